What follows belongs to an exercise in optimizing a design on an open flow for small area, a short achievable clock period and few clock cycles per item; a production flow would make more cautious choices. Only simulation tests tie the RTL to the original design; equivalence was not proved. The runs stand in the order in which they began. Some may have run side by side, so a run need not build on the results above it, and the first need not be the original design. Not every run is shown, and edits may drop behaviour that the tests do not exercise.

File: flow/config.mk
export PLATFORM = sky130hd
export DESIGN_NAME = maxnetTop
export DESIGN_NICKNAME = maxnetTop
export VERILOG_FILES = /design/flow/design.v
export SDC_FILE = /design/flow/constraint.sdc
export NUM_CORES = 4
export LEC_CHECK = 0
export CAP_MARGIN = 20
export CORE_MARGIN = 2
export CORE_UTILIZATION = 40
export SLEW_MARGIN = 20
File: flow/constraint.sdc
create_clock -name core_clock -period 8.5 [get_ports {clk}]
set_input_delay 1.7000 -clock core_clock [delete_from_list [all_inputs] [get_ports {clk}]]
set_output_delay 1.7000 -clock core_clock [all_outputs]
set_load 0.01 [all_outputs]
File: flow/design.v
package maxnetPkg;
    localparam int laneCount = 4;
    localparam int dataWidth = 32;
    localparam int inhibitShift = 3;
    localparam int maxIterations = 64;
    localparam int sumWidth = dataWidth + $clog2(laneCount);
    localparam int iterWidth = $clog2(maxIterations + 1);
    typedef struct packed {
        logic [dataWidth-1:0] lane3;
        logic [dataWidth-1:0] lane2;
        logic [dataWidth-1:0] lane1;
        logic [dataWidth-1:0] lane0;
    } laneVec;
    typedef enum logic [1:0] {
        IDLE,
        ITERATE,
        FINISH
    } maxnetState;
    typedef logic [$clog2(laneCount)-1:0] laneIndex;
endpackage
`timescale 1ns/1ps
module inhibitionLayer (
    input  maxnetPkg::laneVec activations,
    output maxnetPkg::laneVec nextActivations
);
    logic [maxnetPkg::laneCount-1:0][maxnetPkg::dataWidth-1:0] current;
    logic [maxnetPkg::laneCount-1:0][maxnetPkg::dataWidth-1:0] updated;
    logic [maxnetPkg::sumWidth-1:0]                 total;
    assign current = activations;
    always_comb begin
        total = '0;
        for (int i = 0; i < maxnetPkg::laneCount; i++) begin
            total = total + maxnetPkg::sumWidth'(current[i]);
        end
    end
    for (genvar lane = 0; lane < maxnetPkg::laneCount; lane++) begin : gLane
        logic [maxnetPkg::sumWidth-1:0]      others;
        logic [maxnetPkg::sumWidth-1:0]      inhibition;
        logic [maxnetPkg::sumWidth-1:0]      own;
        logic signed [maxnetPkg::sumWidth:0] difference;
        assign own        = maxnetPkg::sumWidth'(current[lane]);
        assign others     = total - own;
        assign inhibition = others >> maxnetPkg::inhibitShift;
        assign difference = $signed({1'b0, own}) - $signed({1'b0, inhibition});
        assign updated[lane] = difference[maxnetPkg::sumWidth] ? '0 : difference[maxnetPkg::dataWidth-1:0];
    end
    assign nextActivations = updated;
endmodule
`timescale 1ns/1ps
module winnerSelect (
    input  maxnetPkg::laneVec                activations,
    input  maxnetPkg::laneVec                originals,
    output logic                  settled,
    output maxnetPkg::laneIndex              winner,
    output logic [maxnetPkg::dataWidth-1:0]  maxNumber,
    output logic                  noWinner
);
    logic [maxnetPkg::laneCount-1:0][maxnetPkg::dataWidth-1:0] current;
    logic [maxnetPkg::laneCount-1:0][maxnetPkg::dataWidth-1:0] held;
    logic [maxnetPkg::laneCount-1:0]                nonZero;
    logic [$clog2(maxnetPkg::laneCount+1)-1:0]      liveCount;
    assign current = activations;
    assign held    = originals;
    for (genvar lane = 0; lane < maxnetPkg::laneCount; lane++) begin : gFlag
        assign nonZero[lane] = |current[lane];
    end
    always_comb begin
        liveCount = '0;
        for (int i = 0; i < maxnetPkg::laneCount; i++) begin
            liveCount = liveCount + ($clog2(maxnetPkg::laneCount+1))'(nonZero[i]);
        end
    end
    assign settled = (liveCount <= 1);
    always_comb begin
        winner = '0;
        for (int i = maxnetPkg::laneCount - 1; i >= 0; i--) begin
            if (nonZero[i]) begin
                winner = maxnetPkg::laneIndex'(i);
            end
        end
    end
    assign noWinner  = ~|nonZero;
    assign maxNumber = noWinner ? '0 : held[winner];
endmodule
`timescale 1ns/1ps
module maxnetController (
    input  logic clk,
    input  logic rstN,
    input  logic start,
    input  logic settled,
    output logic loadInputs,
    output logic iterate,
    output logic busy,
    output logic done
);
    maxnetPkg::maxnetState           state;
    maxnetPkg::maxnetState           nextState;
    logic [maxnetPkg::iterWidth-1:0] iterCount;
    logic                 limitReached;
    assign limitReached = (iterCount >= maxnetPkg::iterWidth'(maxnetPkg::maxIterations));
    always_comb begin
        nextState  = state;
        loadInputs = 1'b0;
        iterate    = 1'b0;
        case (state)
            maxnetPkg::IDLE: begin
                if (start) begin
                    loadInputs = 1'b1;
                    nextState  = maxnetPkg::ITERATE;
                end
            end
            maxnetPkg::ITERATE: begin
                if (!settled && !limitReached) begin
                    iterate = 1'b1;
                end else begin
                    nextState = maxnetPkg::FINISH;
                end
            end
            maxnetPkg::FINISH: begin
                nextState = maxnetPkg::IDLE;
            end
            default: begin
                nextState = maxnetPkg::IDLE;
            end
        endcase
    end
    assign done = (state == maxnetPkg::FINISH);
    assign busy = (state != maxnetPkg::IDLE);
    always_ff @(posedge clk or negedge rstN) begin
        if (!rstN) begin
            state <= maxnetPkg::IDLE;
        end else begin
            state <= nextState;
        end
    end
    always_ff @(posedge clk or negedge rstN) begin
        if (!rstN) begin
            iterCount <= '0;
        end else if (loadInputs) begin
            iterCount <= '0;
        end else if (iterate) begin
            iterCount <= iterCount + 1'b1;
        end
    end
endmodule
`timescale 1ns/1ps
module maxnetDatapath (
    input  logic                 clk,
    input  logic                 rstN,
    input  logic                 loadInputs,
    input  logic                 iterate,
    input  maxnetPkg::laneVec               inputs,
    output logic                 settled,
    output maxnetPkg::laneIndex             winner,
    output logic [maxnetPkg::dataWidth-1:0] maxNumber,
    output logic                 noWinner
);
    maxnetPkg::laneVec originals;
    maxnetPkg::laneVec activations;
    maxnetPkg::laneVec nextActivations;
    logic   allZero;
    logic   vectorLoaded;
    always_ff @(posedge clk or negedge rstN) begin
        if (!rstN) begin
            originals <= '0;
        end else if (loadInputs) begin
            originals <= inputs;
        end
    end
    always_ff @(posedge clk or negedge rstN) begin
        if (!rstN) begin
            activations <= '0;
        end else if (loadInputs) begin
            activations <= inputs;
        end else if (iterate) begin
            activations <= nextActivations;
        end
    end
    always_ff @(posedge clk or negedge rstN) begin
        if (!rstN) begin
            vectorLoaded <= 1'b0;
        end else if (loadInputs) begin
            vectorLoaded <= 1'b1;
        end
    end
    inhibitionLayer layer (
        .activations     (activations),
        .nextActivations (nextActivations)
    );
    winnerSelect select (
        .activations (activations),
        .originals   (originals),
        .settled     (settled),
        .winner      (winner),
        .maxNumber   (maxNumber),
        .noWinner    (allZero)
    );
    assign noWinner = allZero & vectorLoaded;
endmodule
`timescale 1ns/1ps
module maxnetTop (
    input  logic                 clk,
    input  logic                 rstN,
    input  logic                 start,
    input  maxnetPkg::laneVec               inputs,
    output logic                 done,
    output logic                 busy,
    output maxnetPkg::laneIndex             winner,
    output logic [maxnetPkg::dataWidth-1:0] maxNumber,
    output logic                 noWinner
);
    logic loadInputs;
    logic iterate;
    logic settled;
    maxnetController controller (
        .clk        (clk),
        .rstN       (rstN),
        .start      (start),
        .settled    (settled),
        .loadInputs (loadInputs),
        .iterate    (iterate),
        .busy       (busy),
        .done       (done)
    );
    maxnetDatapath datapath (
        .clk        (clk),
        .rstN       (rstN),
        .loadInputs (loadInputs),
        .iterate    (iterate),
        .inputs     (inputs),
        .settled    (settled),
        .winner     (winner),
        .maxNumber  (maxNumber),
        .noWinner   (noWinner)
    );
endmodule
File: flow/run.sh
#!/bin/bash
# synth_recipe.tcl (not shown) runs the flow's synth.tcl, then flattens the netlist and writes it again
# the make line also repeats each setting of config.mk as NAME=value (left out here)
make -C /OpenROAD-flow-scripts/flow DESIGN_CONFIG=/design/flow/config.mk WORK_HOME=/design/flow/orfs CLKGATE_MAP_FILE= SYNTH_SCRIPT=/design/flow/synth_recipe.tcl finish
==> impl_metrics.csv, run 1 <==
group,metric,value,unit
global_route,grt_pass1_vias,22900,
synth,postSynthAreaPerCell,8.21,um^2
clock_tree,clock_sinks,266,
die,rows,93,
critical_path,critPathMaxStageDelay,0.45,ns
synth,async_flop_share,100,%
synth,yosys_warnings,4,
finish,diodes,0,
die,dieArea,67200,um^2
run,cap_violations,0,
timing,setup_viol,0,
placed_design,io_buffers,167,
timing,fin_skew,0.0163,ns
finish,synthToLayoutAreaGrowth,17.2,%
finish,multi_input_area,18400,um^2
critical_path,crit_path_max_fanout,5,
timing,slew_viol_final,0,
min_path,worst_hold_path_type,"flop to flop",
critical_path,critPathKind,"flop to flop",
placed_design,hpwl,68900,um
timing,hold_viol,0,
synth,ys_ff_latch,266,
synth,synth_ff_type,"dfrtp_1",
critical_path,startpoint_type,"flop",
synth,synth_cell_types,80,
routing,vias,23900,
clock_tree,hold_buffers,0,
routing,finalWirelength,86700,um
die,die_width,259,um
critical_path,cp.arrival,8.61,ns
global_route,grtUsageTotal,25.4,%
finish,final_cell_mix,"nand2_1 (472), ha_1 (285), dfrtp_1 (265)",
global_route,antenna_found_initial,0,
die,top_level_ports,168,
die,core,64500,um^2
critical_path,worstSetupEndpointType,"flop",
critical_path,slowest_stage,"dfrtp_2",
timing,hold_ws,0.457,ns
routing,postRouteAntennaNets,0,
finish,register_area,6660,um^2
timing,worst_pin_slew,1.08,ns
critical_path,worstPathRequired,8.93,ns
routing,wire_per_inst,20.5,um
clock_tree,clkTransAtPathRegs,0.06,ns
timing,max_clock_freq,122,MHz
clock_tree,worst_skew_pair.late_latency,0.55,ns
timing,fin_tns_setup,0,ns
clock_tree,cts_tree,"built",
synth,synth_enable_flop_cells,0,
critical_path,cpMostUsedCell,"a21o_1",
die,dieHeight,259,um
routing,drc,0,
finish,layout_commonest_cell,"nand2_1",
clock_tree,h-tree-depth,2,
synth,ys_seq_area_share,25.6,%
clock_tree,cts_made_buffers,35,
routing,drt-vias-per-instance,5.65,
global_route,overflow,0,
outcome,status,"complete, no violations",
placed_design,gp_congestion,0.962,
synth,syn_area,26000,um^2
global_route,grt_first_pass_wirelength,132000,um
finish,nets,3845,
synth,syn-num-nets,3657,
clock_tree,cts.path.max_buffers,3,
routing,drt_first_pass_iters,7,
global_route,grt_start_max_net_pins,140,
clock_tree,cts-root-buf,"clkbuf_16",
finish,drive_above_1_share,7.45,%
routing,drtIter0Drc,1981,
timing,fin_crit_sh,96.3,%
timing,relSlewSlack,27.8,%
synth,synth_cells,3170,
timing,period_needed,8.18,ns
finish,final.fill_count,6367,
die,start_util,40.4,%
## Yosys cell counts (all sizes together), types with 49 or more instances
library cell / n / area [um^2]
a21o: 109 / 818
a21oi: 222 / 1110
a22oi: 111 / 833
clkbuf: 88 / 330
dfrtp: 266 / 6660
fa: 69 / 1380
ha: 287 / 3590
inv: 240 / 901
nand2: 473 / 1780
nor2: 193 / 724
nor2b: 49 / 307
o21ai: 222 / 1110
xnor2: 122 / 1070
xor2: 110 / 963
## final cells by class
class | instances | area share (%)
Multi-Input combinational cell | 2570 | 60.3
Sequential cell | 266 | 21.8
Timing Repair Buffer | 244 | 7.62
Tap cell | 855 | 3.50
Clock buffer | 48 | 3.30
Inverter | 241 | 2.96
Clock inverter | 13 | 0.463
## metrics by stage
step | area [um^2] | setup slack, ns | utilization (%) | cells
after CTS | 30200 | 0.0714 | 46.9 | 4228
after detailed placement | 29100 | 0.0971 | 45.1 | 4167
after global placement | 29100 | 0.238 | 45.1 | 4167
final | 30500 | 0.316 | 47.4 | 4237
after floorplan | 26000 | 0.555 | - | 3170
after global routing | 30500 | -0.0509 | 47.4 | 4237
## critical path, delay by kind of cell (launching register included)
kind	cells	cell delay (ns)
xor gates and xnor gates	1	0.29
and+or+nand+nor	6	1.18
DFF	1	0.45
AOI/OAI and AO/OA	21	3.70
buffers and inverters	4	0.46
adders and majority gates	6	1.97
## kinds of logic (layout without fill, tap and decap cells)
family | after synthesis | count (layout) | synth area share (%)
XOR/XNOR | 232 | 232 | 7.80
multiplexers | 34 | 34 | 1.46
adder cells (fa/ha/maj) | 356 | 356 | 19.1
flip-flops | 266 | 266 | 25.6
AND/OR/NAND/NOR | 1007 | 1007 | 17.7
AO/OA/AOI/OAI | 941 | 941 | 23.5
buffers and inverters | 334 | 546 | 4.82
## registers in the layout, indices dropped and copies added (netlist names)
| signal | flops |
|---|---|
| controller.iterCount | 7 |
| datapath.activations | 128 |
| datapath.originals | 128 |
| datapath.vectorLoaded | 1 |
| controller.state | 2 |
## path summary, 6_finish.rpt
| check | start | endpoint | slack [ns] | depth (start not counted) |
|---|---|---|---|---|
| max | datapath.activations[65] | datapath.activations[126] | 0.32 | 38 |
| min | datapath.vectorLoaded | datapath.vectorLoaded | 0.46 | 1 |
| max reg2reg | datapath.activations[65] | datapath.activations[126] | 0.32 | 38 |
| min reg2reg | datapath.vectorLoaded | datapath.vectorLoaded | 0.46 | 1 |
| max in group asynchronous | rstN | datapath.originals[34] | 6.03 | 2 |
| min in group asynchronous | rstN | datapath.activations[62] | 1.08 | 1 |
## per-layer routing
| layer | share of wire (%) | GRT usage, % |
|---|---|---|
| met1 | 49 | 38.7 |
| met2 | 42 | 37.2 |
| met3 | 6.2 | 3.71 |
| met4 | 2.7 | 6.82 |
| met5 | 0 | 0 |
## timing repair
item	4_1_cts	5_1_grt
setup buffers	0	8
resized for setup	0	53
endpoints found under the setup margin	0	127
Testbench counts, summed over its fixed seeds: cycles 49,995, items 3,200.
Power of run 1 is left out: the tool's default activity adds up to more than one toggle a clock period on the data nets, which glitch-free logic cannot reach.
==> run 2: changes to the inputs <==
==> flow/design.v (replaced) <==
package maxnetPkg;
    localparam int laneCount = 4;
    localparam int dataWidth = 32;
    localparam int inhibitShift = 3;
    localparam int maxIterations = 64;
    localparam int sumWidth = dataWidth + $clog2(laneCount);
    localparam int iterWidth = $clog2(maxIterations);
    typedef struct packed {
        logic [dataWidth-1:0] lane3;
        logic [dataWidth-1:0] lane2;
        logic [dataWidth-1:0] lane1;
        logic [dataWidth-1:0] lane0;
    } laneVec;
    typedef logic [$clog2(laneCount)-1:0] laneIndex;
    localparam int certTiers = 4;
    localparam logic [768-1:0] certTable = 768'h86186186186186181f79d71b69961759551349140f34104186186186186186186186186181f79d71b6996175954c10418618618618618618618618618618607de75c6da65858104186186186186186186186186186186186181f79d71a641041;
endpackage
`timescale 1ns/1ps
module inhibitionLayer (
    input  maxnetPkg::laneVec activations,
    output maxnetPkg::laneVec nextActivations,
    output logic [maxnetPkg::laneCount-1:0] alive
);
    localparam int W = maxnetPkg::dataWidth;
    logic [maxnetPkg::laneCount-1:0][W-1:0] current;
    logic [maxnetPkg::laneCount-1:0][W-1:0] updated;
    logic [maxnetPkg::sumWidth-1:0]         total;
    assign current = activations;
    assign total = maxnetPkg::sumWidth'(current[0]) + maxnetPkg::sumWidth'(current[1])
                 + maxnetPkg::sumWidth'(current[2]) + maxnetPkg::sumWidth'(current[3]);
    for (genvar lane = 0; lane < maxnetPkg::laneCount; lane++) begin : gLane
        logic [W+4:0] scaled;
        assign scaled = {2'b00, current[lane], 3'b000} + (W+5)'(current[lane])
                      + (W+5)'(7) - (W+5)'(total);
        assign updated[lane] = scaled[W+4] ? '0 : scaled[W+2:3];
        assign alive[lane]   = ~scaled[W+4] & |scaled[W+2:3];
    end
    assign nextActivations = updated;
endmodule
`timescale 1ns/1ps
module winnerSelect (
    input  maxnetPkg::laneVec                 activations,
    input  logic [maxnetPkg::certTiers-1:0]   tier,
    output logic                              certOk,
    output maxnetPkg::laneIndex               certLane,
    output logic                              atMostOne,
    output maxnetPkg::laneIndex               lowestLive,
    output logic                              allZero
);
    localparam int W = maxnetPkg::dataWidth;
    localparam int L = maxnetPkg::laneCount;
    logic [L-1:0][W-1:0] current;
    logic [L-1:0][W:0]   high;      
    logic [L-1:0][W-1:0] mask;      
    logic [L-1:0][L-1:0] beats;     
    logic [L-1:0]        nonZero;
    logic [L-1:0]        wins;
    assign current = activations;
    for (genvar j = 0; j < L; j++) begin : gLane
        assign high[j][W] = 1'b0;
        for (genvar m = W - 1; m >= 0; m--) begin : gHigh
            assign high[j][m] = high[j][m+1] | current[j][m];
        end
        assign nonZero[j] = high[j][0];
        for (genvar n = 0; n < W; n++) begin : gMask
            logic [maxnetPkg::certTiers-1:0] perTier;
            for (genvar k = 0; k < maxnetPkg::certTiers; k++) begin : gTier
                localparam int code = int'(maxnetPkg::certTable[(k*W+n)*6 +: 6]);
                if (code == 0) begin : gNever
                    assign perTier[k] = 1'b0;
                end else begin : gSome
                    assign perTier[k] = tier[k] & ~high[j][code-1];
                end
            end
            assign mask[j][n] = |perTier;
        end
    end
    for (genvar i = 0; i < L; i++) begin : gRow
        assign beats[i][i] = 1'b1;
        for (genvar j = i + 1; j < L; j++) begin : gCol
            logic [W:0] diff;
            assign diff = {1'b0, current[i]} - {1'b0, current[j]};
            assign beats[i][j] = ~diff[W] & |(diff[W-1:0] & mask[j]);
            assign beats[j][i] =  diff[W] & |(~diff[W-1:0] & mask[i]);
        end
    end
    for (genvar i = 0; i < L; i++) begin : gWin
        assign wins[i] = &beats[i];
    end
    assign certOk   = |wins;
    assign certLane = {wins[3] | wins[2], wins[3] | wins[1]};
    assign allZero   = ~|nonZero;
    assign atMostOne = ~((nonZero[0] & nonZero[1]) | (nonZero[0] & nonZero[2]) | (nonZero[0] & nonZero[3])
                       | (nonZero[1] & nonZero[2]) | (nonZero[1] & nonZero[3]) | (nonZero[2] & nonZero[3]));
    assign lowestLive = nonZero[0] ? 2'd0 : nonZero[1] ? 2'd1 : nonZero[2] ? 2'd2 : nonZero[3] ? 2'd3 : 2'd0;
endmodule
`timescale 1ns/1ps
module maxnetController (
    input  logic clk,
    input  logic rstN,
    input  logic start,
    input  logic finish,
    output logic iterate,
    output logic [maxnetPkg::iterWidth-1:0] updates,
    output logic lastUpdate,
    output logic [maxnetPkg::certTiers-1:0] tier,
    output logic busy,
    output logic done
);
    assign iterate    = busy & ~done;
    assign lastUpdate = (updates == maxnetPkg::iterWidth'(maxnetPkg::maxIterations - 1));
    assign tier[0] = (updates == '0);
    assign tier[1] = (updates != '0) && (updates <= 8);
    assign tier[2] = (updates > 8) && (updates <= 16);
    assign tier[3] = (updates > 16) && (updates <= 32);
    always_ff @(posedge clk or negedge rstN) begin
        if (!rstN) begin
            busy <= 1'b0;
            done <= 1'b0;
        end else if (!busy) begin
            busy <= start;
            done <= start & finish;
        end else begin
            busy <= ~done;
            done <= ~done & finish;
        end
    end
    always_ff @(posedge clk or negedge rstN) begin
        if (!rstN) begin
            updates <= '0;
        end else if (iterate) begin
            updates <= updates + 1'b1;
        end else begin
            updates <= '0;
        end
    end
endmodule
`timescale 1ns/1ps
module maxnetDatapath (
    input  logic                 clk,
    input  logic                 busy,
    input  logic                 done,
    input  logic                 lastUpdate,
    input  logic [maxnetPkg::certTiers-1:0] tier,
    input  maxnetPkg::laneVec    inputs,
    output logic                 finish,
    output maxnetPkg::laneIndex  winner,
    output logic [maxnetPkg::dataWidth-1:0] maxNumber,
    output logic                 noWinner
);
    maxnetPkg::laneVec originals;
    maxnetPkg::laneVec activations;
    maxnetPkg::laneVec nextActivations;
    maxnetPkg::laneVec examined;
    logic [maxnetPkg::laneCount-1:0] alive;
    logic                certOk;
    maxnetPkg::laneIndex certLane;
    logic                atMostOne;
    maxnetPkg::laneIndex lowestLive;
    logic                allZero;
    logic                settledNext;
    maxnetPkg::laneIndex lowestNext;
    logic [maxnetPkg::laneCount-1:0][maxnetPkg::dataWidth-1:0] held;
    always_ff @(posedge clk) begin
        if (!busy) begin
            originals <= inputs;
        end
    end
    always_ff @(posedge clk) begin
        if (!busy) begin
            activations <= inputs;
        end else begin
            activations <= nextActivations;
        end
    end
    inhibitionLayer layer (
        .activations     (activations),
        .nextActivations (nextActivations),
        .alive           (alive)
    );
    assign examined = busy ? activations : inputs;
    winnerSelect select (
        .activations (examined),
        .tier        (tier),
        .certOk      (certOk),
        .certLane    (certLane),
        .atMostOne   (atMostOne),
        .lowestLive  (lowestLive),
        .allZero     (allZero)
    );
    assign settledNext = ~((alive[0] & alive[1]) | (alive[0] & alive[2]) | (alive[0] & alive[3])
                         | (alive[1] & alive[2]) | (alive[1] & alive[3]) | (alive[2] & alive[3]));
    assign lowestNext  = alive[0] ? 2'd0 : alive[1] ? 2'd1 : alive[2] ? 2'd2 : 2'd3;
    assign finish = busy ? (certOk | settledNext | lastUpdate) : (certOk | atMostOne);
    always_ff @(posedge clk) begin
        if (!done) begin
            if (busy) begin
                winner <= certOk ? certLane : lowestNext;
            end else begin
                winner   <= certOk ? certLane : lowestLive;
                noWinner <= allZero;
            end
        end
    end
    assign held      = originals;
    assign maxNumber = held[winner];
endmodule
`timescale 1ns/1ps
module maxnetTop (
    input  logic                 clk,
    input  logic                 rstN,
    input  logic                 start,
    input  maxnetPkg::laneVec               inputs,
    output logic                 done,
    output logic                 busy,
    output maxnetPkg::laneIndex             winner,
    output logic [maxnetPkg::dataWidth-1:0] maxNumber,
    output logic                 noWinner
);
    logic finish;
    logic iterate;
    logic lastUpdate;
    logic [maxnetPkg::iterWidth-1:0] updates;
    logic [maxnetPkg::certTiers-1:0] tier;
    maxnetController controller (
        .clk        (clk),
        .rstN       (rstN),
        .start      (start),
        .finish     (finish),
        .iterate    (iterate),
        .updates    (updates),
        .lastUpdate (lastUpdate),
        .tier       (tier),
        .busy       (busy),
        .done       (done)
    );
    maxnetDatapath datapath (
        .clk        (clk),
        .busy       (busy),
        .done       (done),
        .lastUpdate (lastUpdate),
        .tier       (tier),
        .inputs     (inputs),
        .finish     (finish),
        .winner     (winner),
        .maxNumber  (maxNumber),
        .noWinner   (noWinner)
    );
endmodule
==> run 2 against run 1 <==
The layout now fails its checks (negative setup slack). Cell area up 81%. Hold slack better by 0.15 ns. Register-to-register slack worse by 1.0 ns. Highest routed layer is now met5. Routed wire length rose to 2.6 times the previous value. First-iteration DRC count rose to 2.5 times the previous value. Synthesized cell count up 62%. Die area up 59%. Cell count up 79%. Synthesized area up 60%. Count of clock-buffer cells in the layout down 3.
==> impl_metrics.csv, run 2 <==
group,metric,value,unit
critical_path,r2r_setup_slack,-0.72,ns
routing,wire_per_inst,29.6,um
routing,drc,0,
global_route,grt_start_max_net_pins,163,
synth,yosys_warnings,2,
min_path,worst_hold_path_type,"flop to flop",
finish,fin_util,53.3,%
synth,syn-num-nets,5964,
routing,drtIter0Drc,4962,
critical_path,worstPathRequired,9.02,ns
die,die_width,327,um
timing,rsz0062_at_grt,"true",
finish,final_area,55200,um^2
synth,synth.most_common_cell,"inv_1",
die,top_level_ports,168,
clock_tree,clock_sinks,267,
clock_tree,clkTransAtPathRegs,0.06,ns
synth,synth_cell_types,117,
clock_tree,cts.path.max_buffers,3,
die,core,103000,um^2
critical_path,cp.arrival,9.73,ns
min_path,whs_path_depth,1,
timing,hold_ws,0.608,ns
synth,syn_area,41700,um^2
clock_tree,cts_tree,"built",
timing,relSlewSlack,12.9,%
finish,register_area,6710,um^2
placed_design,gp_congestion,1.09,
synth,synth_enable_flop_cells,131,
synth,synth_cells,5133,
synth,synth_top_area_share,16.4,%
clock_tree,cts-root-buf,"clkbuf_16",
timing,fin_skew,0.0365,ns
synth,async_flop_share,3.00,%
die,dieHeight,327,um
die,start_util,40.3,%
timing,setup_viol,128,
timing,slew_viol_final,0,
placed_design,hpwl,190000,um
run,cap_violations,0,
synth,ys_seq_area_share,16.0,%
finish,synthToLayoutAreaGrowth,32.2,%
placed_design,io_buffers,167,
die,dieArea,107000,um^2
critical_path,timing.rr.start,"datapath.activations[0]",
critical_path,reg2reg_depth,47,
placed_design,placed_area,51500,um^2
clock_tree,hold_buffers,0,
critical_path,r2r-end,"controller.done",
global_route,antenna_found_initial,16,
synth,yosysTopAreaCell,"ha_1",
routing,drt_first_pass_iters,6,
routing,drt-vias-per-instance,6.17,
timing,hold_viol,0,
timing,worst_slack,-0.718,ns
clock_tree,h-tree-depth,2,
global_route,grt_pass1_vias,45100,
timing,period_needed,9.22,ns
synth,synthTopCellsByArea,"ha_1 (16%), edfxtp_1 (9.4%), fa_1 (7.3%)",
critical_path,crit_path_max_fanout,4,
global_route,overflow,0,
critical_path,slowest_stage,"fa_1",
synth,synthTopCellsByCount,"inv_1 (549), ha_1 (548), nand2_1 (378), a21oi_1 (331)",
finish,reg.largest.list,"datapath.activations x128, datapath.originals x128, controller.updates x6",
outcome,status,"failed layout checks",
finish,nets,6978,
synth,synth_ff_type,"edfxtp_1",
finish,drive_above_1_share,22.9,%
critical_path,worstSetupEndpointType,"flop",
global_route,grt_first_pass_wirelength,314000,um
routing,vias,46700,
clock_tree,worst_skew_pair.late_latency,0.61,ns
min_path,hold-path-endpoint,"controller.updates[0]",
timing,worst_pin_slew,1.30,ns
global_route,grtUsageTotal,40.7,%
finish,multi_input_area,34200,um^2
routing,postRouteAntennaNets,0,
critical_path,critPathKind,"flop to flop",
finish,final.fill_count,9796,
synth,ys_ff_latch,267,
timing,fin_crit_sh,108,%
critical_path,critPathMaxStageDelay,0.49,ns
synth,postSynthAreaPerCell,8.13,um^2
finish,layout_commonest_cell,"buf_4",
outcome,so.violations,"negative setup slack",
critical_path,startpoint_type,"flop",
clock_tree,cts_made_buffers,36,
timing,max_clock_freq,108,MHz
routing,finalWirelength,224000,um
die,rows,118,
finish,final_cell_mix,"buf_4 (896), inv_1 (536), ha_1 (503)",
min_path,min_from,"controller.updates[0]",
[run 2: repair_timing]
item,in CTS,in global routing
pin swaps,110,28
setup buffers,53,14
endpoints found under the setup margin,131,131
gates cloned,5,1
resized for setup,279,103
[run 2: worst max path at each step]
| stage | end | cells after the start | startpoint |
|---|---|---|---|
| after floorplan | datapath.winner[0] | 41 | datapath.activations[1] |
| after global placement | controller.done | 51 | datapath.activations[0] |
| after detailed placement | controller.done | 51 | datapath.activations[0] |
| after CTS | controller.done | 51 | datapath.activations[0] |
| after global routing | controller.done | 51 | datapath.activations[0] |
| final | controller.done | 47 | datapath.activations[0] |
[run 2: cell families after synthesis]
family	after synthesis	share of synthesized area, %
XOR/XNOR	298	6.25
flip-flops	267	16.0
AO/OA/AOI/OAI	1507	24.7
multiplexers	98	3.34
buffers and inverters	688	6.57
AND/OR/NAND/NOR	1575	19.4
adder cells (fa/ha/maj)	700	23.7
[run 2: area by class of cell]
type / count / area share (%)
clock buffer: 45 / 1.81
multi-input combinational: 4178 / 62.0
inverter: 554 / 3.79
sequential: 267 / 12.2
timing repair buffer: 1110 / 16.6
clock inverter: 21 / 0.438
tap: 1380 / 3.13
antenna: 9 / 0.0408
[run 2: layer usage]
metal / share of wire, % / GRT usage, % / wire length (um) / up-vias
met5: 0.029 / 0 / 65 / -
met4: 5.8 / 19.0 / 12900 / 10
met3: 10 / 8.76 / 22500 / 454
met2: 43 / 63.3 / 96700 / 2274
met1: 41 / 53.9 / 92000 / 22900
li1: - / - / - / 21000
[run 2: stage by stage]
step / cells / TNS, ns / worst slack [ns]
after floorplan: 5133 / -0.00981 / -0.00981
after global placement: 7430 / -84.83 / -1.38
after detailed placement: 7430 / -86.23 / -1.33
after CTS: 7542 / -32.16 / -0.817
after global routing: 7555 / -98.06 / -1.21
final: 7564 / -43.23 / -0.718
[run 2: worst max-delay path: cells and delay by family, from the launching register on]
family	cells	cell delay [ns]
simple gates	10	1.78
compound gates	21	3.91
flops	1	0.33
fa+ha+maj	7	2.12
xor+xnor	2	0.18
buf+inv	7	0.81
Testbench counts for the RTL of run 2, summed over its fixed seeds: cycles 9,986, items 3,200.
Power of run 2 is left out for the same reason.
==> run 3: changes to the inputs <==
--- a/flow/design.v
+++ b/flow/design.v
@@ -13,8 +13,42 @@
     } laneVec;
     typedef logic [$clog2(laneCount)-1:0] laneIndex;
-    localparam int certTiers = 4;
-    localparam logic [768-1:0] certTable = 768'h86186186186186181f79d71b69961759551349140f34104186186186186186186186186181f79d71b6996175954c10418618618618618618618618618618607de75c6da65858104186186186186186186186186186186186181f79d71a641041;
+    localparam logic [192-1:0] startTable = 192'h86186186186186186186186186186186181f79d71a641041;
+    localparam int certClasses = 3;
+    localparam int certTiers   = 4;
+    localparam logic [8*3-1:0] certShifts = {8'd16, 8'd8, 8'd0};
+    localparam logic [2304-1:0] iterTable = 2304'h8618618618618618618618618618607de75c6da6585c10418618618618618618618618618618618618618607de7410418618618618618618618618618618618618618618617c10418618618618618618618618618618618618618618618410418618618618618618618618607de75c6da6585d65544810418618618618618618618618618618618607de75c69960104186186186186186186186186186186186186181e75c6c104186186186186186186186186186186186186186181f78104186186186186186181f79d71b69961759551349140f34104186186186186186186186186181f79d71b6996175954c10418618618618618618618618618618607de75c6da65858104186186186186186186186186186186186181f79d71a641041;
 endpackage
 `timescale 1ns/1ps
+module prefixAdder #(
+    parameter int W = 32
+) (
+    input  logic [W-1:0] a,
+    input  logic [W-1:0] b,
+    input  logic         cin,
+    output logic [W-1:0] sum,
+    output logic         cout
+);
+    localparam int L = $clog2(W);
+    logic [W-1:0]     prop;
+    logic [L:0][W-1:0] gen;
+    logic [L:0][W-1:0] grp;
+    assign prop   = a ^ b;
+    assign gen[0] = (a & b) | {{(W-1){1'b0}}, prop[0] & cin};
+    assign grp[0] = prop;
+    for (genvar l = 0; l < L; l++) begin : gLevel
+        for (genvar i = 0; i < W; i++) begin : gBit
+            if ((i >> l) & 1) begin : gJoin
+                localparam int j = ((i >> l) << l) - 1;
+                assign gen[l+1][i] = gen[l][i] | (grp[l][i] & gen[l][j]);
+                assign grp[l+1][i] = grp[l][i] & grp[l][j];
+            end else begin : gPass
+                assign gen[l+1][i] = gen[l][i];
+                assign grp[l+1][i] = grp[l][i];
+            end
+        end
+    end
+    assign sum  = prop ^ {gen[L][W-2:0], cin};
+    assign cout = gen[L][W-1];
+endmodule
 module inhibitionLayer (
     input  maxnetPkg::laneVec activations,
@@ -23,16 +57,40 @@
 );
     localparam int W = maxnetPkg::dataWidth;
+    localparam int Y = W + 5;
     logic [maxnetPkg::laneCount-1:0][W-1:0] current;
     logic [maxnetPkg::laneCount-1:0][W-1:0] updated;
-    logic [maxnetPkg::sumWidth-1:0]         total;
+    logic [Y-1:0] e0, e1, e2, e3;
+    logic [Y-1:0] s1, c1, sumS, sumC;
     assign current = activations;
-    assign total = maxnetPkg::sumWidth'(current[0]) + maxnetPkg::sumWidth'(current[1])
-                 + maxnetPkg::sumWidth'(current[2]) + maxnetPkg::sumWidth'(current[3]);
+    assign e0 = Y'(current[0]);
+    assign e1 = Y'(current[1]);
+    assign e2 = Y'(current[2]);
+    assign e3 = Y'(current[3]);
+    assign s1   = e0 ^ e1 ^ e2;
+    assign c1   = {((e0 & e1) | (e0 & e2) | (e1 & e2)), 1'b0};
+    assign sumS = s1 ^ c1 ^ e3;
+    assign sumC = {((s1 & c1) | (s1 & e3) | (c1 & e3)), 1'b0};
     for (genvar lane = 0; lane < maxnetPkg::laneCount; lane++) begin : gLane
-        logic [W+4:0] scaled;
-        assign scaled = {2'b00, current[lane], 3'b000} + (W+5)'(current[lane])
-                      + (W+5)'(7) - (W+5)'(total);
-        assign updated[lane] = scaled[W+4] ? '0 : scaled[W+2:3];
-        assign alive[lane]   = ~scaled[W+4] & |scaled[W+2:3];
+        logic [Y-1:0] x1, x2, x3, x4;
+        logic [Y-1:0] r1s, r1c, r2s, r2c;
+        logic [Y-1:0] y;
+        logic         unusedCarry;
+        assign x1 = {2'b00, current[lane], 3'b111};
+        assign x2 = Y'(current[lane]);
+        assign x3 = ~sumS;
+        assign x4 = ~sumC;
+        assign r1s = x1 ^ x2 ^ x3;
+        assign r1c = {((x1 & x2) | (x1 & x3) | (x2 & x3)), 1'b1};
+        assign r2s = r1s ^ r1c ^ x4;
+        assign r2c = {((r1s & r1c) | (r1s & x4) | (r1c & x4)), 1'b0};
+        prefixAdder #(.W(Y)) add (
+            .a    (r2s),
+            .b    (r2c),
+            .cin  (1'b1),
+            .sum  (y),
+            .cout (unusedCarry)
+        );
+        assign updated[lane] = y[Y-1] ? '0 : y[W+2:3];
+        assign alive[lane]   = ~y[Y-1] & |y[W+2:3];
     end
     assign nextActivations = updated;
@@ -40,11 +98,13 @@
 `timescale 1ns/1ps
 module winnerSelect (
-    input  maxnetPkg::laneVec                 activations,
-    input  logic [maxnetPkg::certTiers-1:0]   tier,
-    output logic                              certOk,
-    output maxnetPkg::laneIndex               certLane,
-    output logic                              atMostOne,
-    output maxnetPkg::laneIndex               lowestLive,
-    output logic                              allZero
+    input  maxnetPkg::laneVec                  activations,
+    output logic                               certOk,
+    output maxnetPkg::laneIndex                certLane,
+    output logic                               atMostOne,
+    output maxnetPkg::laneIndex                lowestLive,
+    output logic                               allZero,
+    output logic [maxnetPkg::laneCount-1:0]    rankMax,
+    output logic [maxnetPkg::laneCount-1:0]    rankSecond,
+    output logic [maxnetPkg::laneCount-1:0]    rankMin
 );
     localparam int W = maxnetPkg::dataWidth;
@@ -54,4 +114,5 @@
     logic [L-1:0][W-1:0] mask;      
     logic [L-1:0][L-1:0] beats;     
+    logic [L-1:0][L-1:0] aboveOf;    
     logic [L-1:0]        nonZero;
     logic [L-1:0]        wins;
@@ -64,27 +125,43 @@
         assign nonZero[j] = high[j][0];
         for (genvar n = 0; n < W; n++) begin : gMask
-            logic [maxnetPkg::certTiers-1:0] perTier;
-            for (genvar k = 0; k < maxnetPkg::certTiers; k++) begin : gTier
-                localparam int code = int'(maxnetPkg::certTable[(k*W+n)*6 +: 6]);
-                if (code == 0) begin : gNever
-                    assign perTier[k] = 1'b0;
-                end else begin : gSome
-                    assign perTier[k] = tier[k] & ~high[j][code-1];
-                end
+            localparam int code = int'(maxnetPkg::startTable[n*6 +: 6]);
+            if (code == 0) begin : gNever
+                assign mask[j][n] = 1'b0;
+            end else begin : gSome
+                assign mask[j][n] = ~high[j][code-1];
             end
-            assign mask[j][n] = |perTier;
         end
     end
     for (genvar i = 0; i < L; i++) begin : gRow
-        assign beats[i][i] = 1'b1;
+        assign beats[i][i]  = 1'b1;
+        assign aboveOf[i][i] = 1'b0;
         for (genvar j = i + 1; j < L; j++) begin : gCol
-            logic [W:0] diff;
-            assign diff = {1'b0, current[i]} - {1'b0, current[j]};
-            assign beats[i][j] = ~diff[W] & |(diff[W-1:0] & mask[j]);
-            assign beats[j][i] =  diff[W] & |(~diff[W-1:0] & mask[i]);
+            logic [W-1:0] diff;
+            logic         noBorrow;
+            prefixAdder #(.W(W)) sub (
+                .a    (current[i]),
+                .b    (~current[j]),
+                .cin  (1'b1),
+                .sum  (diff),
+                .cout (noBorrow)
+            );
+            assign beats[i][j]  =  noBorrow & |(diff & mask[j]);
+            assign beats[j][i]  = ~noBorrow & |(~diff & mask[i]);
+            assign aboveOf[i][j] =  noBorrow;
+            assign aboveOf[j][i] = ~noBorrow;
         end
     end
     for (genvar i = 0; i < L; i++) begin : gWin
+        logic [1:0] above;
         assign wins[i] = &beats[i];
+        always_comb begin
+            above = '0;
+            for (int j = 0; j < L; j++) begin
+                above = above + 2'(aboveOf[j][i]);
+            end
+        end
+        assign rankMax[i]    = (above == 2'd0);
+        assign rankSecond[i] = (above == 2'd1);
+        assign rankMin[i]    = (above == 2'd3);
     end
     assign certOk   = |wins;
@@ -95,4 +172,72 @@
     assign lowestLive = nonZero[0] ? 2'd0 : nonZero[1] ? 2'd1 : nonZero[2] ? 2'd2 : nonZero[3] ? 2'd3 : 2'd0;
 endmodule
+module iterCert (
+    input  maxnetPkg::laneVec                  activations,
+    input  logic [maxnetPkg::laneCount-1:0]    rankMax,
+    input  logic [maxnetPkg::laneCount-1:0]    rankSecond,
+    input  logic [maxnetPkg::laneCount-1:0]    rankMin,
+    input  logic [maxnetPkg::certTiers-1:0]    tier,
+    output logic                               certOk
+);
+    localparam int W = maxnetPkg::dataWidth;
+    localparam int L = maxnetPkg::laneCount;
+    localparam int C = maxnetPkg::certClasses;
+    localparam int T = maxnetPkg::certTiers;
+    logic [L-1:0][W-1:0] current;
+    logic [W-1:0] largest, second, smallest;
+    logic [W-1:0] gap, spread;
+    logic [W:0]   high;
+    logic [C-1:0] passes;
+    logic         unusedD, unusedG;
+    assign current = activations;
+    always_comb begin
+        largest  = '0;
+        second   = '0;
+        smallest = '0;
+        for (int i = 0; i < L; i++) begin
+            largest  = largest  | (current[i] & {W{rankMax[i]}});
+            second   = second   | (current[i] & {W{rankSecond[i]}});
+            smallest = smallest | (current[i] & {W{rankMin[i]}});
+        end
+    end
+    prefixAdder #(.W(W)) subD (
+        .a (largest), .b (~second), .cin (1'b1), .sum (gap), .cout (unusedD)
+    );
+    prefixAdder #(.W(W)) subG (
+        .a (second), .b (~smallest), .cin (1'b1), .sum (spread), .cout (unusedG)
+    );
+    assign high[W] = 1'b0;
+    for (genvar m = W - 1; m >= 0; m--) begin : gHigh
+        assign high[m] = high[m+1] | second[m];
+    end
+    for (genvar c = 0; c < C; c++) begin : gClass
+        logic [W-1:0] mask;
+        logic [W-1:0] tooWide;
+        logic         spreadOk;
+        for (genvar n = 0; n < W; n++) begin : gBit
+            logic [T-1:0] perTier;
+            for (genvar k = 0; k < T; k++) begin : gTier
+                localparam int code = int'(maxnetPkg::iterTable[((c*T+k)*W+n)*6 +: 6]);
+                if (code == 0) begin : gNever
+                    assign perTier[k] = 1'b0;
+                end else begin : gSome
+                    assign perTier[k] = tier[k] & ~high[code-1];
+                end
+            end
+            assign mask[n] = |perTier;
+            localparam int shift = int'(maxnetPkg::certShifts[c*8 +: 8]);
+            if (shift == 0) begin : gFree
+                assign tooWide[n] = 1'b0;
+            end else if (n + shift + 1 >= W) begin : gTop
+                assign tooWide[n] = 1'b1;
+            end else begin : gMid
+                assign tooWide[n] = ~high[n + shift + 1];
+            end
+        end
+        assign spreadOk  = ~|(spread & tooWide);
+        assign passes[c] = spreadOk & |(gap & mask);
+    end
+    assign certOk = |passes;
+endmodule
 `timescale 1ns/1ps
 module maxnetController (
@@ -101,5 +246,4 @@
     input  logic start,
     input  logic finish,
-    output logic iterate,
     output logic [maxnetPkg::iterWidth-1:0] updates,
     output logic lastUpdate,
@@ -108,5 +252,4 @@
     output logic done
 );
-    assign iterate    = busy & ~done;
     assign lastUpdate = (updates == maxnetPkg::iterWidth'(maxnetPkg::maxIterations - 1));
     assign tier[0] = (updates == '0);
@@ -129,5 +272,5 @@
         if (!rstN) begin
             updates <= '0;
-        end else if (iterate) begin
+        end else if (busy & ~done) begin
             updates <= updates + 1'b1;
         end else begin
@@ -149,20 +292,27 @@
     output logic                 noWinner
 );
+    localparam int L = maxnetPkg::laneCount;
     maxnetPkg::laneVec originals;
     maxnetPkg::laneVec activations;
     maxnetPkg::laneVec nextActivations;
-    maxnetPkg::laneVec examined;
-    logic [maxnetPkg::laneCount-1:0] alive;
-    logic                certOk;
-    maxnetPkg::laneIndex certLane;
+    logic [L-1:0] alive;
+    logic                startCert;
+    maxnetPkg::laneIndex startLane;
     logic                atMostOne;
     maxnetPkg::laneIndex lowestLive;
     logic                allZero;
+    logic [L-1:0]        startMax, startSecond, startMin;
+    logic [L-1:0]        rankMax, rankSecond, rankMin;
+    maxnetPkg::laneIndex maxLane;
+    logic                runCert;
     logic                settledNext;
     maxnetPkg::laneIndex lowestNext;
-    logic [maxnetPkg::laneCount-1:0][maxnetPkg::dataWidth-1:0] held;
+    logic [L-1:0][maxnetPkg::dataWidth-1:0] held;
     always_ff @(posedge clk) begin
         if (!busy) begin
             originals <= inputs;
+            rankMax    <= startMax;
+            rankSecond <= startSecond;
+            rankMin    <= startMin;
         end
     end
@@ -179,24 +329,34 @@
         .alive           (alive)
     );
-    assign examined = busy ? activations : inputs;
     winnerSelect select (
-        .activations (examined),
-        .tier        (tier),
-        .certOk      (certOk),
-        .certLane    (certLane),
+        .activations (inputs),
+        .certOk      (startCert),
+        .certLane    (startLane),
         .atMostOne   (atMostOne),
         .lowestLive  (lowestLive),
-        .allZero     (allZero)
+        .allZero     (allZero),
+        .rankMax     (startMax),
+        .rankSecond  (startSecond),
+        .rankMin     (startMin)
+    );
+    iterCert cert (
+        .activations (activations),
+        .rankMax     (rankMax),
+        .rankSecond  (rankSecond),
+        .rankMin     (rankMin),
+        .tier        (tier),
+        .certOk      (runCert)
     );
+    assign maxLane     = {rankMax[3] | rankMax[2], rankMax[3] | rankMax[1]};
     assign settledNext = ~((alive[0] & alive[1]) | (alive[0] & alive[2]) | (alive[0] & alive[3])
                          | (alive[1] & alive[2]) | (alive[1] & alive[3]) | (alive[2] & alive[3]));
     assign lowestNext  = alive[0] ? 2'd0 : alive[1] ? 2'd1 : alive[2] ? 2'd2 : 2'd3;
-    assign finish = busy ? (certOk | settledNext | lastUpdate) : (certOk | atMostOne);
+    assign finish = busy ? (runCert | settledNext | lastUpdate) : (startCert | atMostOne);
     always_ff @(posedge clk) begin
         if (!done) begin
             if (busy) begin
-                winner <= certOk ? certLane : lowestNext;
+                winner <= runCert ? maxLane : lowestNext;
             end else begin
-                winner   <= certOk ? certLane : lowestLive;
+                winner   <= startCert ? startLane : lowestLive;
                 noWinner <= allZero;
             end
@@ -219,5 +379,4 @@
 );
     logic finish;
-    logic iterate;
     logic lastUpdate;
     logic [maxnetPkg::iterWidth-1:0] updates;
@@ -228,5 +387,4 @@
         .start      (start),
         .finish     (finish),
-        .iterate    (iterate),
         .updates    (updates),
         .lastUpdate (lastUpdate),
==> run 3 against run 2 <==
The run now finishes clean. Flip-flop and latch count is 12 higher. Clock skew is 0.0060 ns lower. Utilization is 6.5 points lower. Die area is 4.9% lower. Routed wire length is 21% lower. Setup slack better by 0.99 ns. Cell count is 22% lower. Maximum frequency is 12% higher. Critical path type unchanged. Critical endpoint is now datapath.winner[0].
==> impl_metrics.csv, run 3 <==
group,metric,value,unit
timing,fin_tns_setup,0,ns
critical_path,worstPathRequired,8.92,ns
global_route,grt_pass1_vias,37300,
synth,ys_ff_latch,279,
timing,period_needed,8.23,ns
timing,max_clock_freq,121,MHz
placed_design,io_buffers,167,
die,start_util,40.4,%
routing,drc,0,
timing,fin_crit_sh,96.8,%
critical_path,critPathMaxStageDelay,0.62,ns
die,rows,115,
synth,yosysTopAreaCell,"fa_1",
finish,final.fill_count,9408,
routing,finalWirelength,177000,um
routing,postRouteAntennaNets,0,
synth,ys_seq_area_share,17.8,%
critical_path,slowest_stage,"fa_2",
synth,async_flop_share,2.87,%
clock_tree,clock_sinks,279,
critical_path,worstSetupEndpointType,"flop",
clock_tree,cts-root-buf,"clkbuf_16",
synth,synth_cell_types,117,
min_path,worst_hold_path_type,"flop to flop",
finish,reg.largest.list,"datapath.activations x128, datapath.originals x128, controller.updates x6",
routing,drt_first_pass_iters,6,
timing,setup_viol,0,
synth,synth.most_common_cell,"ha_1",
synth,synthTopCellsByArea,"fa_1 (17%), ha_1 (14%), edfxtp_1 (11%)",
synth,synth_cells,4275,
outcome,status,"complete, no violations",
clock_tree,clkTransAtPathRegs,0.06,ns
die,die_width,319,um
global_route,grtUsageTotal,34.1,%
die,dieHeight,319,um
clock_tree,cts_tree,"built",
synth,syn_area,39700,um^2
critical_path,cp.arrival,8.65,ns
placed_design,hpwl,147000,um
finish,register_area,7060,um^2
global_route,antenna_found_initial,9,
routing,wire_per_inst,29.9,um
clock_tree,hold_buffers,0,
clock_tree,h-tree-depth,2,
global_route,overflow,0,
timing,hold_viol,0,
synth,synth_top_area_share,17.3,%
die,core,98300,um^2
synth,synth_ff_type,"edfxtp_1",
clock_tree,cts_made_buffers,35,
finish,layout_commonest_cell,"ha_1",
placed_design,gp_congestion,1.05,
global_route,grt_first_pass_wirelength,254000,um
finish,synthToLayoutAreaGrowth,15.9,%
timing,worst_pin_slew,1.16,ns
critical_path,critPathKind,"flop to flop",
finish,multi_input_area,31100,um^2
timing,relSlewSlack,22.4,%
finish,final_cell_mix,"ha_1 (429), inv_1 (361), fa_1 (340)",
synth,yosys_warnings,4,
synth,synthTopCellsByCount,"ha_1 (434), inv_1 (364), fa_1 (343), nand2_1 (265), nor2_1 (217)",
routing,drt-vias-per-instance,6.34,
die,top_level_ports,168,
finish,drive_above_1_share,10.6,%
timing,slew_viol_final,0,
clock_tree,worst_skew_pair.late_latency,0.60,ns
clock_tree,cts.path.max_buffers,3,
finish,nets,5506,
timing,fin_skew,0.0304,ns
critical_path,startpoint_type,"flop",
global_route,grt_start_max_net_pins,66,
synth,synth_enable_flop_cells,143,
synth,syn-num-nets,5183,
die,dieArea,102000,um^2
critical_path,crit_path_max_fanout,4,
routing,vias,37500,
routing,drtIter0Drc,4139,
synth,postSynthAreaPerCell,9.28,um^2
run,cap_violations,0,
==> run 3: cell count changes after synthesis, sizes merged, moves of 97 or more <==
cell	previous run	this run
fa	152	343
inv	554	366
o21ai	306	180
a21oi	333	211
a22oi	8	125
ha	548	434
nand2	378	265
nor3	174	77
==> run 3: critical path, delay by kind of cell (launching register included) <==
| family | cells | cell delay (ns) |
|---|---|---|
| compound gates | 9 | 1.96 |
| fa+ha+maj | 6 | 3.07 |
| buf+inv | 2 | 0.30 |
| flops | 1 | 0.33 |
| mux | 1 | 0.31 |
| simple gates | 10 | 2.08 |
==> run 3: path summary, 6_finish.rpt <==
path / from / endpoint / slack, ns / cells after the start
max: datapath.activations[6] / datapath.winner[0] / 0.27 / 28
min: controller.updates[0] / controller.updates[0] / 0.54 / 1
max reg2reg: datapath.activations[6] / datapath.winner[0] / 0.27 / 28
min reg2reg: controller.updates[0] / controller.updates[0] / 0.54 / 1
max in group asynchronous: rstN / controller.busy / 6.31 / 1
min in group asynchronous: rstN / controller.updates[5] / 1.59 / 1
==> run 3: cells by family (layout without fill, tap and decap cells) <==
group                    Yosys count  after routing  synth area share [%]
AO/OA/AOI/OAI                   1247           1247                  22.2
AND/OR/NAND/NOR                 1073           1073                  13.9
adder cells (fa/ha/maj)          779            779                  31.0
buffers and inverters            491            840                  4.71
XOR/XNOR                         324            324                  7.15
flip-flops                       279            279                  17.8
multiplexers                      82             82                  3.18
other                              0              5                     0
==> run 3: final cells by class <==
type,instances,share of cell area (%)
multi-input combinational,3505,67.6
sequential,279,15.4
timing repair buffer,411,7.65
tap,1287,3.50
inverter,366,3.00
clock buffer,38,1.98
clock inverter,25,0.852
antenna,5,0.0272
==> run 3: repair_timing <==
action	CTS	global route
endpoints found under the setup margin	3	3
pin swaps	0	20
setup buffers	0	8
resized for setup	7	50
==> run 3: per-layer routing <==
metal	global-route usage, %	share of wire [%]	vias up
li1	-	-	16500
met3	6.37	9.2	466
met4	21.4	7.3	2
met5	0	0.0073	-
met1	42.9	39	18500
met2	54.2	45	2018
==> run 3: through the flow <==
stage / area, um^2 / setup WS [ns] / cells / hold WS (ns) / utilization (%)
after floorplan: 39700 / 1.03 / 4275 / 0.494 / -
after global placement: 44300 / -0.124 / 5840 / 0.533 / 45.1
after detailed placement: 44300 / -0.333 / 5840 / 0.534 / 45.1
after CTS: 45600 / 0.0419 / 5903 / 0.542 / 46.4
after global routing: 46000 / -0.0438 / 5912 / 0.585 / 46.8
final: 46000 / 0.269 / 5916 / 0.542 / 46.8
Testbench counts for the RTL of run 3, summed over its fixed seeds: cycles 7,486, items 3,200.
Power of run 3 is left out for the same reason.
==> run 4: changes to the inputs <==
--- a/flow/design.v
+++ b/flow/design.v
@@ -5,5 +5,5 @@
     localparam int maxIterations = 64;
     localparam int sumWidth = dataWidth + $clog2(laneCount);
-    localparam int iterWidth = $clog2(maxIterations);
+    localparam int iterWidth = $clog2(maxIterations + 1);
     typedef struct packed {
         logic [dataWidth-1:0] lane3;
@@ -53,44 +53,38 @@
 module inhibitionLayer (
     input  maxnetPkg::laneVec activations,
-    output maxnetPkg::laneVec nextActivations,
-    output logic [maxnetPkg::laneCount-1:0] alive
+    output maxnetPkg::laneVec nextActivations
 );
     localparam int W = maxnetPkg::dataWidth;
-    localparam int Y = W + 5;
+    localparam int Y = W + 2;
     logic [maxnetPkg::laneCount-1:0][W-1:0] current;
     logic [maxnetPkg::laneCount-1:0][W-1:0] updated;
-    logic [Y-1:0] e0, e1, e2, e3;
-    logic [Y-1:0] s1, c1, sumS, sumC;
     assign current = activations;
-    assign e0 = Y'(current[0]);
-    assign e1 = Y'(current[1]);
-    assign e2 = Y'(current[2]);
-    assign e3 = Y'(current[3]);
-    assign s1   = e0 ^ e1 ^ e2;
-    assign c1   = {((e0 & e1) | (e0 & e2) | (e1 & e2)), 1'b0};
-    assign sumS = s1 ^ c1 ^ e3;
-    assign sumC = {((s1 & c1) | (s1 & e3) | (c1 & e3)), 1'b0};
     for (genvar lane = 0; lane < maxnetPkg::laneCount; lane++) begin : gLane
-        logic [Y-1:0] x1, x2, x3, x4;
-        logic [Y-1:0] r1s, r1c, r2s, r2c;
+        localparam int o1 = (lane + 1) % 4;
+        localparam int o2 = (lane + 2) % 4;
+        localparam int o3 = (lane + 3) % 4;
+        logic [W-1:0] ts;
+        logic [W:0]   tc;
+        logic         lo;
+        logic [Y-1:0] x1, x2, x3;
+        logic [Y-1:0] rs, rc;
         logic [Y-1:0] y;
         logic         unusedCarry;
-        assign x1 = {2'b00, current[lane], 3'b111};
-        assign x2 = Y'(current[lane]);
-        assign x3 = ~sumS;
-        assign x4 = ~sumC;
-        assign r1s = x1 ^ x2 ^ x3;
-        assign r1c = {((x1 & x2) | (x1 & x3) | (x2 & x3)), 1'b1};
-        assign r2s = r1s ^ r1c ^ x4;
-        assign r2c = {((r1s & r1c) | (r1s & x4) | (r1c & x4)), 1'b0};
+        assign ts = current[o1] ^ current[o2] ^ current[o3];
+        assign tc = {(current[o1] & current[o2]) | (current[o1] & current[o3]) | (current[o2] & current[o3]), 1'b0};
+        assign lo = (ts[2] & tc[2]) | ((ts[2] | tc[2]) & ts[1] & tc[1]);
+        assign x1 = {2'b00, current[lane]};
+        assign x2 = ~{5'b00000, ts[W-1:3]};
+        assign x3 = ~{4'b0000, tc[W:3]};
+        assign rs = x1 ^ x2 ^ x3;
+        assign rc = {((x1 & x2) | (x1 & x3) | (x2 & x3)), ~lo};
         prefixAdder #(.W(Y)) add (
-            .a    (r2s),
-            .b    (r2c),
+            .a    (rs),
+            .b    (rc),
             .cin  (1'b1),
             .sum  (y),
             .cout (unusedCarry)
         );
-        assign updated[lane] = y[Y-1] ? '0 : y[W+2:3];
-        assign alive[lane]   = ~y[Y-1] & |y[W+2:3];
+        assign updated[lane] = y[Y-1] ? '0 : y[W-1:0];
     end
     assign nextActivations = updated;
@@ -252,5 +246,5 @@
     output logic done
 );
-    assign lastUpdate = (updates == maxnetPkg::iterWidth'(maxnetPkg::maxIterations - 1));
+    assign lastUpdate = (updates == maxnetPkg::iterWidth'(maxnetPkg::maxIterations));
     assign tier[0] = (updates == '0);
     assign tier[1] = (updates != '0) && (updates <= 8);
@@ -296,5 +290,5 @@
     maxnetPkg::laneVec activations;
     maxnetPkg::laneVec nextActivations;
-    logic [L-1:0] alive;
+    logic [L-1:0] liveNow;
     logic                startCert;
     maxnetPkg::laneIndex startLane;
@@ -306,6 +300,5 @@
     maxnetPkg::laneIndex maxLane;
     logic                runCert;
-    logic                settledNext;
-    maxnetPkg::laneIndex lowestNext;
+    maxnetPkg::laneIndex lowestNow;
     logic [L-1:0][maxnetPkg::dataWidth-1:0] held;
     always_ff @(posedge clk) begin
@@ -326,6 +319,5 @@
     inhibitionLayer layer (
         .activations     (activations),
-        .nextActivations (nextActivations),
-        .alive           (alive)
+        .nextActivations (nextActivations)
     );
     winnerSelect select (
@@ -349,12 +341,13 @@
     );
     assign maxLane     = {rankMax[3] | rankMax[2], rankMax[3] | rankMax[1]};
-    assign settledNext = ~((alive[0] & alive[1]) | (alive[0] & alive[2]) | (alive[0] & alive[3])
-                         | (alive[1] & alive[2]) | (alive[1] & alive[3]) | (alive[2] & alive[3]));
-    assign lowestNext  = alive[0] ? 2'd0 : alive[1] ? 2'd1 : alive[2] ? 2'd2 : 2'd3;
-    assign finish = busy ? (runCert | settledNext | lastUpdate) : (startCert | atMostOne);
+    for (genvar i = 0; i < L; i++) begin : gLive
+        assign liveNow[i] = |activations[maxnetPkg::dataWidth*i +: maxnetPkg::dataWidth];
+    end
+    assign lowestNow = liveNow[0] ? 2'd0 : liveNow[1] ? 2'd1 : liveNow[2] ? 2'd2 : 2'd3;
+    assign finish = busy ? (runCert | lastUpdate) : (startCert | atMostOne);
     always_ff @(posedge clk) begin
         if (!done) begin
             if (busy) begin
-                winner <= runCert ? maxLane : lowestNext;
+                winner <= runCert ? maxLane : lowestNow;
             end else begin
                 winner   <= startCert ? startLane : lowestLive;
--- a/flow/config.mk
+++ b/flow/config.mk
@@ -9,3 +9,4 @@
 export CORE_MARGIN = 2
 export CORE_UTILIZATION = 40
+export SETUP_SLACK_MARGIN = 3
 export SLEW_MARGIN = 20
==> run 4 against run 3 <==
Flip-flop and latch count rose by 1. Register-to-register slack better by 1.9 ns. Critical path depth decreased by 6. Hold slack lost 0.041 ns. Die area decreased by 6.4%. Routed wire length shrank 9.3%. Synthesized cell count decreased by 1.5%. Count of clock-buffer cells in the layout grew 10. Cell count decreased by 1.5%. Non-clock buffer count down 9. Global-route usage shrank 1.1 points. Sequential share of layout area rose by 0.43 points.
==> impl_metrics.csv, run 4 <==
group,metric,value,unit
synth,synth_cells,4209,
routing,vias,35300,
synth,syn-num-nets,5016,
synth,synth_cell_types,94,
clock_tree,cts_tree,"built",
timing,max_clock_freq,159,MHz
global_route,grt_first_pass_wirelength,229000,um
die,die_width,309,um
synth,yosys_warnings,4,
synth,ys_seq_area_share,19.1,%
synth,yosysTopAreaCell,"fa_1",
finish,reg.largest.list,"datapath.activations x128, datapath.originals x128, controller.updates x7",
synth,synthTopCellsByArea,"fa_1 (16%), ha_1 (13%), edfxtp_1 (12%)",
timing,fin_tns_setup,0,ns
routing,drt-vias-per-instance,6.06,
global_route,grt_util_met1,40.4,%
finish,layout_commonest_cell,"inv_1",
die,dieArea,95200,um^2
die,top_level_ports,168,
finish,register_area,7120,um^2
timing,relSlewSlack,19.4,%
min_path,hold-path-endpoint,"controller.updates[0]",
placed_design,io_buffers,167,
min_path,worst_hold_path_type,"flop to flop",
die,dieHeight,309,um
clock_tree,worst_skew_pair.late_latency,0.63,ns
critical_path,timing.rr.start,"datapath.rankMax[0]",
clock_tree,cts.path.max_buffers,3,
clock_tree,hold_buffers,0,
global_route,grt_pass1_vias,34900,
routing,drtIter0Drc,3035,
routing,drc,0,
timing,worst_pin_slew,1.20,ns
finish,drive_above_1_share,14.0,%
clock_tree,h-tree-depth,2,
critical_path,worstPathRequired,9.03,ns
global_route,grtUsageTotal,33.1,%
clock_tree,cts_made_buffers,37,
outcome,status,"complete, no violations",
routing,finalWirelength,161000,um
critical_path,crit_path_max_fanout,30,
timing,rsz0062_at_grt,"true",
critical_path,startpoint_type,"flop",
critical_path,reg2reg_depth,22,
critical_path,crit_chain,"buf_4, a22oi_1, nand2_1, ha_1, nor2b_2, o31a_1, o21ai_2, a211o_1, nand2_1, fa_1, xor2_1, nand2b_1, a32o_1, or4_1, or4_1, nor3_2, o221ai_2, a211oi_2, o311a_4, buf_4, o311ai_2, o211a_1",
global_route,grt_start_max_net_pins,74,
timing,slew_viol_final,0,
min_path,min_from,"controller.updates[0]",
synth,synthTopCellsByCount,"inv_1 (732), ha_1 (372), fa_1 (304), nand2_1 (229), nor2_1 (227)",
routing,postRouteAntennaNets,0,
placed_design,gp_congestion,0.987,
finish,multi_input_area,28400,um^2
finish,nets,5362,
critical_path,worstSetupEndpointType,"flop",
synth,async_flop_share,3.21,%
synth,postSynthAreaPerCell,8.82,um^2
synth,synth_enable_flop_cells,143,
finish,final_cell_mix,"inv_1 (702), ha_1 (354), fa_1 (294)",
placed_design,hpwl,125000,um
timing,period_needed,6.29,ns
die,start_util,40.4,%
timing,hold_viol,0,
synth,synth.most_common_cell,"inv_1",
synth,synth_ff_type,"edfxtp_1",
synth,ys_ff_latch,280,
global_route,use_met2,53.8,%
critical_path,critPathKind,"flop to flop",
critical_path,critPathMaxStageDelay,0.52,ns
global_route,use_met3,6.35,%
routing,wire_per_inst,27.6,um
synth,syn_area,37100,um^2
finish,fin_util,49.1,%
critical_path,slowest_stage,"or4_1",
global_route,top_usage_layer,"met2",
die,rows,111,
clock_tree,clkTransAtPathRegs,0.07,ns
critical_path,r2r-end,"controller.done",
routing,drt_first_pass_iters,8,
die,core,91800,um^2
timing,setup_viol,0,
synth,synth_top_area_share,16.4,%
finish,synthToLayoutAreaGrowth,21.5,%
min_path,whs_path_depth,1,
clock_tree,cts-root-buf,"clkbuf_16",
clock_tree,clock_sinks,280,
timing,fin_skew,0.0451,ns
run,cap_violations,0,
global_route,antenna_found_initial,6,
global_route,overflow,0,
finish,final.fill_count,8766,
critical_path,cp.arrival,6.81,ns
critical_path,r2r_setup_slack,2.21,ns
timing,fin_crit_sh,73.9,%
[run 4: changes by cell type after synthesis, sizes merged, moves of 18 or more]
| cell | previous run | this run |
|---|---|---|
| a21oi | 211 | 168 |
| clkbuf | 112 | 71 |
| fa | 343 | 304 |
| ha | 434 | 372 |
| inv | 366 | 733 |
| mux2 | 32 | 4 |
| nand2 | 265 | 231 |
| nor3b | 23 | 5 |
| o21a | 56 | 28 |
| o21ai | 180 | 159 |
| or2 | 35 | 12 |
| xnor2 | 200 | 140 |
[run 4: what timing repair did]
item / 4_1_cts / 5_1_grt
hold endpoints to repair: 0 / 0
setup buffers: 90 / 70
cloned: 7 / 3
endpoints found under the setup margin: 143 / 128
gates resized for setup: 262 / 219
pin swaps: 70 / 139
[run 4: cells by family after synthesis]
kind of cell	synth area share (%)
DFF	19.1
muxes	2.77
AOI/OAI and AO/OA	21.1
xor gates and xnor gates	5.92
and+or+nand+nor	13.6
adders and majority gates	29.0
buffers and inverters	8.49
[run 4: area by class of cell]
class / count / share of cell area, %
Timing Repair Buffer: 402 / 8.62
Clock buffer: 48 / 2.24
Multi-Input combinational cell: 3101 / 63.1
Clock inverter: 20 / 0.624
Tap cell: 1243 / 3.45
Inverter: 733 / 6.22
Sequential cell: 280 / 15.8
Antenna cell: 1 / 0.00555
[run 4: through the flow]
stage | setup WS, ns | cell area (um^2) | hold WS [ns] | cells
finish | 2.21 | 45100 | 0.501 | 5828
global route | 2.05 | 45100 | 0.546 | 5827
CTS | 2.10 | 43700 | 0.503 | 5754
detailed placement | 0.612 | 40600 | 0.497 | 5589
global placement | 0.725 | 40600 | 0.497 | 5589
floorplan | 2.22 | 37200 | 0.469 | 4209
[run 4: critical path: cells and delay by family, from the launching register on]
| family | cells | cell delay (ns) |
|---|---|---|
| xor+xnor | 1 | 0.20 |
| flops | 1 | 0.50 |
| simple gates | 7 | 1.86 |
| compound gates | 10 | 2.45 |
| buf+inv | 2 | 0.44 |
| fa+ha+maj | 2 | 0.73 |
[run 4: metal layers]
metal  up-vias  routed length (um)
met3       477               13600
met2      1788               73300
met5         -                  14
met4         2               12100
met1     17300               61700
li1      15800                   -
[run 4: worst max-delay path by stage]
stage,slack [ns],depth (start not counted),end,start
after floorplan,2.22,25,controller.done,inputs[0]
after global placement,0.73,24,datapath.winner[0],inputs[0]
after detailed placement,0.61,24,datapath.winner[0],inputs[0]
after CTS,2.10,26,datapath.winner[0],datapath.rankSecond[2]
after global routing,2.05,26,datapath.winner[0],datapath.rankSecond[2]
final,2.21,22,controller.done,datapath.rankMax[0]
Testbench counts for the RTL of run 4, summed over its fixed seeds: cycles 7,493, items 3,200.
Power of run 4 is left out for the same reason.
==> run 5: changes to the inputs <==
--- a/flow/design.v
+++ b/flow/design.v
@@ -14,4 +14,5 @@
     typedef logic [$clog2(laneCount)-1:0] laneIndex;
     localparam logic [192-1:0] startTable = 192'h86186186186186186186186186186186181f79d71a641041;
+    localparam int startHigh = 10;
     localparam int certClasses = 3;
     localparam int certTiers   = 4;
@@ -93,9 +94,6 @@
 module winnerSelect (
     input  maxnetPkg::laneVec                  activations,
-    output logic                               certOk,
-    output maxnetPkg::laneIndex                certLane,
-    output logic                               atMostOne,
-    output maxnetPkg::laneIndex                lowestLive,
-    output logic                               allZero,
+    output logic [maxnetPkg::laneCount-1:0][maxnetPkg::laneCount-1:0] beats,
+    output logic [maxnetPkg::laneCount-1:0]    nonZero,
     output logic [maxnetPkg::laneCount-1:0]    rankMax,
     output logic [maxnetPkg::laneCount-1:0]    rankSecond,
@@ -104,49 +102,29 @@
     localparam int W = maxnetPkg::dataWidth;
     localparam int L = maxnetPkg::laneCount;
+    localparam int H = maxnetPkg::startHigh;
     logic [L-1:0][W-1:0] current;
-    logic [L-1:0][W:0]   high;      
-    logic [L-1:0][W-1:0] mask;      
-    logic [L-1:0][L-1:0] beats;     
-    logic [L-1:0][L-1:0] aboveOf;    
-    logic [L-1:0]        nonZero;
-    logic [L-1:0]        wins;
+    logic [L-1:0][L-1:0] aboveOf;   
     assign current = activations;
     for (genvar j = 0; j < L; j++) begin : gLane
-        assign high[j][W] = 1'b0;
-        for (genvar m = W - 1; m >= 0; m--) begin : gHigh
-            assign high[j][m] = high[j][m+1] | current[j][m];
-        end
-        assign nonZero[j] = high[j][0];
-        for (genvar n = 0; n < W; n++) begin : gMask
-            localparam int code = int'(maxnetPkg::startTable[n*6 +: 6]);
-            if (code == 0) begin : gNever
-                assign mask[j][n] = 1'b0;
-            end else begin : gSome
-                assign mask[j][n] = ~high[j][code-1];
-            end
-        end
+        assign nonZero[j] = |current[j];
     end
     for (genvar i = 0; i < L; i++) begin : gRow
-        assign beats[i][i]  = 1'b1;
+        assign beats[i][i]   = 1'b1;
         assign aboveOf[i][i] = 1'b0;
         for (genvar j = i + 1; j < L; j++) begin : gCol
-            logic [W-1:0] diff;
-            logic         noBorrow;
-            prefixAdder #(.W(W)) sub (
-                .a    (current[i]),
-                .b    (~current[j]),
-                .cin  (1'b1),
-                .sum  (diff),
-                .cout (noBorrow)
+            logic noBorrow;
+            gapTest #(.W(W), .H(H)) test (
+                .x        (current[i]),
+                .y        (current[j]),
+                .noBorrow (noBorrow),
+                .xBeatsY  (beats[i][j]),
+                .yBeatsX  (beats[j][i])
             );
-            assign beats[i][j]  =  noBorrow & |(diff & mask[j]);
-            assign beats[j][i]  = ~noBorrow & |(~diff & mask[i]);
             assign aboveOf[i][j] =  noBorrow;
             assign aboveOf[j][i] = ~noBorrow;
         end
     end
-    for (genvar i = 0; i < L; i++) begin : gWin
+    for (genvar i = 0; i < L; i++) begin : gRank
         logic [1:0] above;
-        assign wins[i] = &beats[i];
         always_comb begin
             above = '0;
@@ -159,10 +137,29 @@
         assign rankMin[i]    = (above == 2'd3);
     end
-    assign certOk   = |wins;
-    assign certLane = {wins[3] | wins[2], wins[3] | wins[1]};
-    assign allZero   = ~|nonZero;
-    assign atMostOne = ~((nonZero[0] & nonZero[1]) | (nonZero[0] & nonZero[2]) | (nonZero[0] & nonZero[3])
-                       | (nonZero[1] & nonZero[2]) | (nonZero[1] & nonZero[3]) | (nonZero[2] & nonZero[3]));
-    assign lowestLive = nonZero[0] ? 2'd0 : nonZero[1] ? 2'd1 : nonZero[2] ? 2'd2 : nonZero[3] ? 2'd3 : 2'd0;
+endmodule
+module gapTest #(
+    parameter int W = 32,
+    parameter int H = 10
+) (
+    input  logic [W-1:0] x,
+    input  logic [W-1:0] y,
+    output logic         noBorrow,
+    output logic         xBeatsY,
+    output logic         yBeatsX
+);
+    logic [W-1:0] p, g;
+    logic [W:0]   c;
+    logic         highZero, highOnes;
+    assign p = ~(x ^ y);
+    assign g = x & ~y;
+    assign c[0] = 1'b1;
+    for (genvar n = 0; n < W; n++) begin : gCarry
+        assign c[n+1] = g[n] | (p[n] & c[n]);
+    end
+    assign noBorrow = c[W];
+    assign highZero = (c[H] == p[H]) & &(p[W-1:H+1] ~^ (g[W-2:H] | p[W-2:H]));
+    assign highOnes = (c[H] != p[H]) & &(p[W-1:H+1] ^ g[W-2:H]);
+    assign xBeatsY =  noBorrow & ~highZero;
+    assign yBeatsX = ~noBorrow & ~highOnes;
 endmodule
 module iterCert (
@@ -239,5 +236,7 @@
     input  logic rstN,
     input  logic start,
+    input  logic startDecided,
     input  logic finish,
+    output logic fresh,
     output logic [maxnetPkg::iterWidth-1:0] updates,
     output logic lastUpdate,
@@ -246,4 +245,6 @@
     output logic done
 );
+    logic doneLater;
+    assign done = doneLater | (fresh & startDecided);
     assign lastUpdate = (updates == maxnetPkg::iterWidth'(maxnetPkg::maxIterations));
     assign tier[0] = (updates == '0);
@@ -253,12 +254,15 @@
     always_ff @(posedge clk or negedge rstN) begin
         if (!rstN) begin
-            busy <= 1'b0;
-            done <= 1'b0;
+            busy      <= 1'b0;
+            fresh     <= 1'b0;
+            doneLater <= 1'b0;
         end else if (!busy) begin
-            busy <= start;
-            done <= start & finish;
+            busy      <= start;
+            fresh     <= start;
+            doneLater <= 1'b0;
         end else begin
-            busy <= ~done;
-            done <= ~done & finish;
+            busy      <= ~done;
+            fresh     <= 1'b0;
+            doneLater <= ~done & finish;
         end
     end
@@ -277,8 +281,10 @@
     input  logic                 clk,
     input  logic                 busy,
+    input  logic                 fresh,
     input  logic                 done,
     input  logic                 lastUpdate,
     input  logic [maxnetPkg::certTiers-1:0] tier,
     input  maxnetPkg::laneVec    inputs,
+    output logic                 startDecided,
     output logic                 finish,
     output maxnetPkg::laneIndex  winner,
@@ -287,22 +293,28 @@
 );
     localparam int L = maxnetPkg::laneCount;
+    localparam int W = maxnetPkg::dataWidth;
     maxnetPkg::laneVec originals;
     maxnetPkg::laneVec activations;
     maxnetPkg::laneVec nextActivations;
-    logic [L-1:0] liveNow;
-    logic                startCert;
-    maxnetPkg::laneIndex startLane;
-    logic                atMostOne;
-    maxnetPkg::laneIndex lowestLive;
-    logic                allZero;
+    logic [L-1:0][L-1:0] startBeats, beats;
+    logic [L-1:0]        startNonZero, nonZero;
     logic [L-1:0]        startMax, startSecond, startMin;
     logic [L-1:0]        rankMax, rankSecond, rankMin;
-    maxnetPkg::laneIndex maxLane;
+    logic [L-1:0]        wins;
+    logic                certOk;
+    logic                atMostOne;
+    logic [L-1:0]        lowestStart;
+    logic [L-1:0]        startPick;
     logic                runCert;
-    maxnetPkg::laneIndex lowestNow;
-    logic [L-1:0][maxnetPkg::dataWidth-1:0] held;
+    logic [L-1:0]        liveNow;
+    logic [L-1:0]        lowestNow;
+    logic [L-1:0]        runPick;      
+    logic [L-1:0]        pick;
+    logic [L-1:0][W-1:0] held;
     always_ff @(posedge clk) begin
         if (!busy) begin
-            originals <= inputs;
+            originals  <= inputs;
+            beats      <= startBeats;
+            nonZero    <= startNonZero;
             rankMax    <= startMax;
             rankSecond <= startSecond;
@@ -323,9 +335,6 @@
     winnerSelect select (
         .activations (inputs),
-        .certOk      (startCert),
-        .certLane    (startLane),
-        .atMostOne   (atMostOne),
-        .lowestLive  (lowestLive),
-        .allZero     (allZero),
+        .beats       (startBeats),
+        .nonZero     (startNonZero),
         .rankMax     (startMax),
         .rankSecond  (startSecond),
@@ -340,22 +349,35 @@
         .certOk      (runCert)
     );
-    assign maxLane     = {rankMax[3] | rankMax[2], rankMax[3] | rankMax[1]};
+    for (genvar i = 0; i < L; i++) begin : gWins
+        assign wins[i] = &beats[i];
+    end
+    assign certOk      = |wins;
+    assign atMostOne   = ~((nonZero[0] & nonZero[1]) | (nonZero[0] & nonZero[2]) | (nonZero[0] & nonZero[3])
+                         | (nonZero[1] & nonZero[2]) | (nonZero[1] & nonZero[3]) | (nonZero[2] & nonZero[3]));
+    assign lowestStart = {nonZero[3] & ~|nonZero[2:0], nonZero[2] & ~|nonZero[1:0],
+                          nonZero[1] & ~nonZero[0], ~|nonZero[2:0] ? ~nonZero[3] : nonZero[0]};
+    assign startDecided = certOk | atMostOne;
+    assign startPick    = certOk ? wins : lowestStart;
     for (genvar i = 0; i < L; i++) begin : gLive
-        assign liveNow[i] = |activations[maxnetPkg::dataWidth*i +: maxnetPkg::dataWidth];
+        assign liveNow[i] = |activations[W*i +: W];
     end
-    assign lowestNow = liveNow[0] ? 2'd0 : liveNow[1] ? 2'd1 : liveNow[2] ? 2'd2 : 2'd3;
-    assign finish = busy ? (runCert | lastUpdate) : (startCert | atMostOne);
+    assign lowestNow = {liveNow[3] & ~|liveNow[2:0], liveNow[2] & ~|liveNow[1:0],
+                        liveNow[1] & ~liveNow[0], liveNow[0]};
+    assign finish    = runCert | lastUpdate;
     always_ff @(posedge clk) begin
-        if (!done) begin
-            if (busy) begin
-                winner <= runCert ? maxLane : lowestNow;
-            end else begin
-                winner   <= startCert ? startLane : lowestLive;
-                noWinner <= allZero;
-            end
+        if (busy & ~done) begin
+            runPick <= runCert ? rankMax : lowestNow;
+        end
+    end
+    assign pick   = fresh ? startPick : runPick;
+    assign winner = {pick[3] | pick[2], pick[3] | pick[1]};
+    assign noWinner = ~|nonZero;
+    assign held = originals;
+    always_comb begin
+        maxNumber = '0;
+        for (int i = 0; i < L; i++) begin
+            maxNumber = maxNumber | (held[i] & {W{pick[i]}});
         end
     end
-    assign held      = originals;
-    assign maxNumber = held[winner];
 endmodule
 `timescale 1ns/1ps
@@ -371,30 +393,36 @@
     output logic                 noWinner
 );
+    logic startDecided;
     logic finish;
+    logic fresh;
     logic lastUpdate;
     logic [maxnetPkg::iterWidth-1:0] updates;
     logic [maxnetPkg::certTiers-1:0] tier;
     maxnetController controller (
-        .clk        (clk),
-        .rstN       (rstN),
-        .start      (start),
-        .finish     (finish),
-        .updates    (updates),
-        .lastUpdate (lastUpdate),
-        .tier       (tier),
-        .busy       (busy),
-        .done       (done)
+        .clk          (clk),
+        .rstN         (rstN),
+        .start        (start),
+        .startDecided (startDecided),
+        .finish       (finish),
+        .fresh        (fresh),
+        .updates      (updates),
+        .lastUpdate   (lastUpdate),
+        .tier         (tier),
+        .busy         (busy),
+        .done         (done)
     );
     maxnetDatapath datapath (
-        .clk        (clk),
-        .busy       (busy),
-        .done       (done),
-        .lastUpdate (lastUpdate),
-        .tier       (tier),
-        .inputs     (inputs),
-        .finish     (finish),
-        .winner     (winner),
-        .maxNumber  (maxNumber),
-        .noWinner   (noWinner)
+        .clk          (clk),
+        .busy         (busy),
+        .fresh        (fresh),
+        .done         (done),
+        .lastUpdate   (lastUpdate),
+        .tier         (tier),
+        .inputs       (inputs),
+        .startDecided (startDecided),
+        .finish       (finish),
+        .winner       (winner),
+        .maxNumber    (maxNumber),
+        .noWinner     (noWinner)
     );
 endmodule
==> flow/flow/run.sh (new file) <==
#!/bin/bash
# Own layout flow: the standard layout (standard.sh), with two synthesis
# changes, both inside ORFS's own synthesis script:
#  - ABC maps for delay (flow/abc_speed.script: dch + map with a delay
#    target, then ABC's sizing) instead of ORFS's default speed script;
#  - no full/half adder cell extraction (ADDER_MAP_FILE empty), so ABC sees
#    and restructures the adder logic itself.
# Everything else (floorplan, placement, CTS, routing, the SDC) is the
# standard flow. Each step's output goes to a log file in this folder.
set -euo pipefail
work=$PWD
rm -rf "$work/scripts_abc"
cp -r "$FLOW_HOME/scripts" "$work/scripts_abc"
cp "$work/flow/abc_speed.script" "$work/scripts_abc/abc_speed.script"
export SCRIPTS_DIR="$work/scripts_abc"
export ADDER_MAP_FILE=
bash standard.sh > "$work/standard_flow.log" 2>&1
==> flow/flow/abc_speed.script (new file) <==
strash
dch -f
map -D 1000
strash
dch -f
map -D 1000
topo
buffer -c
upsize -c -D 1000
dnsize -c -D 1000
==> flow/standard.sh (new file) <==
#!/bin/bash
# synth_recipe.tcl (not shown) runs the flow's synth.tcl, then flattens the netlist and writes it again
# the make line also repeats each setting of config.mk as NAME=value (left out here)
make -C /OpenROAD-flow-scripts/flow DESIGN_CONFIG=/design/flow/config.mk WORK_HOME=/design/flow/orfs CLKGATE_MAP_FILE= SYNTH_SCRIPT=/design/flow/synth_recipe.tcl "${@:-finish}"
--- a/flow/config.mk
+++ b/flow/config.mk
@@ -8,5 +8,5 @@
 export CAP_MARGIN = 20
 export CORE_MARGIN = 2
-export CORE_UTILIZATION = 40
-export SETUP_SLACK_MARGIN = 3
+export CORE_UTILIZATION = 55
+export SETUP_SLACK_MARGIN = 4
 export SLEW_MARGIN = 20
removed: flow/run.sh
==> run 5 against run 4 <==
Critical path depth fell by 13. Hold slack barely moved. Setup slack improved by 1.6 ns. First-iteration DRC count rose to 2.9 times the previous value. Sequential share of layout area rose by 1.5 points. Still clean on timing, DRC and antenna. Largest cell class unchanged. Cell area fell by 1.7%. Count of clock-buffer cells in the layout rose by 11. Critical path type is now flop to output port.
==> impl_metrics.csv, run 5 <==
group,metric,value,unit
finish,layout_commonest_cell,"nand2_1",
critical_path,worstPathRequired,6.80,ns
die,core,70100,um^2
die,start_util,55.6,%
clock_tree,cts_made_buffers,39,
clock_tree,hold_buffers,0,
clock_tree,cts_tree,"built",
synth,yosys_warnings,4,
synth,postSynthAreaPerCell,5.99,um^2
timing,relSlewSlack,28.0,%
synth,synthTopCellsByArea,"nand2_1 (13%), edfxtp_1 (12%), nor2_1 (11%)",
placed_design,gp_congestion,1.12,
clock_tree,clock_sinks,298,
timing,setup_viol,0,
critical_path,r2r_setup_slack,3.99,ns
routing,wire_per_inst,25.5,um
timing,max_clock_freq,212,MHz
routing,drt-vias-per-instance,6.61,
timing,fin_tns_setup,0,ns
critical_path,startpoint_type,"flop",
timing,period_needed,4.71,ns
global_route,grt_first_pass_wirelength,278000,um
clock_tree,h-tree-depth,2,
synth,synth_cell_types,99,
synth,syn_area,39000,um^2
clock_tree,clkTransAtPathRegs,0.06,ns
timing,fin_crit_sh,55.4,%
finish,final_cells,7672,
synth,ys_seq_area_share,19.5,%
timing,fin_skew,0.0279,ns
clock_tree,cts-root-buf,"clkbuf_16",
die,rows,97,
global_route,grt_start_max_net_pins,77,
routing,drtIter0Drc,8868,
synth,synth_enable_flop_cells,160,
routing,postRouteAntennaNets,0,
min_path,worst_hold_path_type,"flop to flop",
run,cap_violations,0,
critical_path,crit_path_max_fanout,8,
routing,drc,0,
timing,rsz0062_at_grt,"true",
die,top_level_ports,168,
routing,drt_first_pass_iters,14,
global_route,antenna_found_initial,8,
die,dieHeight,270,um
synth,yosysTopAreaCell,"nand2_1",
synth,synthTopCellsByCount,"nand2_1 (1,398), nor2_1 (1,151), inv_1 (741), nand3_1 (346), a21oi_1 (341)",
synth,syn-num-nets,6634,
die,dieArea,73000,um^2
synth,synth_ff_type,"edfxtp_1",
outcome,status,"complete, no violations",
finish,nets,6832,
timing,hold_viol,0,
clock_tree,cts.path.max_buffers,3,
clock_tree,worst_skew_pair.late_latency,0.63,ns
placed_design,hpwl,152000,um
critical_path,critPathKind,"flop to output port",
synth,async_flop_share,3.36,%
finish,reg.largest.list,"datapath.activations x128, datapath.originals x128, datapath.beats x12",
die,die_width,270,um
synth,ys_ff_latch,298,
timing,slew_viol_final,0,
synth,synth_top_area_share,13.5,%
routing,vias,50700,
finish,synthToLayoutAreaGrowth,13.7,%
synth,synth_cells,6503,
critical_path,cp.arrival,3.01,ns
global_route,grtUsageTotal,50.1,%
finish,drive_above_1_share,8.78,%
critical_path,worstSetupEndpointType,"output port",
synth,synth.most_common_cell,"nand2_1",
timing,worst_pin_slew,1.07,ns
global_route,grt_pass1_vias,45400,
placed_design,dp.cells,7517,
placed_design,io_buffers,167,
routing,finalWirelength,196000,um
global_route,overflow,0,
finish,final_cell_mix,"nand2_1 (1,395), nor2_1 (1,134), inv_1 (708)",
finish,fin_util,63.2,%
==> run 5: cell count changes after synthesis, sizes merged, moves of 63 or more <==
cell   delta
or2      +96
nand4    +63
ha      -372
nand3   +275
a21oi   +189
nand2  +1171
a21o    -115
o21ai   +137
nor2    +952
fa      -304
o22ai   +143
xor2    +181
nor3     +85
==> run 5: worst max-delay path: stages (launching register included) <==
cell	delay, ns
edfxtp_1	0.45
nand3_2	0.14
nand4_1	0.24
o311ai_1	0.35
o21ai_1	0.17
inv_2	0.16
buf_12	0.17
a22oi_1	0.08
nand2_1	0.08
clkdlybuf4s50_1	0.55
==> run 5: what timing repair did <==
action	in CTS	in global routing
gates cloned	7	6
setup buffers	16	54
pin swaps	8	21
gates resized for setup	96	227
setup endpoints to repair	94	137
==> run 5: area by class of cell <==
class / instances / area [um^2]
clock buffer: 59 / 1160
multi-input combinational: 5286 / 28300
inverter: 793 / 3080
clock inverter: 12 / 125
sequential: 298 / 7650
antenna: 1 / 2.50
tap: 940 / 1180
timing repair buffer: 278 / 2810
fill: 6674 / 25800
timing repair inverter: 5 / 37.5
==> run 5: path summary, 6_finish.rpt <==
| kind | from | end | cells past startpoint |
|---|---|---|---|
| min in group asynchronous | rstN | controller.updates[1] | 1 |
| hold reg to reg | controller.updates[0] | controller.updates[0] | 1 |
| setup / recovery | datapath.beats[1] | maxNumber[25] | 9 |
| max in group asynchronous | rstN | controller.busy | 1 |
| setup reg to reg | datapath.activations[15] | datapath.activations[80] | 17 |
| hold / removal | controller.updates[0] | controller.updates[0] | 1 |
==> run 5: through the flow <==
| step | setup slack, ns | hold slack (ns) | area (um^2) |
|---|---|---|---|
| finish | 3.79 | 0.501 | 44300 |
| global route | 3.73 | 0.510 | 44300 |
| CTS | 3.85 | 0.505 | 43200 |
| global placement | 2.87 | 0.444 | 41400 |
| floorplan | 4.55 | 0.427 | 39000 |
| detailed placement | 2.84 | 0.497 | 41400 |
==> run 5: cell families after synthesis <==
family / count (synthesis) / share of synthesized area (%)
AO/OA/AOI/OAI: 1379 / 22.8
adder cells (fa/ha/maj): 3 / 0.0770
AND/OR/NAND/NOR: 3453 / 38.1
XOR/XNOR: 450 / 10.1
buffers and inverters: 920 / 9.42
flip-flops: 298 / 19.5
==> run 5: routing by layer <==
| layer | track usage [%] | routed length [um] |
|---|---|---|
| met5 | 1.05 | 347 |
| met4 | 34.5 | 17500 |
| met3 | 17.4 | 30300 |
| met1 | 61.1 | 69200 |
| met2 | 73.8 | 78600 |
Testbench counts for the RTL of run 5, summed over its fixed seeds: cycles 7,522, items 3,200.
Power of run 5 is left out for the same reason.
==> run 6: changes to the inputs <==
--- a/flow/design.v
+++ b/flow/design.v
@@ -180,5 +180,5 @@
     logic [W:0]   high;
     logic [C-1:0] passes;
-    logic         unusedD, unusedG;
+    logic         unusedD;
     assign current = activations;
     always_comb begin
@@ -195,7 +195,5 @@
         .a (largest), .b (~second), .cin (1'b1), .sum (gap), .cout (unusedD)
     );
-    prefixAdder #(.W(W)) subG (
-        .a (second), .b (~smallest), .cin (1'b1), .sum (spread), .cout (unusedG)
-    );
+    assign spread = second ^ smallest;
     assign high[W] = 1'b0;
     for (genvar m = W - 1; m >= 0; m--) begin : gHigh
--- a/flow/flow/run.sh
+++ b/flow/flow/run.sh
@@ -6,4 +6,7 @@
 #  - no full/half adder cell extraction (ADDER_MAP_FILE empty), so ABC sees
 #    and restructures the adder logic itself.
+# and one placement change: the port buffers that placement inserts on every
+# input and output are buf_4 cells (BUFFER_PORTS_ARGS) rather than the
+# default pick, a delay cell that timing repair cannot resize.
 # Everything else (floorplan, placement, CTS, routing, the SDC) is the
 # standard flow. Each step's output goes to a log file in this folder.
@@ -15,3 +18,4 @@
 export SCRIPTS_DIR="$work/scripts_abc"
 export ADDER_MAP_FILE=
+export BUFFER_PORTS_ARGS="-buffer_cell sky130_fd_sc_hd__buf_4"
 bash standard.sh > "$work/standard_flow.log" 2>&1
==> run 6 against run 5 <==
Still clean. Sequential share of layout area rose by 1.4 points. Synthesized cell count shrank 5.1%. Clock skew down 0.00072 ns. Non-clock buffer count fell by 62. Flip-flop and latch count is the same. Via count shrank 8.4%. Utilization fell by 2.1 points. Cell count fell by 6.0%. Die area shrank 4.3%. Synthesized area fell by 4.4%. First-iteration DRC count decreased by 23%. Cell area is 7.4% lower. Critical endpoint is now datapath.beats[8]. Highest routed layer unchanged.
==> impl_metrics.csv, run 6 <==
group,metric,value,unit
routing,vias,46400,
routing,drc,0,
die,top_level_ports,168,
clock_tree,cts_tree,"built",
synth,synth.most_common_cell,"nand2_1",
timing,slew_viol_final,0,
timing,fin_tns_setup,0,ns
critical_path,worstSetupEndpointType,"flop",
placed_design,gp_congestion,1.14,
critical_path,crit_family,"compound AO/OA/AOI/OAI gates",
global_route,overflow,0,
clock_tree,cts-root-buf,"clkbuf_16",
die,start_util,55.5,%
global_route,antenna_found_initial,5,
finish,synthToLayoutAreaGrowth,10.1,%
critical_path,critPathMaxStageDelay,0.94,ns
synth,synth_cell_types,96,
clock_tree,cts.path.max_buffers,3,
timing,fin_skew,0.0272,ns
critical_path,cpMostUsedCell,"inv_1",
synth,postSynthAreaPerCell,6.04,um^2
timing,fin_crit_sh,54.4,%
finish,nets,6434,
synth,synth_cells,6173,
synth,synthTopCellsByCount,"nand2_1 (1,281), nor2_1 (1,029), inv_1 (739), a21oi_1 (346), o21ai_0 (325)",
die,die_width,264,um
clock_tree,hold_buffers,0,
timing,period_needed,4.62,ns
critical_path,startpoint_type,"input pin",
die,rows,95,
timing,setup_viol,0,
timing,max_clock_freq,216,MHz
critical_path,cp_num_buf_inv,3,
critical_path,crit_cells,10,
routing,drt_first_pass_iters,14,
critical_path,worstPathRequired,8.81,ns
placed_design,io_buffers,167,
synth,synth_enable_flop_cells,160,
die,core,67200,um^2
finish,drive_above_1_share,8.78,%
critical_path,crit_path_max_fanout,6,
global_route,grt_pass1_vias,41400,
finish,final_cell_mix,"nand2_1 (1,280), nor2_1 (1,026), inv_1 (738)",
critical_path,reg2reg_depth,19,
synth,synth_comb_area_leader,"simple AND/OR/NAND/NOR gates",
critical_path,slowest_stage,"a2111oi_0",
placed_design,hpwl,139000,um
global_route,grt_start_max_net_pins,71,
finish,layout_commonest_cell,"nand2_1",
synth,ys_seq_area_share,20.4,%
synth,yosys.area_share.simple,35.7,%
timing,worst_pin_slew,1.30,ns
critical_path,crit_chain,"buf_4, inv_1, nor2_1, inv_1, nand2_1, a21oi_1, nor3_1, nand3_1, a2111oi_0, a31oi_1",
outcome,status,"complete, no violations",
run,cap_violations,0,
min_path,worst_hold_path_type,"flop to flop",
clock_tree,cts_made_buffers,40,
critical_path,cp.arrival,4.93,ns
synth,syn-num-nets,6304,
die,dieArea,69900,um^2
synth,synthTopCellsByArea,"nand2_1 (13%), edfxtp_1 (13%), nor2_1 (10%)",
routing,drt-vias-per-instance,6.44,
synth,async_flop_share,3.36,%
synth,synth.area.mux_share,0,%
synth,synth_ff_type,"edfxtp_1",
clock_tree,clock_sinks,298,
clock_tree,clkTransAtPathRegs,0.07,ns
critical_path,critPathKind,"input pin to flop",
timing,relSlewSlack,11.2,%
die,dieHeight,264,um
finish,reg.largest.list,"datapath.activations x128, datapath.originals x128, datapath.beats x12",
global_route,grt_first_pass_wirelength,253000,um
synth,ys_ff_latch,298,
clock_tree,worst_skew_pair.late_latency,0.62,ns
clock_tree,h-tree-depth,2,
routing,wire_per_inst,24.3,um
synth,synth_compound_area_share,23.4,%
synth,yosys_warnings,4,
routing,finalWirelength,175000,um
global_route,grtUsageTotal,47.8,%
routing,drtIter0Drc,6865,
synth,yosysTopAreaCell,"nand2_1",
synth,synth_fa_ha_area_share,0.107,%
timing,rsz0062_at_grt,"true",
synth,synth_top_area_share,12.9,%
min_path,whs_path_depth,1,
routing,postRouteAntennaNets,0,
timing,hold_viol,0,
synth,synth_xor_area_share,10.4,%
synth,syn_area,37300,um^2
run 6: cell count changes after synthesis, moves of 34 or more:
cell      change
nand2_1     -117
nor2_1      -122
a22oi_1      -34
nand3_1      -57
o211ai_1     +35
o21ai_0      +73
run 6: timing repair:
action | in CTS | in global routing
setup endpoints to repair | 46 | 128
cloned | 2 | 3
pin swaps | 2 | 11
setup buffers | 4 | 17
resized for setup | 28 | 47
run 6: kinds of logic after synthesis:
group / count (synthesis)
AOI/OAI and AO/OA: 1394
buffers and inverters: 937
DFF: 298
xor gates and xnor gates: 440
and+or+nand+nor: 3100
adders and majority gates: 4
run 6: per-layer routing:
metal	share of wire (%)	up-vias	track usage (%)
li1	-	21100	-
met1	36	20900	57.7
met2	41	3495	71.1
met3	14	985	16.6
met4	9.0	4	33.0
met5	0.039	-	0.624
run 6: stage by stage:
stage	util, %	hold slack, ns	area [um^2]	std cells	setup slack, ns
2_1_floorplan	-	0.427	37300	6173	4.54
3_3_place_gp	58.3	0.448	39100	7107	3.29
3_5_place_dp	58.3	0.457	39100	7107	3.38
4_1_cts	60.5	0.464	40600	7187	4.00
5_1_grt	61.1	0.490	41000	7208	3.93
6_report	61.1	0.457	41000	7210	3.88
run 6: final timing paths:
path | start | endpoint | slack, ns
worst max register to register | datapath.rankMax[3] | controller.doneLater | 4.05
worst min-delay path | controller.updates[0] | controller.updates[0] | 0.46
worst min register to register | controller.updates[0] | controller.updates[0] | 0.46
min in group asynchronous | rstN | controller.updates[4] | 0.90
worst max-delay path | inputs[89] | datapath.beats[8] | 3.88
max in group asynchronous | rstN | controller.busy | 7.45
run 6: final cells by class:
class / count / area, um^2
repair buffers: 216 / 1740
inverters: 804 / 3050
diodes: 2 / 5.00
flip-flops and latches: 298 / 7640
fillers: 6639 / 26100
well taps: 873 / 1090
multi-input cells: 4943 / 26200
clock buffers: 55 / 1140
clock inverters: 19 / 184
Testbench counts for the RTL of run 6, summed over its fixed seeds: cycles 7,534, items 3,200.
Power of run 6 is left out for the same reason.
==> run 7: changes to the inputs <==
--- a/flow/design.v
+++ b/flow/design.v
@@ -355,5 +355,5 @@
     assign lowestStart = {nonZero[3] & ~|nonZero[2:0], nonZero[2] & ~|nonZero[1:0],
                           nonZero[1] & ~nonZero[0], ~|nonZero[2:0] ? ~nonZero[3] : nonZero[0]};
-    assign startDecided = certOk | atMostOne;
+    assign startDecided = certOk | atMostOne | |(lowestStart & rankMax);
     assign startPick    = certOk ? wins : lowestStart;
     for (genvar i = 0; i < L; i++) begin : gLive
@@ -362,5 +362,5 @@
     assign lowestNow = {liveNow[3] & ~|liveNow[2:0], liveNow[2] & ~|liveNow[1:0],
                         liveNow[1] & ~liveNow[0], liveNow[0]};
-    assign finish    = runCert | lastUpdate;
+    assign finish    = runCert | |(lowestNow & rankMax) | lastUpdate;
     always_ff @(posedge clk) begin
         if (busy & ~done) begin
==> flow/flow/run.sh (replaced) <==
#!/bin/bash
# Own layout flow: the standard layout (standard.sh), with two synthesis
# changes, both inside ORFS's own synthesis script:
#  - ABC maps for delay (flow/abc_speed.script: dch + map with a delay
#    target, then dch + &nf with a delay target, then ABC's sizing)
#    instead of ORFS's default speed script;
#  - no full/half adder cell extraction (ADDER_MAP_FILE empty), so ABC sees
#    and restructures the adder logic itself.
# and one placement change: the port buffers that placement inserts on every
# input and output are buf_2 cells (BUFFER_PORTS_ARGS) rather than the
# default pick, a delay cell that timing repair cannot resize; repair may
# size buf_2 up where timing needs it.
# Everything else (floorplan, placement, CTS, routing, the SDC) is the
# standard flow. Each step's output goes to a log file in this folder.
set -euo pipefail
work=$PWD
rm -rf "$work/scripts_abc"
cp -r "$FLOW_HOME/scripts" "$work/scripts_abc"
cp "$work/flow/abc_speed.script" "$work/scripts_abc/abc_speed.script"
export SCRIPTS_DIR="$work/scripts_abc"
export ADDER_MAP_FILE=
export BUFFER_PORTS_ARGS="-buffer_cell sky130_fd_sc_hd__buf_2"
bash standard.sh > "$work/standard_flow.log" 2>&1
==> flow/flow/abc_speed.script (replaced) <==
strash
dch -f
map -D 1000
strash
dch -f
&get -n
&nf -D 1000
&put
topo
buffer -c
upsize -c -D 1000
dnsize -c -D 1000
--- a/flow/config.mk
+++ b/flow/config.mk
@@ -9,4 +9,5 @@
 export CORE_MARGIN = 2
 export CORE_UTILIZATION = 55
+export PLACE_DENSITY = 0.75
 export SETUP_SLACK_MARGIN = 4
 export SLEW_MARGIN = 20
==> run 7 against run 6 <==
First-iteration DRC count fell by 13%. Clock skew grew 0.0046 ns. Sequential share of layout area up 0.94 points. Synthesized area fell by 3.0%. Count of clock-buffer cells in the layout down 11. Routed wire length down 11%. Largest cell class unchanged.
==> impl_metrics.csv, run 7 <==
group,metric,value,unit
outcome,status,"complete, no violations",
critical_path,worstPathRequired,6.80,ns
routing,finalWirelength,157000,um
routing,postRouteAntennaNets,0,
die,rows,93,
die,dieHeight,260,um
global_route,overflow,0,
die,top_level_ports,168,
global_route,antenna_found_initial,3,
die,dieArea,67800,um^2
synth,synth.most_common_cell,"nand2_1",
global_route,grtUsageTotal,44.4,%
die,start_util,55.9,%
synth,synth_ff_type,"edfxtp_1",
synth,ys_seq_area_share,21.1,%
routing,drt-vias-per-instance,6.77,
clock_tree,worst_skew_pair.late_latency,0.60,ns
timing,max_clock_freq,227,MHz
global_route,grt_pass1_vias,36800,
synth,synthTopCellsByArea,"edfxtp_1 (13%), nand2_1 (9.2%), dfxtp_1 (7.1%)",
timing,setup_viol,0,
routing,drc,0,
clock_tree,cts.path.max_buffers,3,
timing,fin_skew,0.0318,ns
clock_tree,cts_tree,"built",
synth,synth_enable_flop_cells,160,
finish,final_cell_mix,"nand2_1 (878), nor2_1 (440), a21oi_1 (295)",
clock_tree,hold_buffers,0,
placed_design,gp_congestion,1.12,
run,cap_violations,0,
clock_tree,cts_made_buffers,38,
finish,drive_above_1_share,11.0,%
finish,synthToLayoutAreaGrowth,8.87,%
critical_path,crit_chain,"nand3_1, and4_1, nand3_1, nand2_1, mux2_4, a22oi_1, nand2_1, buf_2",
critical_path,critPathMaxStageDelay,0.48,ns
clock_tree,clkTransAtPathRegs,0.06,ns
finish,reg.largest.list,"datapath.activations x128, datapath.originals x128, datapath.beats x12",
timing,slew_viol_final,0,
synth,ys_ff_latch,298,
routing,wire_per_inst,26.0,um
synth,synth_cells,5107,
die,die_width,260,um
timing,hold_viol,0,
finish,register_area,7700,um^2
critical_path,startpoint_type,"flop",
synth,syn-num-nets,5238,
synth,synth_cell_types,114,
routing,drt_first_pass_iters,7,
synth,yosysTopAreaCell,"edfxtp_1",
critical_path,cp.arrival,2.71,ns
min_path,worst_hold_path_type,"flop to flop",
finish,final.fill_count,6130,
die,core,64700,um^2
placed_design,io_buffers,167,
clock_tree,clock_sinks,298,
routing,drtIter0Drc,5948,
synth,async_flop_share,3.36,%
routing,vias,40800,
synth,syn_area,36200,um^2
synth,postSynthAreaPerCell,7.08,um^2
synth,yosys_warnings,4,
finish,multi_input_area,26800,um^2
timing,worst_pin_slew,1.10,ns
critical_path,crit_path_max_fanout,33,
finish,nets,5270,
critical_path,worstSetupEndpointType,"output port",
timing,relSlewSlack,24.9,%
critical_path,critPathKind,"flop to output port",
timing,fin_crit_sh,51.9,%
timing,rsz0062_at_grt,"true",
clock_tree,h-tree-depth,2,
critical_path,slowest_stage,"edfxtp_1",
timing,period_needed,4.41,ns
clock_tree,cts-root-buf,"clkbuf_16",
finish,layout_commonest_cell,"nand2_1",
placed_design,hpwl,119000,um
global_route,grt_first_pass_wirelength,228000,um
synth,synthTopCellsByCount,"nand2_1 (882), nor2_1 (443), a21oi_1 (305), xor2_1 (282), inv_1 (270)",
synth,synth_top_area_share,13.3,%
global_route,grt_start_max_net_pins,73,
timing,fin_tns_setup,0,ns
-- run 7: cell types whose count changed in the layout (fill, tap and decap cells not counted), sizes merged, moves of 49 or more --
cell / previous run / this run
nand2: 1287 / 891
xnor2: 159 / 211
o211ai: 81 / 27
a21oi: 360 / 311
nand3: 290 / 188
nor2b: 0 / 52
a22oi: 88 / 216
o21ai: 392 / 275
maj3: 4 / 62
nand2b: 1 / 76
nor2: 1049 / 443
inv: 802 / 277
and2: 26 / 104
nor3: 166 / 76
-- run 7: final timing paths --
check | from | to | slack, ns | cells past startpoint
worst min-delay path | controller.updates[0] | controller.updates[0] | 0.55 | 1
min in group asynchronous | rstN | controller.updates[1] | 0.98 | 1
worst max-delay path | datapath.beats[4] | maxNumber[31] | 4.09 | 8
worst min register to register | controller.updates[0] | controller.updates[0] | 0.55 | 1
worst max register to register | datapath.activations[55] | datapath.activations[87] | 4.12 | 17
max in group asynchronous | rstN | controller.busy | 7.27 | 1
-- run 7: cells by family after synthesis --
family                     share of synthesized area, %
and+or+nand+nor                                    29.4
AOI/OAI and AO/OA                                  26.3
xor gates and xnor gates                           15.1
buffers and inverters                              6.09
DFF                                                21.1
adders and majority gates                          1.72
muxes                                             0.291
-- run 7: cell type report --
class | instances | share of cell area, %
Multi-Input combinational cell | 4284 | 68.1
Sequential cell | 298 | 19.6
Timing Repair Buffer | 244 | 3.69
Tap cell | 855 | 2.72
Inverter | 273 | 2.62
Clock buffer | 44 | 2.52
Clock inverter | 23 | 0.788
Antenna cell | 3 | 0.0191
-- run 7: layer usage --
metal / vias to the layer above / global-route usage [%] / wire (um)
li1: 18400 / - / -
met1: 19000 / 56.6 / 59000
met2: 2744 / 67.9 / 66000
met3: 630 / 10.4 / 19800
met4: 0 / 27.7 / 11700
met5: - / 0 / 0
-- run 7: stage by stage --
stage | setup slack (ns) | utilization [%] | std cells | hold slack, ns | instance area (um^2)
after floorplan | 4.25 | - | 5107 | 0.513 | 36200
after global placement | 3.15 | 57.5 | 5919 | 0.540 | 37200
after detailed placement | 3.12 | 57.5 | 5919 | 0.548 | 37200
after CTS | 4.00 | 60.0 | 5999 | 0.556 | 38800
after global routing | 3.95 | 60.8 | 6022 | 0.589 | 39400
final | 4.09 | 60.8 | 6024 | 0.553 | 39400
-- run 7: repair_timing --
action	4_1_cts	5_1_grt
setup buffers	12	21
resized for setup	52	104
setup endpoints to repair	175	122
cloned	1	1
pin swaps	8	27
hold endpoints to repair	0	0
-- run 7: worst max-delay path: cells and delay by family (launching register included) --
family / cells / cell delay [ns]
multiplexers: 1 / 0.48
buffers and inverters: 1 / 0.18
AO/OA/AOI/OAI: 1 / 0.13
flip-flops: 1 / 0.48
AND/OR/NAND/NOR: 5 / 0.85
Testbench counts for the RTL of run 7, summed over its fixed seeds: cycles 7,014, items 3,200.
Power of run 7 is left out for the same reason.

afterwards: timing with drivers on the ports:
In the flow no input, the clock included, has a driving cell. The finished layouts below were timed again as built, in two steps. Step 1, drivers: a clkbuf_16 drives clk and a buf_2 each remaining input, both assumed. Step 2 moves the port delays by t, midway between the first and last clock arrival at a register: inputs arrive t later, outputs are due t later. That takes back most of the time a late clock gives input paths. Three values: ideal, step 1, step 2; two values: the first two.
run	t, ns	slack for setup (ns)	hold WS [ns]	clock arrival spread, ns	slew at the worst register clock pin (ns)
run 1	0.605	0.316 / 0.316 / 0.316	0.457 / 0.457 / 0.457	0.017 / 0.016	0.07 / 0.07
run 2	0.655	-0.718 / -0.718 / -0.718	0.608 / 0.608 / 0.608	0.043 / 0.043	0.06 / 0.06
run 3	0.657	0.269 / 0.269 / 0.195	0.542 / 0.542 / 0.542	0.033 / 0.033	0.06 / 0.06
run 4	0.683	2.215 / 2.215 / 1.574	0.501 / 0.501 / 0.501	0.045 / 0.045	0.08 / 0.08
run 5	0.678	3.793 / 3.722 / 3.293	0.501 / 0.501 / 0.501	0.044 / 0.044	0.07 / 0.07
run 6	0.673	3.876 / 3.912 / 3.240	0.457 / 0.457 / 0.457	0.029 / 0.029	0.07 / 0.07
run 7	0.651	4.085 / 4.022 / 3.528	0.553 / 0.553 / 0.553	0.047 / 0.047	0.07 / 0.07
For run 4, which loses most, drivers alone change the setup slack by 0.000 ns; drivers and shift together by -0.641 ns.
